This is an optimization exercise on Yosys and OpenROAD, whose aim is small area and a short achievable clock period, not a production implementation. Where RTL was checked, it was by simulation tests only, not by an equivalence proof against the original. Runs are listed by start time; runs that overlapped did not see each other's results, and the first one shown may already differ from the original design. Some runs may be left out. An edit can pass the tests and still lose a function that they never use. The RTL of runs 2 and 3 was laid out without a check of its function. Power and IR drop assume default switching activity.

==> design/flow/design.v <==
package vliw_issue_sched_pkg;
    localparam int SLOT_W   = 32;
    localparam int NREG     = 32;
    localparam int SB_W     = 2 * NREG;
    localparam int REG_W    = 5;
    localparam int V_BIT    = 31;
    localparam int BANK_BIT = 30;
    localparam int OP_LSB   = 24;
    localparam int RD_LSB   = 19;
    localparam int RS1_LSB  = 14;
    localparam int RS2_LSB  = 9;
    localparam int IMM_LSB  = 0;
    typedef enum logic {
        S_IDLE = 1'b0,
        S_HOLD = 1'b1
    } state_t;
endpackage
import vliw_issue_sched_pkg::*;
module vliw_scoreboard
#(
    parameter int ALU_LAT = 3
) (
    input  logic            clk,
    input  logic            rst,
    input  logic            set_en,
    input  logic [SB_W-1:0] set_mask,
    output logic [SB_W-1:0] sb_busy,
    output logic [SB_W-1:0] retire_mask
);
    logic [SB_W-1:0] pipe [ALU_LAT];
    logic [SB_W-1:0] set_bits;
    assign set_bits    = set_en ? set_mask : '0;
    assign retire_mask = pipe[ALU_LAT-1];
    always_ff @(posedge clk or posedge rst) begin
        if (rst) begin
            for (int i = 0; i < ALU_LAT; i++) pipe[i] <= '0;
            sb_busy <= '0;
        end else begin
            pipe[0] <= set_bits;
            for (int i = 1; i < ALU_LAT; i++) pipe[i] <= pipe[i-1];
            sb_busy <= (sb_busy & ~retire_mask) | set_bits;
        end
    end
endmodule
import vliw_issue_sched_pkg::*;
module vliw_issue_sched
#(
    parameter int NLANE   = 26,
    parameter int ALU_LAT = 3,
    parameter int CNT_W   = 16
) (
    input  logic                    clk,
    input  logic                    rst,
    input  logic                    bundle_valid,
    output logic                    bundle_ready,
    input  logic [1023:0]           bundle,
    input  logic                    flush,
    output logic                    issue_valid,
    output logic [NLANE-1:0]        issue_lane_en,
    output logic [SLOT_W*NLANE-1:0] issue_slots,
    output logic [SB_W-1:0]         sb_busy,
    output logic [CNT_W-1:0]        stall_cycles,
    output logic                    err_waw
);
    vliw_issue_sched_pkg::state_t state, state_next;
    logic [SLOT_W*NLANE-1:0]   slots_q, slots_in;
    logic [NLANE-1:0]          v_in, dup, lane_v;
    logic [SB_W-1:0]           retire_mask, eff_busy, set_mask;
    logic                      hazard, latch, issue;
    function automatic logic [5:0] rd_idx(input logic [SLOT_W-1:0] s);
        rd_idx = {s[BANK_BIT], s[RD_LSB +: REG_W]};
    endfunction
    function automatic logic [5:0] rs1_idx(input logic [SLOT_W-1:0] s);
        rs1_idx = {s[BANK_BIT], s[RS1_LSB +: REG_W]};
    endfunction
    function automatic logic [5:0] rs2_idx(input logic [SLOT_W-1:0] s);
        rs2_idx = {s[BANK_BIT], s[RS2_LSB +: REG_W]};
    endfunction
    generate
        if (SLOT_W * NLANE < 1024) begin : g_unused
            logic unused_bits;
            assign unused_bits = ^bundle[1023:SLOT_W*NLANE];
        end
    endgenerate
    always_comb begin
        slots_in = bundle[SLOT_W*NLANE-1:0];
        for (int i = 0; i < NLANE; i++) begin
            v_in[i] = bundle[SLOT_W*i + V_BIT];
        end
        for (int i = 0; i < NLANE; i++) begin
            dup[i] = 1'b0;
            for (int j = 0; j < i; j++) begin
                if (v_in[i] && v_in[j] &&
                    rd_idx(bundle[SLOT_W*i +: SLOT_W]) == rd_idx(bundle[SLOT_W*j +: SLOT_W]))
                    dup[i] = 1'b1;
            end
            if (dup[i]) slots_in[SLOT_W*i + V_BIT] = 1'b0;
        end
    end
    always_comb begin
        hazard   = 1'b0;
        set_mask = '0;
        eff_busy = sb_busy & ~retire_mask;
        for (int i = 0; i < NLANE; i++) begin
            lane_v[i] = slots_q[SLOT_W*i + V_BIT];
            if (lane_v[i]) begin
                if (eff_busy[rs1_idx(slots_q[SLOT_W*i +: SLOT_W])] ||
                    eff_busy[rs2_idx(slots_q[SLOT_W*i +: SLOT_W])] ||
                    eff_busy[rd_idx(slots_q[SLOT_W*i +: SLOT_W])])
                    hazard = 1'b1;
                set_mask[rd_idx(slots_q[SLOT_W*i +: SLOT_W])] = 1'b1;
            end
        end
    end
    always_comb begin
        state_next   = state;
        bundle_ready = 1'b0;
        latch        = 1'b0;
        issue        = 1'b0;
        case (state)
            S_IDLE: begin
                bundle_ready = ~flush;
                if (bundle_valid && !flush) begin
                    latch      = 1'b1;
                    state_next = S_HOLD;
                end
            end
            S_HOLD: begin
                if (flush) begin
                    state_next = S_IDLE;
                end else if (!hazard) begin
                    issue      = 1'b1;
                    state_next = S_IDLE;
                end
            end
            default: state_next = S_IDLE;
        endcase
    end
    assign issue_valid   = issue;
    assign issue_lane_en = issue ? lane_v : '0;
    assign issue_slots   = slots_q;
    always_ff @(posedge clk or posedge rst) begin
        if (rst) begin
            state        <= S_IDLE;
            slots_q      <= '0;
            err_waw      <= 1'b0;
            stall_cycles <= '0;
        end else begin
            state   <= state_next;
            err_waw <= latch && (|dup);
            if (latch) slots_q <= slots_in;
            if (state == S_HOLD && hazard && stall_cycles != '1)
                stall_cycles <= stall_cycles + 1'b1;
        end
    end
    vliw_scoreboard #(
        .ALU_LAT (ALU_LAT)
    ) u_sb (
        .clk         (clk),
        .rst         (rst),
        .set_en      (issue),
        .set_mask    (set_mask),
        .sb_busy     (sb_busy),
        .retire_mask (retire_mask)
    );
endmodule
==> design/flow/run.sh <==
#!/bin/bash
# synth_recipe.tcl (not shown) runs the flow's synth.tcl, then flattens the netlist and writes it again
# the make line also repeats each setting of config.mk as NAME=value (left out here)
make -C /OpenROAD-flow-scripts/flow DESIGN_CONFIG=/design/flow/config.mk WORK_HOME=/design/flow/orfs CLKGATE_MAP_FILE= SYNTH_SCRIPT=/design/flow/synth_recipe.tcl finish
==> design/flow/config.mk <==
export PLATFORM = sky130hd
export DESIGN_NAME = vliw_issue_sched
export DESIGN_NICKNAME = vliw_issue_sched
export VERILOG_FILES = /design/flow/design.v
export SDC_FILE = /design/flow/constraint.sdc
export NUM_CORES = 4
export LEC_CHECK = 0
export CAP_MARGIN = 30
export CORE_MARGIN = 2
export CORE_UTILIZATION = 20
export PLACE_DENSITY = 0.3
export SLEW_MARGIN = 30
==> design/flow/constraint.sdc <==
create_clock -name core_clock -period 10.0 [get_ports {clk}]
set_input_delay 2.0000 -clock core_clock [delete_from_list [all_inputs] [get_ports {clk}]]
set_output_delay 2.0000 -clock core_clock [all_outputs]
set_load 0.01 [all_outputs]
==> metrics.md, run 1 <==
| Metric | Value |
|---|---|
| Wire per inst | 52.3 um |
| LEAKAGE | 0.0579 uW |
| Vias in the first global route | 134000 |
| Slowest stage delay, CP | 0.85 ns |
| Routed wire length | 1250 mm |
| Hold Violations, Final | 0 |
| Crit path time final | 9.81 ns |
| Synthesized area | 123000 um2 |
| Max FO, Critical Path | 27 |
| Critical path type | flop to output pin |
| Hold_ws | 0.272 ns |
| Initial Util | 0.200 |
| Share of layout cells above drive strength 1 | 0.196 |
| Crit-path slowest cell | a2111oi_2 |
| CP required | 8.00 ns |
| Clk root buf | clkbuf_16 |
| Largest area contributor in the netlist | dfrtp_1 |
| CP arrival | 7.81 ns |
| Syn avg cell area | 8.52 um2 |
| Die Ht | 789 um |
| H-tree levels | 4 |
| Area contributors post-synth | dfrtp_1 22%, mux4_2 22%, nand2_1 9.4% |
| Yosys reg bits | 1106 |
| Status | timing/DRC/antenna clean |
| Area growth syn-to-layout | 29.5% |
| Library cells used by synthesis | 89 |
| Clock latency (worst-skew pair) | 0.99 ns |
| Top FF cell, synth | dfrtp_1 |
| Syn_nets | 15600 |
| # nets final | 16700 |
| First-pass GRT wire length | 1580 mm |
| Gr usage total | 0.385 |
| Number of synthesized flops with an enable pin | 0 |
| Crit-path cells | nor2b_4 > buf_4 > mux4_2 > nor2_1 > a2111oi_0 > buf_4 > nor4_1 > a221oi_1 > a2111oi_2 > nand4_1 > or4_1 > or3b_4 > buf_4 > nor2_1 > clkdlybuf4s50_1 |
| Cells after DPL | 23500 |
| Routability Congestion | 1.08 |
| Die area | 622000 um2 |
| RSZ-0062 raised after global routing | false |
| Commonest non-fill, non-tap cell in the layout | nand2_1 |
| Hold_buf cts | 0 |
| Post-route antenna net violation count | 0 |
| Worst-margin pin slew | 1.22 ns |
| Clock tree sinks | 1106 |
| Initial antenna violation count | 300 |
| Seq/Total Area, Yosys | 0.225 |
| Most used cell, CP | buf_4 |
| Final period util | 0.981 |
| Drt via density | 6.08 |
| Drt first-iter violations | 23400 |
| Achievable Freq | 102 MHz |
| CP endpoint kind | output pin |
| Slew Viols, Final | 0 |
| Worst min path class | flop to flop |
| Port bufs | 1776 |
| Mapped Cells | 14500 |
| Critical Path Start Type | flop |
| Fraction of registers with async set/reset | 1.00 |
| Commonest non-fill, non-tap cells in the layout | 3021 x nand2_1, 1611 x clkdlybuf4s50_1, 1293 x xnor2_1, 1179 x mux4_2, 1079 x dfrtp_1 |
| TritonCTS Buffers | 167 |
| Ys Warns | 3 |
| Core ar. | 614000 um2 |
| Core Rows | 288 |
| Reg clk slew, reported paths | 0.07 ns |
| VDD IR max | 0.000140 V |
| Via count | 146000 |
| Setup violators final | 0 |
| Pwr per Cell Area | 166 nW/um2 |
| CTS Buffer Depth | 4 |
| MaxCap Viol Count | 0 |
| GR Overflow Total | 0 |
| I/O pin count | 1969 |
| Share of the synthesized area in the top cell type | 0.225 |
| Max_slew headroom | 0.185 |
| Setup Fix Bufs, Post-CTS | 0 |
| Die width | 789 um |
| DRC | 0 |
| First-pass detailed-route iteration total | 8 |
| CTS tree | built |
| Post_cts resized | 0 |
| Fillcell total | 66400 |
| Final std cells w/o fill | 24000 |
| Area of the multi-input gates | 89800 um2 |
| Seq. cell area | 27700 um2 |
| Largest net degree at the start of global routing | 148 |
| Hpwl dp | 915 mm |
| Clock skew | 0.122 ns |
[per-stage QoR]
| stage | power (uW) | worst slack, ns | TNS [ns] | util | cell area, um2 |
|---|---|---|---|---|---|
| 2_1_floorplan | 11200 | -7.26 | -8030.57 | - | 123000 |
| 5_1_grt | 26900 | 0.325 | 0 | 0.259 | 159000 |
| 4_1_cts | 26000 | 0.419 | 0 | 0.259 | 159000 |
| 6_report | 26500 | 0.192 | 0 | 0.260 | 159000 |
| 3_5_place_dp | 19400 | 1.48 | 0 | 0.249 | 153000 |
| 3_3_place_gp | 19400 | 0.858 | 0 | 0.248 | 153000 |
[critical path, delay by kind of cell (launching register included)]
family | cells | cell delay [ns]
buffers and inverters | 4 | 1.53
DFF | 1 | 0.48
AOI/OAI and AO/OA | 3 | 1.34
and+or+nand+nor | 7 | 2.74
muxes | 1 | 0.52
[synth_stat cells, types with 49 or more instances]
cell type and instances:
nand2_1 3072, clkbuf_1 1468, xnor2_1 1293, mux4_2 1179, dfrtp_1 1106, o22ai_1 818, xor2_1 761, nor2_1 608
nand3_1 582, nor4_1 412, o21ai_0 344, buf_1 274, nand4_1 261, nor3_1 240, mux2i_1 181, nand2b_1 141
inv_1 126, nor2b_1 125, a21oi_1 111, ha_1 105, o211ai_1 95, buf_2 87, a2111oi_0 83, a211oi_1 73
nand3b_1 61, o2111ai_1 57, or4_1 53, o31ai_1 49
[worst paths after layout]
path | cells past startpoint | slack [ns] | from | to
max | 15 | 0.19 | u_sb.sb_busy[17] | issue_lane_en[24]
min | 0 | 0.27 | u_sb.pipe[1][19] | u_sb.pipe[2][19]
max reg2reg | 15 | 3.12 | u_sb.sb_busy[17] | u_sb.sb_busy[31]
min reg2reg | 0 | 0.27 | u_sb.pipe[1][19] | u_sb.pipe[2][19]
max in group asynchronous | 5 | 6.57 | rst | slots_q[659]
min in group asynchronous | 2 | 1.37 | rst | slots_q[315]
[logic make-up after synthesis]
| group | share of synthesized area |
|---|---|
| simple gates | 0.214 |
| xor+xnor | 0.146 |
| compound gates | 0.110 |
| buf+inv | 0.0628 |
| mux | 0.232 |
| flops | 0.225 |
| fa+ha+maj | 0.0107 |
[where the power goes]
part | internal (uW) | total [uW] | leakage [uW] | switching [uW]
combinational | 4120 | 13500 | 0.0414 | 9380
clock | 3730 | 6480 | 0.00274 | 2750
sequential | 5020 | 6520 | 0.0138 | 1510
total | 12900 | 26500 | 0.0579 | 13600
[flip-flops by register name, summed over array words and instances, names as in the netlist]
register / flops
err_waw: 1
slots_q: 832
u_sb.pipe: 192
u_sb.sb_busy: 64
state: 1
stall_cycles: 16
[final cells by class]
| class | count | area share |
|---|---|---|
| multi-input combinational | 11300 | 0.563 |
| timing repair buffer | 2762 | 0.158 |
| clock inverter | 52 | 0.00524 |
| antenna | 161 | 0.00253 |
| clock buffer | 247 | 0.0303 |
| tap | 8120 | 0.0637 |
| sequential | 1106 | 0.174 |
| inverter | 164 | 0.00388 |
[routing by layer]
layer / share of wire / wire length (um) / GRT usage / vias to the layer above
met1: 0.39 / 483000 / 0.472 / 76100
li1: - / - / - / 54500
met2: 0.41 / 518000 / 0.556 / 12000
met5: 0.00059 / 742 / 0.00420 / -
met4: 0.077 / 96900 / 0.241 / 94
met3: 0.12 / 153000 / 0.161 / 3119
==> run 2: changes to the inputs <==
==> design/flow/design.v (replaced) <==
package vliw_issue_sched_pkg;
    localparam int SLOT_W   = 32;
    localparam int NREG     = 32;
    localparam int SB_W     = 2 * NREG;
    localparam int REG_W    = 5;
    localparam int V_BIT    = 31;
    localparam int BANK_BIT = 30;
    localparam int OP_LSB   = 24;
    localparam int RD_LSB   = 19;
    localparam int RS1_LSB  = 14;
    localparam int RS2_LSB  = 9;
    localparam int IMM_LSB  = 0;
    typedef enum logic {
        S_IDLE = 1'b0,
        S_HOLD = 1'b1
    } state_t;
endpackage
import vliw_issue_sched_pkg::*;
module vliw_scoreboard (
    input  logic            clk,
    input  logic            rst,
    input  logic            issue,
    input  logic [SB_W-1:0] dest_mask,
    output logic [SB_W-1:0] sb_busy,
    output logic            iss1,
    output logic            iss2
);
    always_ff @(posedge clk or posedge rst) begin
        if (rst) begin
            sb_busy <= '0;
            iss1    <= 1'b0;
            iss2    <= 1'b0;
        end else begin
            iss1    <= issue;
            iss2    <= iss1;
            sb_busy <= ((issue | iss1) ? dest_mask : '0) | (iss2 ? sb_busy : '0);
        end
    end
endmodule
import vliw_issue_sched_pkg::*;
module vliw_issue_sched
#(
    parameter int NLANE   = 26,
    parameter int CNT_W   = 16
) (
    input  logic                    clk,
    input  logic                    rst,
    input  logic                    bundle_valid,
    output logic                    bundle_ready,
    input  logic [1023:0]           bundle,
    input  logic                    flush,
    output logic                    issue_valid,
    output logic [NLANE-1:0]        issue_lane_en,
    output logic [SLOT_W*NLANE-1:0] issue_slots,
    output logic [SB_W-1:0]         sb_busy,
    output logic [CNT_W-1:0]        stall_cycles,
    output logic                    err_waw
);
    vliw_issue_sched_pkg::state_t state;
    logic [SLOT_W*NLANE-1:0]   slots_q, slots_in;
    logic [NLANE-1:0]          v_in, dup, vk, lane_v;
    logic [5:0]                rd [NLANE];
    logic [5:0]                r1 [NLANE];
    logic [5:0]                r2 [NLANE];
    logic [SB_W-1:0]           dmask_in, umask_in, dmask_q;
    logic                      haz_in, haz_q, hazard, latch, issue, iss1, iss2, hold;
    generate
        if (SLOT_W * NLANE < 1024) begin : g_unused
            logic unused_bits;
            assign unused_bits = ^bundle[1023:SLOT_W*NLANE];
        end
    endgenerate
    always_comb begin
        for (int i = 0; i < NLANE; i++) begin
            v_in[i] = bundle[SLOT_W*i + V_BIT];
            rd[i]   = {bundle[SLOT_W*i + BANK_BIT], bundle[SLOT_W*i + RD_LSB  +: REG_W]};
            r1[i]   = {bundle[SLOT_W*i + BANK_BIT], bundle[SLOT_W*i + RS1_LSB +: REG_W]};
            r2[i]   = {bundle[SLOT_W*i + BANK_BIT], bundle[SLOT_W*i + RS2_LSB +: REG_W]};
        end
    end
    always_comb begin
        for (int i = 0; i < NLANE; i++) begin
            dup[i] = 1'b0;
            for (int j = 0; j < i; j++)
                if (v_in[j] && rd[i] == rd[j]) dup[i] = 1'b1;
            dup[i] = dup[i] & v_in[i];
        end
        vk = v_in & ~dup;
        slots_in = bundle[SLOT_W*NLANE-1:0];
        for (int i = 0; i < NLANE; i++) slots_in[SLOT_W*i + V_BIT] = vk[i];
    end
    always_comb begin
        dmask_in = '0;
        umask_in = '0;
        for (int i = 0; i < NLANE; i++) begin
            if (v_in[i]) dmask_in[rd[i]] = 1'b1;
            if (vk[i]) begin
                umask_in[r1[i]] = 1'b1;
                umask_in[r2[i]] = 1'b1;
            end
        end
        umask_in = umask_in | dmask_in;
        haz_in   = iss1 && |(umask_in & dmask_q);
    end
    assign hold         = (state == S_HOLD);
    assign bundle_ready = ~hold & ~flush;
    assign latch        = bundle_ready & bundle_valid;
    assign hazard       = hold & haz_q;
    assign issue        = hold & ~flush & ~haz_q;
    always_comb
        for (int i = 0; i < NLANE; i++) lane_v[i] = slots_q[SLOT_W*i + V_BIT];
    assign issue_valid   = issue;
    assign issue_lane_en = issue ? lane_v : '0;
    assign issue_slots   = slots_q;
    always_ff @(posedge clk or posedge rst) begin
        if (rst) begin
            state        <= S_IDLE;
            slots_q      <= '0;
            err_waw      <= 1'b0;
            stall_cycles <= '0;
        end else begin
            state   <= (latch | (hold & ~flush & haz_q)) ? S_HOLD : S_IDLE;
            err_waw <= latch && (|dup);
            if (latch) slots_q <= slots_in;
            if (hazard && stall_cycles != '1)
                stall_cycles <= stall_cycles + 1'b1;
        end
    end
    always_ff @(posedge clk) begin
        haz_q <= latch & haz_in;
        if (latch) dmask_q <= dmask_in;
    end
    vliw_scoreboard u_sb (
        .clk       (clk),
        .rst       (rst),
        .issue     (issue),
        .dest_mask (dmask_q),
        .sb_busy   (sb_busy),
        .iss1      (iss1),
        .iss2      (iss2)
    );
endmodule
--- a/design/flow/config.mk
+++ b/design/flow/config.mk
@@ -8,5 +8,5 @@
 export CAP_MARGIN = 30
 export CORE_MARGIN = 2
-export CORE_UTILIZATION = 20
-export PLACE_DENSITY = 0.3
+export CORE_UTILIZATION = 40
+export PLACE_DENSITY = 0.5
 export SLEW_MARGIN = 30
==> run 2 against run 1 <==
Synthesized cell count rose by 19%. Synthesized area fell by 1.6%. The run now fails in 5_1_grt.
==> metrics.md, run 2 <==
| Metric | Value |
|---|---|
| Syn_nets | 18500 |
| Yosys reg bits | 981 |
| Die Ht | 554 um |
| Clock tree sinks | 981 |
| Status | did not finish |
| Core Rows | 202 |
| Ys Warns | 5 |
| CTS Buffer Depth | 4 |
| Share of the synthesized area in the top cell type | 0.189 |
| Die width | 554 um |
| Fail Step | 5_1_grt |
| Clk root buf | clkbuf_16 |
| Gr usage total | 0.741 |
| Syn avg cell area | 7.05 um2 |
| Seq/Total Area, Yosys | 0.205 |
| Routability Congestion | 1.29 |
| TritonCTS Buffers | 114 |
| Error | [ERROR GRT-0116] Global routing finished with congestion. Check the congestion regions in the DRC Viewer. |
| I/O pin count | 1969 |
| Vias in the first global route | 170000 |
| Synth top cells by count | 3543 x nand2_1, 2095 x o22ai_1, 1167 x xnor2_1 |
| Fraction of registers with async set/reset | 0.934 |
| Post-Place Setup Slack | 1.34 ns |
| Largest net degree at the start of global routing | 220 |
| Hpwl dp | 864 mm |
| Post_cts resized | 0 |
| GR Overflow Total | 55 |
| Mapped Cells | 17200 |
| H-tree levels | 3 |
| Top FF cell, synth | dfrtp_1 |
| Library cells used by synthesis | 113 |
| Area contributors post-synth | dfrtp_1 19%, nand2_1 11%, o22ai_1 11% |
| First-pass GRT wire length | 1570 mm |
| Largest area contributor in the netlist | dfrtp_1 |
| Hold_buf cts | 0 |
| Synthesized area | 121000 um2 |
| Most numerous cell in the Yosys netlist | nand2_1 |
| Number of synthesized flops with an enable pin | 64 |
| Setup Fix Bufs, Post-CTS | 0 |
| Initial Util | 0.401 |
| Port bufs | 1776 |
## run 2: changes by cell type after synthesis, sizes merged, moves of 146 or more
cell	previous run	this run
a22oi	16	547
buf	372	702
clkbuf	1474	835
dfrtp	1106	916
ha	105	313
inv	151	306
mux2i	181	35
mux4	1180	0
nand2	3072	3545
nand3	582	365
nand4	261	521
o21ai	371	753
o22ai	818	2095
xor2	761	988
## run 2: per-stage QoR
| step | cell area (um2) | instances |
|---|---|---|
| global placement | 142000 | 22000 |
| floorplan | 121000 | 17200 |
| detailed placement | 143000 | 22000 |
| CTS | 147000 | 22200 |
## run 2: routing by layer
layer  overflow  global-route usage
met1          0               0.753
met2         30               0.907
met3          0               0.584
met4         24               0.705
met5          1               0.289
## run 2: how the worst min path moves through the flow
| stage | startpoint | endpoint | slack (ns) | depth (start not counted) |
|---|---|---|---|---|
| after floorplan | u_sb.iss1 | u_sb.iss2 | 0.37 | 0 |
| after global placement | u_sb.iss1 | u_sb.iss2 | 0.40 | 0 |
| after detailed placement | u_sb.iss1 | u_sb.iss2 | 0.39 | 0 |
| after CTS | u_sb.iss1 | u_sb.iss2 | 0.40 | 0 |
## run 2: cells by family after synthesis
logic type               Yosys count  share of synthesized area
AO/OA/AOI/OAI                   4900                      0.272
XOR/XNOR                        2155                      0.156
adder cells (fa/ha/maj)          313                     0.0323
buffers and inverters           1844                     0.0631
multiplexers                      45                    0.00382
flip-flops                       981                      0.205
AND/OR/NAND/NOR                 6936                      0.268
## run 2: power by group through the flow
stage / registers, uW / logic [uW] / clock network [uW]
after global placement: 5090 / 8060 / 0
after floorplan: 5180 / 3510 / 0
after detailed placement: 5120 / 8180 / 0
after CTS: 5060 / 8240 / 4600
==> run 3: changes to the inputs <==
--- a/design/flow/design.v
+++ b/design/flow/design.v
@@ -39,4 +39,129 @@
 endmodule
 import vliw_issue_sched_pkg::*;
+module vis_inv   (input logic a, output logic y);             assign y = ~a;            endmodule
+module vis_nand2 (input logic a, b, output logic y);          assign y = ~(a & b);      endmodule
+module vis_nand3 (input logic a, b, c, output logic y);       assign y = ~(a & b & c);  endmodule
+module vis_nand4 (input logic a, b, c, d, output logic y);    assign y = ~(a & b & c & d); endmodule
+module vis_nor2  (input logic a, b, output logic y);          assign y = ~(a | b);      endmodule
+module vis_or3   (input logic a, b, c, output logic y);       assign y = a | b | c;     endmodule
+module vis_oa22  (input logic a1, a2, b1, b2, output logic y); assign y = (a1 | a2) & (b1 | b2);    endmodule
+module vis_oai22 (input logic a1, a2, b1, b2, output logic y); assign y = ~((a1 | a2) & (b1 | b2)); endmodule
+module vis_orn #(parameter int N = 13) (input logic [N-1:0] a, output logic y);
+    assign y = |a;
+endmodule
+module vis_nandn #(parameter int N = 13) (input logic [N-1:0] a, output logic y);
+    assign y = ~&a;
+endmodule
+module vis_pdec (
+    input  logic       v,
+    input  logic       bank,
+    input  logic [4:0] rd, rs1, rs2,
+    output logic [11:0] q_n,
+    output logic [7:0] dhi_n, dlo_n,
+    output logic [3:0] h1_n, h2_n,
+    output logic [7:0] l1_n, l2_n
+);
+    logic [5:0] d_p, d_n;
+    logic [4:0] s1_n, s2_n;
+    logic [4:0] s1 [2], s2 [2];
+    logic [5:0] d [2];
+    assign d_p = {bank, rd};
+    for (genvar b = 0; b < 6; b++) begin : g_di
+        vis_inv u_i (.a(d_p[b]), .y(d_n[b]));
+    end
+    for (genvar b = 0; b < 5; b++) begin : g_si
+        vis_inv u_1 (.a(rs1[b]), .y(s1_n[b]));
+        vis_inv u_2 (.a(rs2[b]), .y(s2_n[b]));
+    end
+    assign d[0] = d_n;  assign d[1] = d_p;
+    assign s1[0] = s1_n; assign s1[1] = rs1;
+    assign s2[0] = s2_n; assign s2[1] = rs2;
+    for (genvar k = 0; k < 4; k++) begin : g_k4
+        vis_nand3 u_q0 (.a(v), .b(d[k/2][5]), .c(d[k%2][4]), .y(q_n[k]));
+        vis_nand2 u_q1 (.a(d[k/2][3]), .b(d[k%2][2]), .y(q_n[4+k]));
+        vis_nand2 u_q2 (.a(d[k/2][1]), .b(d[k%2][0]), .y(q_n[8+k]));
+        vis_nand2 u_h1 (.a(s1[k/2][4]), .b(s1[k%2][3]), .y(h1_n[k]));
+        vis_nand2 u_h2 (.a(s2[k/2][4]), .b(s2[k%2][3]), .y(h2_n[k]));
+    end
+    for (genvar k = 0; k < 8; k++) begin : g_k8
+        vis_nand4 u_dh (.a(v), .b(d[k/4][5]), .c(d[(k/2)%2][4]), .d(d[k%2][3]), .y(dhi_n[k]));
+        vis_nand3 u_dl (.a(d[k/4][2]),  .b(d[(k/2)%2][1]),  .c(d[k%2][0]),  .y(dlo_n[k]));
+        vis_nand3 u_l1 (.a(s1[k/4][2]), .b(s1[(k/2)%2][1]), .c(s1[k%2][0]), .y(l1_n[k]));
+        vis_nand3 u_l2 (.a(s2[k/4][2]), .b(s2[(k/2)%2][1]), .c(s2[k%2][0]), .y(l2_n[k]));
+    end
+endmodule
+module vis_eqp (
+    input  logic [11:0] a_n,
+    input  logic [11:0] b_n,
+    output logic        ne
+);
+    logic [2:0] t1, t2, p;
+    for (genvar g = 0; g < 3; g++) begin : g_g
+        vis_oai22 u_t1 (.a1(a_n[4*g+0]), .a2(b_n[4*g+0]), .b1(a_n[4*g+1]), .b2(b_n[4*g+1]), .y(t1[g]));
+        vis_oai22 u_t2 (.a1(a_n[4*g+2]), .a2(b_n[4*g+2]), .b1(a_n[4*g+3]), .b2(b_n[4*g+3]), .y(t2[g]));
+        vis_nor2  u_p  (.a(t1[g]), .b(t2[g]), .y(p[g]));
+    end
+    vis_or3 u_o (.a(p[0]), .b(p[1]), .c(p[2]), .y(ne));
+endmodule
+module vis_dup #(
+    parameter int NLANE = 26
+) (
+    input  logic [12*NLANE-1:0] q_n,
+    output logic [NLANE-1:0]    dup
+);
+    assign dup[0] = 1'b0;
+    for (genvar i = 1; i < NLANE; i++) begin : g_i
+        logic [i-1:0] ne;
+        for (genvar j = 0; j < i; j++) begin : g_j
+            vis_eqp u_eq (.a_n(q_n[12*i +: 12]), .b_n(q_n[12*j +: 12]), .ne(ne[j]));
+        end
+        vis_nandn #(.N(i)) u_any (.a(ne), .y(dup[i]));
+    end
+endmodule
+module vis_dmask #(
+    parameter int NLANE = 26
+) (
+    input  logic [8*NLANE-1:0] hi_n,
+    input  logic [8*NLANE-1:0] lo_n,
+    output logic [63:0]        mask
+);
+    localparam int NP = NLANE / 2;
+    for (genvar r = 0; r < 64; r++) begin : g_r
+        logic [NP-1:0] t;
+        for (genvar p = 0; p < NP; p++) begin : g_p
+            vis_oai22 u_c (
+                .a1 (hi_n[8*(2*p)   + r/8]), .a2 (lo_n[8*(2*p)   + r%8]),
+                .b1 (hi_n[8*(2*p+1) + r/8]), .b2 (lo_n[8*(2*p+1) + r%8]),
+                .y  (t[p])
+            );
+        end
+        vis_orn #(.N(NP)) u_or (.a(t), .y(mask[r]));
+    end
+endmodule
+module vis_hit (
+    input  logic [31:0] rn,
+    input  logic [63:0] dq_n,
+    input  logic        bank,
+    output logic        hit
+);
+    logic [15:0] t0, t1;
+    logic        h0, h1;
+    for (genvar k = 0; k < 16; k++) begin : g_k
+        vis_oai22 u_0 (.a1(rn[2*k]), .a2(dq_n[2*k]),      .b1(rn[2*k+1]), .b2(dq_n[2*k+1]),      .y(t0[k]));
+        vis_oai22 u_1 (.a1(rn[2*k]), .a2(dq_n[32 + 2*k]), .b1(rn[2*k+1]), .b2(dq_n[32 + 2*k+1]), .y(t1[k]));
+    end
+    vis_orn #(.N(16)) u_o0 (.a(t0), .y(h0));
+    vis_orn #(.N(16)) u_o1 (.a(t1), .y(h1));
+    assign hit = bank ? h1 : h0;
+endmodule
+module vis_rsvec (
+    input  logic [3:0] h1_n, h2_n,
+    input  logic [7:0] l1_n, l2_n,
+    output logic [31:0] rn
+);
+    for (genvar r = 0; r < 32; r++) begin : g_r
+        vis_oa22 u_c (.a1(h1_n[r/8]), .a2(l1_n[r%8]), .b1(h2_n[r/8]), .b2(l2_n[r%8]), .y(rn[r]));
+    end
+endmodule
 module vliw_issue_sched
 #(
@@ -59,9 +184,10 @@
     vliw_issue_sched_pkg::state_t state;
     logic [SLOT_W*NLANE-1:0]   slots_q, slots_in;
-    logic [NLANE-1:0]          v_in, dup, vk, lane_v;
-    logic [5:0]                rd [NLANE];
-    logic [5:0]                r1 [NLANE];
-    logic [5:0]                r2 [NLANE];
-    logic [SB_W-1:0]           dmask_in, umask_in, dmask_q;
+    logic [NLANE-1:0]          v_in, bk_in, dup, vk, lane_v;
+    logic [12*NLANE-1:0]       q_n;
+    logic [8*NLANE-1:0]        dhi_n, dlo_n, l1_n, l2_n;
+    logic [4*NLANE-1:0]        h1_n, h2_n;
+    logic [NLANE-1:0]          hit;
+    logic [SB_W-1:0]           dmask_in, dmask_q, dq_n;
     logic                      haz_in, haz_q, hazard, latch, issue, iss1, iss2, hold;
     generate
@@ -71,35 +197,38 @@
         end
     endgenerate
+    for (genvar i = 0; i < NLANE; i++) begin : g_lane
+        assign v_in[i]      = bundle[SLOT_W*i + V_BIT];
+        assign bk_in[i]     = bundle[SLOT_W*i + BANK_BIT];
+        vis_pdec u_pd (
+            .v     (v_in[i]),
+            .bank  (bk_in[i]),
+            .rd    (bundle[SLOT_W*i + RD_LSB  +: REG_W]),
+            .rs1   (bundle[SLOT_W*i + RS1_LSB +: REG_W]),
+            .rs2   (bundle[SLOT_W*i + RS2_LSB +: REG_W]),
+            .q_n   (q_n[12*i +: 12]),
+            .dhi_n (dhi_n[8*i +: 8]),
+            .dlo_n (dlo_n[8*i +: 8]),
+            .h1_n  (h1_n[4*i +: 4]),
+            .h2_n  (h2_n[4*i +: 4]),
+            .l1_n  (l1_n[8*i +: 8]),
+            .l2_n  (l2_n[8*i +: 8])
+        );
+        logic [31:0] rn;
+        vis_rsvec u_rs (
+            .h1_n (h1_n[4*i +: 4]), .h2_n (h2_n[4*i +: 4]),
+            .l1_n (l1_n[8*i +: 8]), .l2_n (l2_n[8*i +: 8]),
+            .rn   (rn)
+        );
+        vis_hit u_hit (.rn(rn), .dq_n(dq_n), .bank(bk_in[i]), .hit(hit[i]));
+    end
+    vis_dup #(.NLANE(NLANE)) u_dup (.q_n(q_n), .dup(dup));
+    assign vk = v_in & ~dup;
+    vis_dmask #(.NLANE(NLANE)) u_dm (.hi_n(dhi_n), .lo_n(dlo_n), .mask(dmask_in));
+    assign dq_n = ~dmask_q;
+    assign haz_in = iss1 & ((|(vk & hit)) | (|(dmask_in & dmask_q)));
     always_comb begin
-        for (int i = 0; i < NLANE; i++) begin
-            v_in[i] = bundle[SLOT_W*i + V_BIT];
-            rd[i]   = {bundle[SLOT_W*i + BANK_BIT], bundle[SLOT_W*i + RD_LSB  +: REG_W]};
-            r1[i]   = {bundle[SLOT_W*i + BANK_BIT], bundle[SLOT_W*i + RS1_LSB +: REG_W]};
-            r2[i]   = {bundle[SLOT_W*i + BANK_BIT], bundle[SLOT_W*i + RS2_LSB +: REG_W]};
-        end
-    end
-    always_comb begin
-        for (int i = 0; i < NLANE; i++) begin
-            dup[i] = 1'b0;
-            for (int j = 0; j < i; j++)
-                if (v_in[j] && rd[i] == rd[j]) dup[i] = 1'b1;
-            dup[i] = dup[i] & v_in[i];
-        end
-        vk = v_in & ~dup;
         slots_in = bundle[SLOT_W*NLANE-1:0];
         for (int i = 0; i < NLANE; i++) slots_in[SLOT_W*i + V_BIT] = vk[i];
-    end
-    always_comb begin
-        dmask_in = '0;
-        umask_in = '0;
-        for (int i = 0; i < NLANE; i++) begin
-            if (v_in[i]) dmask_in[rd[i]] = 1'b1;
-            if (vk[i]) begin
-                umask_in[r1[i]] = 1'b1;
-                umask_in[r2[i]] = 1'b1;
-            end
-        end
-        umask_in = umask_in | dmask_in;
-        haz_in   = iss1 && |(umask_in & dmask_q);
+        for (int i = 0; i < NLANE; i++) lane_v[i] = slots_q[SLOT_W*i + V_BIT];
     end
     assign hold         = (state == S_HOLD);
@@ -107,7 +236,5 @@
     assign latch        = bundle_ready & bundle_valid;
     assign hazard       = hold & haz_q;
-    assign issue        = hold & ~flush & ~haz_q;
-    always_comb
-        for (int i = 0; i < NLANE; i++) lane_v[i] = slots_q[SLOT_W*i + V_BIT];
+    assign issue        = hold & ~flush & ~hazard;
     assign issue_valid   = issue;
     assign issue_lane_en = issue ? lane_v : '0;
@@ -120,5 +247,5 @@
             stall_cycles <= '0;
         end else begin
-            state   <= (latch | (hold & ~flush & haz_q)) ? S_HOLD : S_IDLE;
+            state   <= (latch | (hold & ~flush & hazard)) ? S_HOLD : S_IDLE;
             err_waw <= latch && (|dup);
             if (latch) slots_q <= slots_in;
@@ -128,5 +255,5 @@
     end
     always_ff @(posedge clk) begin
-        haz_q <= latch & haz_in;
+        haz_q <= haz_in;
         if (latch) dmask_q <= dmask_in;
     end
==> design/flow/flow/run.sh (new file) <==
#!/bin/bash
# The standard layout (standard.sh), unchanged except that the port
# buffers that global placement inserts on every input and output are
# sky130_fd_sc_hd__buf_2 cells instead of the delay buffer the resizer
# picks by default. Make's full output goes to flow_make.log here; each
# ORFS step also keeps its own log under orfs/logs/.
set -euo pipefail
export BUFFER_PORTS_ARGS="-buffer_cell sky130_fd_sc_hd__buf_2"
bash standard.sh finish > flow_make.log 2>&1
==> design/flow/standard.sh (new file) <==
#!/bin/bash
# synth_recipe.tcl (not shown) runs the flow's synth.tcl, then flattens the netlist and writes it again
# the make line also repeats each setting of config.mk as NAME=value (left out here)
make -C /OpenROAD-flow-scripts/flow DESIGN_CONFIG=/design/flow/config.mk WORK_HOME=/design/flow/orfs CLKGATE_MAP_FILE= SYNTH_SCRIPT=/design/flow/synth_recipe.tcl "${@:-finish}"
--- a/design/flow/config.mk
+++ b/design/flow/config.mk
@@ -8,5 +8,7 @@
 export CAP_MARGIN = 30
 export CORE_MARGIN = 2
-export CORE_UTILIZATION = 40
-export PLACE_DENSITY = 0.5
+export CORE_UTILIZATION = 35
+export PLACE_DENSITY = 0.45
+export SETUP_SLACK_MARGIN = 5
 export SLEW_MARGIN = 30
+export SYNTH_HIERARCHICAL = 1
removed: design/flow/run.sh
==> run 3 against run 2 <==
The flow stops in 3_2_place_iop. Synthesized cell count down 29%. Synthesized area down 29%.
==> metrics.md, run 3 <==
| Metric | Value |
|---|---|
| Seq/Total Area, Yosys | 0.290 |
| Synth top cells by count | 3614 x o22ai_1, 2876 x nand2_1, 1045 x nor2_1 |
| Fraction of registers with async set/reset | 0.934 |
| Core Rows | 181 |
| Area contributors post-synth | dfrtp_1 27%, o22ai_1 26%, nand2_1 13% |
| Largest area contributor in the netlist | dfrtp_1 |
| Syn avg cell area | 7.02 um2 |
| Die Ht | 499 um |
| Yosys reg bits | 981 |
| Die width | 499 um |
| Error | [ERROR PPL-0024] Number of IO pins (1969) exceeds maximum number of available positions (1808). Increase the die perimeter from 1996.40um to 2677.84um. |
| Status | did not finish |
| Syn_nets | 13200 |
| Share of the synthesized area in the top cell type | 0.267 |
| Ys Warns | 15 |
| Top FF cell, synth | dfrtp_1 |
| Most numerous cell in the Yosys netlist | o22ai_1 |
| Mapped Cells | 12200 |
| Number of synthesized flops with an enable pin | 64 |
| Initial Util | 0.352 |
| Fail Step | 3_2_place_iop |
| Synthesized area | 85800 um2 |
| Library cells used by synthesis | 49 |
[run 3: cell count changes after synthesis, moves of 312 or more]
cell | previous run | this run
o21ai_0 | 693 | 26
xnor2_1 | 1167 | 7
nand2_1 | 3543 | 2876
buf_2 | 472 | 150
clkbuf_1 | 831 | 10
xor2_1 | 988 | 5
a22oi_1 | 547 | 10
o22ai_1 | 2095 | 3614
ha_1 | 313 | 1
nand3_1 | 364 | 745
o22a_1 | 111 | 832
[run 3: logic make-up after synthesis]
| kind of cell | Yosys count | synth area share |
|---|---|---|
| xor gates and xnor gates | 12 | 0.00123 |
| AOI/OAI and AO/OA | 4584 | 0.361 |
| buffers and inverters | 697 | 0.0365 |
| other | 1 | 0.0000437 |
| and+or+nand+nor | 5917 | 0.306 |
| muxes | 27 | 0.00473 |
| DFF | 981 | 0.290 |
| adders and majority gates | 1 | 0.000146 |
[run 3: modules after synthesis, one instance, submodules excluded, a selection]
| module | times used | flops+latches |
|---|---|---|
| vis_nand4 | 208 | 0 |
| vis_oa22 | 832 | 0 |
| vis_or3 | 325 | 0 |
| vliw_scoreboard | 1 | 66 |
| vis_nor2 | 975 | 0 |
| vliw_issue_sched | 1 | 915 |
| vis_inv | 416 | 0 |
| vis_hit | 26 | 0 |
| vis_oai22 | 3614 | 0 |
| vis_nand3 | 728 | 0 |
==> run 4: changes to the inputs <==
--- a/design/flow/design.v
+++ b/design/flow/design.v
@@ -50,4 +50,7 @@
     assign y = |a;
 endmodule
+module vis_norn #(parameter int N = 13) (input logic [N-1:0] a, output logic y);
+    assign y = ~|a;
+endmodule
 module vis_nandn #(parameter int N = 13) (input logic [N-1:0] a, output logic y);
     assign y = ~&a;
@@ -226,5 +229,16 @@
     vis_dmask #(.NLANE(NLANE)) u_dm (.hi_n(dhi_n), .lo_n(dlo_n), .mask(dmask_in));
     assign dq_n = ~dmask_q;
-    assign haz_in = iss1 & ((|(vk & hit)) | (|(dmask_in & dmask_q)));
+    logic [NLANE:0] hz;
+    for (genvar i = 0; i < NLANE; i++) begin : g_hz
+        logic vh_n;
+        assign vh_n = ~(iss1 & v_in[i] & hit[i]);
+        vis_nor2 u_hz (.a(vh_n), .b(dup[i]), .y(hz[i]));
+    end
+    logic [SB_W-1:0] dd_n;
+    for (genvar r = 0; r < SB_W; r++) begin : g_dd
+        vis_nand3 u_dd (.a(iss1), .b(dmask_q[r]), .c(dmask_in[r]), .y(dd_n[r]));
+    end
+    vis_nandn #(.N(SB_W)) u_ddor (.a(dd_n), .y(hz[NLANE]));
+    vis_orn #(.N(NLANE+1)) u_haz (.a(hz), .y(haz_in));
     always_comb begin
         slots_in = bundle[SLOT_W*NLANE-1:0];
@@ -237,6 +251,15 @@
     assign hazard       = hold & haz_q;
     assign issue        = hold & ~flush & ~hazard;
-    assign issue_valid   = issue;
-    assign issue_lane_en = issue ? lane_v : '0;
+    logic nodup, err_d;
+    vis_norn #(.N(NLANE)) u_nodup (.a(dup), .y(nodup));
+    vis_nor2 u_err (.a(~latch), .b(nodup), .y(err_d));
+    logic             ok_n;
+    logic [NLANE-1:0] en_n;
+    assign ok_n = ~(hold & ~haz_q);
+    assign en_n = ~({NLANE{~ok_n}} & lane_v);
+    vis_nor2 u_iv (.a(flush), .b(ok_n), .y(issue_valid));
+    for (genvar i = 0; i < NLANE; i++) begin : g_en
+        vis_nor2 u_en (.a(flush), .b(en_n[i]), .y(issue_lane_en[i]));
+    end
     assign issue_slots   = slots_q;
     always_ff @(posedge clk or posedge rst) begin
@@ -248,5 +271,5 @@
         end else begin
             state   <= (latch | (hold & ~flush & hazard)) ? S_HOLD : S_IDLE;
-            err_waw <= latch && (|dup);
+            err_waw <= err_d;
             if (latch) slots_q <= slots_in;
             if (hazard && stall_cycles != '1)
--- a/design/flow/config.mk
+++ b/design/flow/config.mk
@@ -8,5 +8,5 @@
 export CAP_MARGIN = 30
 export CORE_MARGIN = 2
-export CORE_UTILIZATION = 35
+export CORE_UTILIZATION = 28
 export PLACE_DENSITY = 0.45
 export SETUP_SLACK_MARGIN = 5
==> run 4 against run 3 <==
Now clean on timing, DRC and antenna. Synthesized cell count grew 0.89%. Synthesized area grew 0.32%.
==> metrics.md, run 4 <==
| Metric | Value |
|---|---|
| Status | timing/DRC/antenna clean |
| Hpwl dp | 676 mm |
| Die area | 312000 um2 |
| CTS tree | built |
| Commonest non-fill, non-tap cell in the layout | o22ai_1 |
| Share of layout cells above drive strength 1 | 0.219 |
| Fraction of registers with async set/reset | 0.934 |
| Final period util | 0.570 |
| Drt first-iter violations | 29200 |
| Largest area contributor in the netlist | dfrtp_1 |
| Pwr per Cell Area | 152 nW/um2 |
| I/O pin count | 1969 |
| Clock tree sinks | 981 |
| Achievable Freq | 176 MHz |
| Via count | 142000 |
| H-tree levels | 3 |
| Core ar. | 306000 um2 |
| Gr usage total | 0.572 |
| Dpl cell area | 103000 um2 |
| Clk root buf | clkbuf_16 |
| Slowest stage delay, CP | 0.76 ns |
| First-pass GRT wire length | 1210 mm |
| Initial Util | 0.281 |
| Cells after DPL | 18500 |
| Post-route antenna net violation count | 0 |
| Syn avg cell area | 6.98 um2 |
| Drt via density | 7.40 |
| CP required | 10.75 ns |
| Biggest regs | slots_q x832, dmask_q x64, u_sb.sb_busy x64 |
| Mapped Cells | 12300 |
| Area of the multi-input gates | 60800 um2 |
| Max_slew headroom | 0.144 |
| Most numerous cell in the Yosys netlist | o22ai_1 |
| Reg clk slew, reported paths | 0.08 ns |
| Crit-path slowest cell | nor4_4 |
| Design area | 113000 um2 |
| Seq/Total Area, Yosys | 0.289 |
| LEAKAGE | 0.0456 uW |
| Worst setup margin | 4.30 ns |
| Largest net degree at the start of global routing | 170 |
| Hold Violations, Final | 0 |
| First-pass detailed-route iteration total | 13 |
| CTS Buffer Depth | 4 |
| # nets final | 15800 |
| Final std cells w/o fill | 19200 |
| CP endpoint kind | flop |
| Library cells used by synthesis | 45 |
| RSZ-0062 raised after global routing | true |
| DRC | 0 |
| Top FF cell, synth | dfrtp_1 |
| VDD IR max | 0.000154 V |
| Crit path time final | 5.70 ns |
| Slew Viols, Final | 0 |
| Yosys reg bits | 981 |
| Critical path type | input pin to flop |
| Wire per inst | 49.1 um |
| CP arrival | 6.44 ns |
| Synth top cells by count | 3614 x o22ai_1, 2904 x nand2_1, 1105 x nor2_1 |
| Routed wire length | 944 mm |
| Seq. cell area | 24900 um2 |
| Die width | 558 um |
| GR Overflow Total | 0 |
| Vias in the first global route | 125000 |
| TritonCTS Buffers | 120 |
| Commonest non-fill, non-tap cells in the layout | 3612 x o22ai_1, 2807 x nand2_1, 1713 x buf_2, 1101 x nor2_1, 914 x dfrtp_1 |
| Hold_ws | 0.467 ns |
| Setup violators final | 0 |
| Worst min path class | flop to flop |
| Flip-flop count of the largest register after layout | 832 |
| Port bufs | 1776 |
| MaxCap Viol Count | 0 |
| Share of the synthesized area in the top cell type | 0.266 |
| Worst-margin pin slew | 1.28 ns |
| Crit-path cells | buf_6 > buf_12 > clkinvlp_4 > nand4_1 > o22ai_2 > nor4_4 > nand4_1 > nand3_1 > nand4_1 > nor4_4 > nand4_1 > nor4_2 > nand4_1 |
| Max FO, Critical Path | 5 |
| Fillcell total | 33500 |
| Core Rows | 203 |
| Most used cell, CP | nand4_1 |
| Number of synthesized flops with an enable pin | 64 |
| Critical Path Start Type | input pin |
| Initial antenna violation count | 264 |
| Hold_buf cts | 0 |
| Top reg by flops | slots_q |
| Routability Congestion | 1.14 |
| Syn_nets | 13400 |
| Die Ht | 558 um |
| Area growth syn-to-layout | 31.4% |
| Clock skew | 0.119 ns |
| Synthesized area | 86100 um2 |
| Post-Place Setup Slack | 2.62 ns |
| Area contributors post-synth | dfrtp_1 27%, o22ai_1 26%, nand2_1 13% |
| Clock latency (worst-skew pair) | 1.00 ns |
| Ys Warns | 15 |
[run 4: kinds of logic after synthesis]
group | after synthesis | share of synthesized area
simple gates | 6072 | 0.312
buf+inv | 691 | 0.0365
xor+xnor | 8 | 0.000814
mux | 30 | 0.00506
compound gates | 4545 | 0.356
fa+ha+maj | 1 | 0.000145
other cells | 1 | 0.0000436
flops | 981 | 0.289
[run 4: path summary, 6_finish.rpt]
path                               from            to  slack [ns]  cells after the start
setup / recovery            bundle[158]         haz_q        4.30                     13
hold / removal             slots_q[112]  slots_q[112]        0.47                      2
setup reg to reg            dmask_q[35]         haz_q        4.33                     11
hold reg to reg            slots_q[112]  slots_q[112]        0.47                      2
max in group asynchronous           rst   slots_q[46]        6.88                      4
min in group asynchronous           rst  slots_q[790]        1.09                      2
[run 4: modules after synthesis (local to each module, per instance), a selection]
module,cells,times used,area [um2],flip-flops and latches
vliw_issue_sched,3784,1,34800,915
vliw_scoreboard,146,1,2340,66
vis_oai22,1,3614,6.26,0
vis_nand3,1,792,5.00,0
vis_nor2,1,1029,3.75,0
vis_inv,1,416,3.75,0
vis_nand2,1,416,3.75,0
[run 4: power breakdown]
| group | internal [uW] | switching [uW] | total, uW | leakage (uW) |
|---|---|---|---|---|
| combinational | 1730 | 5240 | 6970 | 0.0315 |
| sequential | 4720 | 610 | 5330 | 0.0121 |
| clock | 2740 | 2110 | 4850 | 0.00204 |
| total | 9190 | 7960 | 17200 | 0.0456 |
[run 4: what timing repair did]
item	in CTS	in global routing
gates resized for setup	409	100
setup buffers	207	20
pin swaps	70	14
endpoints found under the setup margin	6	4
[run 4: critical path: cells and delay by family]
family / cells / cell delay (ns)
AO/OA/AOI/OAI: 1 / 0.17
buffers and inverters: 3 / 0.48
AND/OR/NAND/NOR: 9 / 3.75
[run 4: metrics by stage]
step	total power, uW	setup TNS, ns	utilization
final	17200	0	0.370
after global routing	17300	0	0.369
after CTS	16500	0	0.365
after detailed placement	11600	0	0.338
after global placement	11600	0	0.338
after floorplan	7800	-3128.09	-
[run 4: cell type report]
class | instances | share of cell area
clock buffer | 168 | 0.0309
tap | 4100 | 0.0454
antenna | 301 | 0.00666
timing repair buffer | 2505 | 0.136
sequential | 981 | 0.220
inverter | 485 | 0.0176
multi-input combinational | 10700 | 0.538
clock inverter | 50 | 0.00607
[run 4: per-layer routing]
layer	share of wire	global-route usage	vias to the layer above
met1	0.34	0.625	68600
met3	0.19	0.422	5028
met4	0.10	0.444	177
met2	0.36	0.722	14600
li1	-	-	54000
met5	0.0073	0.159	-
==> run 5: changes to the inputs <==
--- a/design/flow/design.v
+++ b/design/flow/design.v
@@ -187,5 +187,6 @@
     vliw_issue_sched_pkg::state_t state;
     logic [SLOT_W*NLANE-1:0]   slots_q, slots_in;
-    logic [NLANE-1:0]          v_in, bk_in, dup, vk, lane_v;
+    logic [NLANE-1:0]          v_in, bk_in, dup, vk, lane_v, dup_q;
+    logic                      latched_q;
     logic [12*NLANE-1:0]       q_n;
     logic [8*NLANE-1:0]        dhi_n, dlo_n, l1_n, l2_n;
@@ -229,5 +230,6 @@
     vis_dmask #(.NLANE(NLANE)) u_dm (.hi_n(dhi_n), .lo_n(dlo_n), .mask(dmask_in));
     assign dq_n = ~dmask_q;
-    logic [NLANE:0] hz;
+    localparam int NG = SB_W / 4;
+    logic [NLANE+NG-1:0] hz;
     for (genvar i = 0; i < NLANE; i++) begin : g_hz
         logic vh_n;
@@ -239,10 +241,15 @@
         vis_nand3 u_dd (.a(iss1), .b(dmask_q[r]), .c(dmask_in[r]), .y(dd_n[r]));
     end
-    vis_nandn #(.N(SB_W)) u_ddor (.a(dd_n), .y(hz[NLANE]));
-    vis_orn #(.N(NLANE+1)) u_haz (.a(hz), .y(haz_in));
+    for (genvar g = 0; g < NG; g++) begin : g_dg
+        vis_nand4 u_dg (.a(dd_n[4*g]), .b(dd_n[4*g+1]), .c(dd_n[4*g+2]), .d(dd_n[4*g+3]), .y(hz[NLANE+g]));
+    end
+    vis_orn #(.N(NLANE+NG)) u_haz (.a(hz), .y(haz_in));
     always_comb begin
-        slots_in = bundle[SLOT_W*NLANE-1:0];
-        for (int i = 0; i < NLANE; i++) slots_in[SLOT_W*i + V_BIT] = vk[i];
-        for (int i = 0; i < NLANE; i++) lane_v[i] = slots_q[SLOT_W*i + V_BIT];
+        slots_in    = bundle[SLOT_W*NLANE-1:0];
+        issue_slots = slots_q;
+        for (int i = 0; i < NLANE; i++) begin
+            lane_v[i] = slots_q[SLOT_W*i + V_BIT] & ~dup_q[i];
+            issue_slots[SLOT_W*i + V_BIT] = lane_v[i];
+        end
     end
     assign hold         = (state == S_HOLD);
@@ -251,7 +258,5 @@
     assign hazard       = hold & haz_q;
     assign issue        = hold & ~flush & ~hazard;
-    logic nodup, err_d;
-    vis_norn #(.N(NLANE)) u_nodup (.a(dup), .y(nodup));
-    vis_nor2 u_err (.a(~latch), .b(nodup), .y(err_d));
+    assign err_waw = latched_q & (|dup_q);
     logic             ok_n;
     logic [NLANE-1:0] en_n;
@@ -262,14 +267,13 @@
         vis_nor2 u_en (.a(flush), .b(en_n[i]), .y(issue_lane_en[i]));
     end
-    assign issue_slots   = slots_q;
     always_ff @(posedge clk or posedge rst) begin
         if (rst) begin
             state        <= S_IDLE;
             slots_q      <= '0;
-            err_waw      <= 1'b0;
+            latched_q    <= 1'b0;
             stall_cycles <= '0;
         end else begin
             state   <= (latch | (hold & ~flush & hazard)) ? S_HOLD : S_IDLE;
-            err_waw <= err_d;
+            latched_q <= latch;
             if (latch) slots_q <= slots_in;
             if (hazard && stall_cycles != '1)
@@ -279,5 +283,8 @@
     always_ff @(posedge clk) begin
         haz_q <= haz_in;
-        if (latch) dmask_q <= dmask_in;
+        if (latch) begin
+            dmask_q <= dmask_in;
+            dup_q   <= dup;
+        end
     end
     vliw_scoreboard u_sb (
--- a/design/flow/config.mk
+++ b/design/flow/config.mk
@@ -9,4 +9,5 @@
 export CORE_MARGIN = 2
 export CORE_UTILIZATION = 28
+export CTS_BUF_LIST = sky130_fd_sc_hd__clkbuf_4 sky130_fd_sc_hd__clkbuf_8
 export PLACE_DENSITY = 0.45
 export SETUP_SLACK_MARGIN = 5
==> run 5 against run 4 <==
Still clean on timing, DRC and antenna. Synthesized area is 7.1% higher. Clock power is 1% higher. Via count is 6.6% lower. Hold slack better by 0.011 ns. Final cell count fell by 8.0%. Global-route usage is 8.0 points lower. Flip-flop and latch count grew 26. First-iteration DRC count down 7.1%. Synthesized cell count shrank 7.3%. Clock-buffer cell count increased by 133. Cell area down 2.4%.
==> metrics.md, run 5 <==
| Metric | Value |
|---|---|
| Share of the synthesized area in the top cell type | 0.249 |
| # nets final | 14100 |
| Status | timing/DRC/antenna clean |
| Routability Congestion | 1.12 |
| Drt via density | 7.51 |
| Synth top cells by count | 3614 x o22ai_1, 1104 x nor2_1, 916 x dfrtp_1 |
| Most numerous cell in the Yosys netlist | o22ai_1 |
| Yosys reg bits | 1007 |
| RSZ-0062 raised after global routing | true |
| Achievable Freq | 183 MHz |
| Die Ht | 578 um |
| Crit-path cells | buf_2 > clkinvlp_4 > buf_4 > nand3_4 > o22ai_1 > nor2_1 > or3_1 > nand4_1 > nor4_1 > nand2_2 > nor2_4 > nor4_4 > nand4_1 > or3_1 |
| Crit path time final | 5.48 ns |
| Syn avg cell area | 8.07 um2 |
| CP endpoint kind | flop |
| I/O pin count | 1969 |
| Largest area contributor in the netlist | dfrtp_1 |
| Design area | 110000 um2 |
| Delay-heaviest family, CP | simple AND/OR/NAND/NOR gates |
| Clock skew | 0.147 ns |
| Cells after DPL | 17100 |
| Slew Viols, Final | 0 |
| Worst-margin pin slew | 1.11 ns |
| Mapped Cells | 11400 |
| Ys Warns | 15 |
| Clock latency (worst-skew pair) | 1.13 ns |
| Reg clk slew, reported paths | 0.05 ns |
| First-pass GRT wire length | 1120 mm |
| DRC | 0 |
| Wire per inst | 49.2 um |
| Core ar. | 327000 um2 |
| Area contributors post-synth | dfrtp_1 25%, o22ai_1 25%, mux2_2 9.7% |
| Fraction of registers with async set/reset | 0.910 |
| Area growth syn-to-layout | 19.7% |
| Vias in the first global route | 118000 |
| Max_slew headroom | 0.251 |
| Critical Path Start Type | input pin |
| CP arrival | 6.46 ns |
| Hold_buf cts | 0 |
| Commonest non-fill, non-tap cells in the layout | 3614 x o22ai_1, 1758 x buf_2, 1102 x nor2_1, 914 x dfrtp_1, 832 x o22a_1 |
| Die width | 578 um |
| CP required | 10.98 ns |
| MaxCap Viol Count | 0 |
| Syn_nets | 12500 |
| Max FO, Critical Path | 13 |
| Initial Util | 0.282 |
| Hold_ws | 0.477 ns |
| TritonCTS Buffers | 198 |
| Synthesized area | 92200 um2 |
| Post-route antenna net violation count | 0 |
| Flip-flop count of the largest register after layout | 832 |
| Pwr per Cell Area | 160 nW/um2 |
| Largest net degree at the start of global routing | 146 |
| Slowest stage delay, CP | 0.67 ns |
| Final std cells w/o fill | 17700 |
| Worst min path class | flop to flop |
| Biggest regs | slots_q x832, dmask_q x64, u_sb.sb_busy x64 |
| Die area | 334000 um2 |
| Dpl cell area | 104000 um2 |
| Top FF cell, synth | dfrtp_1 |
| Number of synthesized flops with an enable pin | 90 |
| Clk root buf | clkbuf_8 |
| Core Rows | 210 |
| Hold Violations, Final | 0 |
| Top reg by flops | slots_q |
| Drt first-iter violations | 27200 |
| CTS Buffer Depth | 4 |
| Seq/Total Area, Yosys | 0.278 |
| Critical path type | input pin to flop |
| Port bufs | 1776 |
| First-pass detailed-route iteration total | 15 |
| Routed wire length | 872 mm |
| Clock tree sinks | 1007 |
| Final period util | 0.548 |
| CTS tree | built |
| LEAKAGE | 0.0399 uW |
| Crit-path slowest cell | nor2_4 |
| VDD IR max | 0.000114 V |
| Via count | 133000 |
| H-tree levels | 4 |
| Initial antenna violation count | 196 |
| Share of layout cells above drive strength 1 | 0.281 |
| Power, Total | 17600 uW |
| Commonest non-fill, non-tap cell in the layout | o22ai_1 |
| Library cells used by synthesis | 45 |
| Gr usage total | 0.492 |
| Worst path buffer plus inverter count | 3 |
| Setup violators final | 0 |
| Hpwl dp | 606 mm |
| GR Overflow Total | 0 |
[run 5: changes by cell type after synthesis, sizes merged, moves of 3 or more]
cell,previous run,this run
nor4,362,359
xnor2,3,8
a31oi,4,0
nor2b,1,27
nand2b,27,1
o21ai,27,0
nand2,2905,460
buf,194,910
mux2,30,859
edfxtp,64,90
[run 5: stage by stage]
| stage | worst slack (ns) | TNS [ns] | utilization |
|---|---|---|---|
| after floorplan | -3.68 | -3128.09 | - |
| after global placement | 2.89 | 0 | 0.318 |
| after detailed placement | 3.39 | 0 | 0.318 |
| after CTS | 4.86 | 0 | 0.332 |
| after global routing | 4.94 | 0 | 0.337 |
| final | 4.52 | 0 | 0.337 |
[run 5: cells by family after synthesis]
logic type      count (synthesis)  synth area share
xor+xnor                       13           0.00123
simple gates                 3626             0.192
other cells                     1         0.0000407
fa+ha+maj                       1          0.000136
mux                           859             0.106
buf+inv                      1405            0.0920
flops                        1007             0.278
compound gates               4515             0.331
[run 5: path summary, 6_finish.rpt]
check | depth (start not counted) | slack [ns] | startpoint | endpoint
max | 14 | 4.52 | bundle[759] | haz_q
max reg2reg | 11 | 4.72 | dmask_q[2] | haz_q
min reg2reg | 1 | 0.48 | slots_q[383] | slots_q[383]
max in group asynchronous | 4 | 6.92 | rst | slots_q[158]
min in group asynchronous | 2 | 1.04 | rst | u_sb.sb_busy[60]
min | 1 | 0.48 | slots_q[383] | slots_q[383]
[run 5: modules after synthesis, one instance, submodules excluded, excerpt]
module / cells / copies in the design / flip-flops and latches / area [um2]
vliw_issue_sched: 2892 / 1 / 941 / 41000
vliw_scoreboard: 146 / 1 / 66 / 2340
vis_hit: 1 / 26 / 0 / 15.0
vis_oa22: 1 / 832 / 0 / 8.76
vis_nand4: 1 / 224 / 0 / 6.26
vis_oai22: 1 / 3614 / 0 / 6.26
vis_or3: 1 / 325 / 0 / 6.26
vis_nand3: 1 / 792 / 0 / 5.00
vis_inv: 1 / 416 / 0 / 3.75
vis_nand2: 1 / 416 / 0 / 3.75
vis_nor2: 1 / 1028 / 0 / 3.75
[run 5: final cells by class]
class                           count  area [um2]
Clock buffer                      301        3730
Inverter                          485        1840
Sequential cell                  1007       25600
Antenna cell                      153         383
Timing Repair Buffer             2344       13500
Fill cell                       35400      217000
Tap cell                         4346        5440
Clock inverter                     51         668
Multi-Input combinational cell   9017       59200
[run 5: metal layers]
metal	GRT usage	share of wire	vias to the layer above
li1	-	-	49700
met2	0.627	0.36	14200
met1	0.546	0.34	64300
met3	0.298	0.17	4711
met5	0.121	0.0056	-
met4	0.458	0.12	114
[run 5: what timing repair did]
| item | 4_1_cts | 5_1_grt |
|---|---|---|
| endpoints found under the setup margin | 17 | 4 |
| gates resized for setup | 38 | 101 |
| pin swaps | 1 | 14 |
| setup buffers | 0 | 46 |
| cloned | 0 | 2 |
[run 5: power by group]
part           switching (uW)  leakage, uW  internal, uW
logic                    5070       0.0258          2050
clock network            2200      0.00231          2720
registers                 652       0.0118          4940
==> run 6: changes to the inputs <==
--- a/design/flow/design.v
+++ b/design/flow/design.v
@@ -194,5 +194,5 @@
     logic [NLANE-1:0]          hit;
     logic [SB_W-1:0]           dmask_in, dmask_q, dq_n;
-    logic                      haz_in, haz_q, hazard, latch, issue, iss1, iss2, hold;
+    logic                      haz_q, hazard, latch, issue, iss1, iss2, hold;
     generate
         if (SLOT_W * NLANE < 1024) begin : g_unused
@@ -244,5 +244,6 @@
         vis_nand4 u_dg (.a(dd_n[4*g]), .b(dd_n[4*g+1]), .c(dd_n[4*g+2]), .d(dd_n[4*g+3]), .y(hz[NLANE+g]));
     end
-    vis_orn #(.N(NLANE+NG)) u_haz (.a(hz), .y(haz_in));
+    logic [NLANE+NG-1:0] hz_q;
+    vis_orn #(.N(NLANE+NG)) u_haz (.a(hz_q), .y(haz_q));
     always_comb begin
         slots_in    = bundle[SLOT_W*NLANE-1:0];
@@ -282,5 +283,5 @@
     end
     always_ff @(posedge clk) begin
-        haz_q <= haz_in;
+        hz_q <= hz;
         if (latch) begin
             dmask_q <= dmask_in;
==> run 6 against run 5 <==
Combinational power is 47% higher. Still clean. Critical path type is now flop to output pin. Clock skew is 0.028 ns lower. Cell area is 0.19% higher. Via count is 0.98% lower. Power is 26% higher. Maximum frequency is 5.4% lower. Flip-flop and latch count is 41 higher. First-iteration DRC count is 1.0% lower.
==> metrics.md, run 6 <==
| Metric | Value |
|---|---|
| Die area | 337000 um2 |
| Drt via density | 7.48 |
| Largest area contributor in the netlist | dfrtp_1 |
| Clock latency (worst-skew pair) | 1.17 ns |
| I/O pin count | 1969 |
| Hpwl dp | 605 mm |
| Critical Path Start Type | flop |
| DRC | 0 |
| Final period util | 0.579 |
| Wire per inst | 49.8 um |
| Synthesized area | 93200 um2 |
| CP arrival | 3.79 ns |
| Crit-path cells | nor4_2 > buf_4 > nand4_1 > or3_4 > nor2b_4 > buf_12 > buf_16 > buf_12 > inv_6 > nor2_4 > buf_6 |
| Share of the synthesized area in the top cell type | 0.246 |
| Area contributors post-synth | dfrtp_1 25%, o22ai_1 24%, mux2_2 9.7% |
| First-pass detailed-route iteration total | 14 |
| LEAKAGE | 0.0399 uW |
| Synth top cells by count | 3614 x o22ai_1, 1103 x nor2_1, 916 x dfrtp_1 |
| Status | timing/DRC/antenna clean |
| Hold_ws | 0.481 ns |
| Worst min path class | flop to flop |
| Reg clk slew, reported paths | 0.06 ns |
| Reg2reg setup slack | 5.45 ns |
| Drt first-iter violations | 26900 |
| Die width | 581 um |
| Slowest stage delay, CP | 0.55 ns |
| # nets final | 14000 |
| Share of layout cells above drive strength 1 | 0.283 |
| Hold Violations, Final | 0 |
| Syn avg cell area | 8.12 um2 |
| R2R depth | 8 |
| Top FF cell, synth | dfrtp_1 |
| Crit-path slowest cell | or3_4 |
| Met2 usage | 0.626 |
| Seq/Total Area, Yosys | 0.284 |
| Clock tree sinks | 1048 |
| Crit path time final | 5.79 ns |
| Worst r2r dst | hz_q[0] |
| CTS Buffer Depth | 4 |
| Seq. cell area | 26500 um2 |
| GR Overflow Total | 0 |
| Mapped Cells | 11500 |
| First-pass GRT wire length | 1130 mm |
| M3 GR Usage | 0.295 |
| Gr usage total | 0.491 |
| Design area | 111000 um2 |
| Hold Path Depth | 1 |
| Syn_nets | 12500 |
| Port bufs | 1776 |
| Largest net degree at the start of global routing | 153 |
| Via count | 132000 |
| M1 GR Usage | 0.573 |
| Yosys reg bits | 1048 |
| Area growth syn-to-layout | 18.7% |
| Min-delay src | slots_q[752] |
| Library cells used by synthesis | 47 |
| Area of the multi-input gates | 59500 um2 |
| Min-Delay Endpoint | slots_q[752] |
| Pwr per Cell Area | 202 nW/um2 |
| Die Ht | 581 um |
| CTS tree | built |
| CP required | 8.00 ns |
| Flip-flop count of the largest register after layout | 832 |
| Most numerous cell in the Yosys netlist | o22ai_1 |
| Critical path type | flop to output pin |
| Top reg by flops | slots_q |
| Core ar. | 331000 um2 |
| FF-to-FF Start | dmask_q[56] |
| Worst-margin pin slew | 1.24 ns |
| Initial Util | 0.282 |
| Commonest non-fill, non-tap cell in the layout | o22ai_1 |
| MaxCap Viol Count | 0 |
| RSZ-0062 raised after global routing | true |
| Most used cell, CP | buf_12 |
| Clk root buf | clkbuf_8 |
| Ys Warns | 15 |
| TritonCTS Buffers | 204 |
| Fraction of registers with async set/reset | 0.874 |
| Fillcell total | 35600 |
| Vias in the first global route | 118000 |
| Biggest regs | slots_q x832, dmask_q x64, u_sb.sb_busy x64 |
| Setup violators final | 0 |
| Clock skew | 0.120 ns |
| Routability Congestion | 1.10 |
| CP endpoint kind | output pin |
| Max_slew headroom | 0.169 |
| Dpl cell area | 105000 um2 |
| Post-route antenna net violation count | 0 |
| Number of synthesized flops with an enable pin | 90 |
| VDD IR max | 0.000140 V |
| GRT busiest layer | met2 |
| Achievable Freq | 173 MHz |
| Core Rows | 211 |
| Max FO, Critical Path | 7 |
| H-tree levels | 4 |
| Initial antenna violation count | 148 |
| Slew Viols, Final | 0 |
| Routed wire length | 877 mm |
| Commonest non-fill, non-tap cells in the layout | 3614 x o22ai_1, 1770 x buf_2, 1094 x nor2_1, 914 x dfrtp_1, 832 x o22a_1 |
==> run 6: cell count changes in the layout (fill, tap and decap cells not counted), moves of 16 or more <==
| cell | change |
|---|---|
| buf_4 | -134 |
| clkbuf_4 | -23 |
| clkbuf_8 | +17 |
| clkinv_1 | -29 |
| dfxtp_1 | +40 |
| diode_2 | -38 |
| inv_2 | +33 |
| nand2_1 | -60 |
| nand2_2 | +43 |
| nand2_4 | +17 |
| nor4_2 | +16 |
==> run 6: critical path: cells and delay by family, from the launching register on <==
kind	cells	cell delay, ns
AND/OR/NAND/NOR	5	1.41
buffers and inverters	6	0.87
flip-flops	1	0.32
==> run 6: logic make-up (layout without fill, tap and decap cells) <==
kind of cell    Yosys count  in the layout  synth area share
mux                     859            859             0.105
compound gates         4517           4517             0.327
buf+inv                1408           3059            0.0922
other cells               1            116         0.0000402
xor+xnor                 14             14           0.00132
flops                  1048           1048             0.284
fa+ha+maj                 1              1          0.000134
simple gates           3621           3621             0.190
==> run 6: worst max-delay path by stage <==
stage	startpoint	end	cells after the start
finish	hz_q[8]	issue_valid	11
CTS	hz_q[8]	issue_lane_en[23]	11
global route	hz_q[8]	issue_lane_en[17]	11
global placement	hz_q[29]	issue_lane_en[20]	8
detailed placement	bundle[403]	hz_q[23]	10
floorplan	rst	latched_q	1
==> run 6: power by group <==
group | internal, uW | switching [uW] | total [uW] | leakage [uW]
Combinational | 3210 | 7310 | 10500 | 0.0255
Clock | 2720 | 2250 | 4970 | 0.00237
Sequential | 5750 | 1070 | 6810 | 0.0120
==> run 6: cell type report <==
cell class,instances,share of cell area
clock inverters,47,0.00500
flip-flops and latches,1048,0.239
clock buffers,313,0.0355
multi-input cells,9013,0.538
repair buffers,2212,0.114
inverters,487,0.0166
well taps,4366,0.0494
diodes,115,0.00260
==> run 6: repair_timing <==
item	CTS	global route
hold buffers	0	0
setup endpoints to repair	29	28
pin swaps	15	12
cloned	1	0
resized for setup	36	22
setup buffers	4	3
==> run 6: Yosys stat by module, one instance, submodules excluded, a selection <==
module	cells inside	flops+latches	area, um2	times used
vliw_issue_sched	2934	982	42000	1
vliw_scoreboard	146	66	2340	1
vis_oa22	1	0	8.76	832
vis_or3	1	0	6.26	325
vis_nor2	1	0	3.75	1028
vis_inv	1	0	3.75	416
==> run 6: per-layer routing <==
| layer | vias up | routed length, um |
|---|---|---|
| met3 | 4184 | 146000 |
| met2 | 13800 | 318000 |
| met1 | 64100 | 319000 |
| met4 | 84 | 90600 |
| met5 | - | 3450 |
| li1 | 49500 | - |
==> run 6: through the flow <==
step / TNS (ns) / cells / util / total power (uW) / setup WS (ns)
CTS: 0 / 17500 / 0.332 / 21600 / 4.46
global route: 0 / 17500 / 0.334 / 22600 / 4.30
finish: 0 / 17600 / 0.334 / 22300 / 4.21
floorplan: -3128.09 / 11500 / - / 12300 / -3.68
global placement: 0 / 17100 / 0.317 / 16400 / 4.29
detailed placement: 0 / 17100 / 0.318 / 16400 / 4.48

## afterwards: timing with drivers on the ports
In the flow no input, the clock included, has a driving cell. The finished layouts below were timed again as built, in two steps.
Step 1: set_driving_cell puts a clkbuf_16 on clk and a buf_2 on each other input, an assumption about the parent block.
Step 2 also shifts input and output timing later by t, the mid clock arrival at the registers, as if the neighbouring blocks saw the same clock.
Slacks: ideal ports / drivers / drivers and shift; pairs: ideal ports / drivers.
| run | t, ns | setup WS [ns] | worst register clock-pin slew, ns |
|---|---|---|---|
| run 1 | 1.090 | 0.192 / 0.038 / 1.128 | 0.08 / 0.08 |
| run 4 | 1.067 | 4.303 / 3.997 / 2.929 | 0.08 / 0.08 |
| run 5 | 1.185 | 4.523 / 4.405 / 3.220 | 0.08 / 0.08 |
| run 6 | 1.244 | 4.211 / 4.079 / 3.972 | 0.08 / 0.08 |
After both steps every run listed still meets setup and hold. For run 4, which loses most, drivers alone change the setup slack by -0.306 ns; drivers and shift together by -1.374 ns.
